Source: an optimization exercise on an open RTL-to-GDS flow (aim: small area, a short achievable clock period and few clock cycles per item). Production flows keep margins and buffers that such runs may drop.
Where RTL was checked, it was by simulation tests only, not by an equivalence proof against the original.
The runs stand in the order in which they began. Some may have run side by side, so a run need not build on the results above it, and the first need not be the original design.
Some runs may be left out. An edit can pass the tests and still lose a function that they never use.
The RTL of runs 3, 4, 8 and 9 was laid out without a check of its function.

<file path="flow/design.v">
package amh_pkg;
  localparam logic [2047:0] SBOX = 2048'h637c777bf26b6fc53001672bfed7ab76ca82c97dfa5947f0add4a2af9ca472c0b7fd9326363ff7cc34a5e5f171d8311504c723c31896059a071280e2eb27b27509832c1a1b6e5aa0523bd6b329e32f8453d100ed20fcb15b6acbbe394a4c58cfd0efaafb434d338545f9027f503c9fa851a3408f929d38f5bcb6da2110fff3d2cd0c13ec5f974417c4a77e3d645d197360814fdc222a908846eeb814de5e0bdbe0323a0a4906245cc2d3ac629195e479e7c8376d8dd54ea96c56f4ea657aae08ba78252e1ca6b4c6e8dd741f4bbd8b8a703eb5664803f60e613557b986c11d9ee1f8981169d98e949b1e87e9ce5528df8ca1890dbfe6426841992d0fb054bb16;
  localparam int unsigned NumRounds = 10;
  typedef enum logic [12:0] {
    S_IDLE      = 13'b0000000000001,
    S_START     = 13'b0000000000010,
    S_PRE_WAIT  = 13'b0000000000100,
    S_BYTE      = 13'b0000000001000,
    S_BLK_GO    = 13'b0000000010000,
    S_BLK_WAIT  = 13'b0000000100000,
    S_PAD       = 13'b0000001000000,
    S_PAD_CHK   = 13'b0000010000000,
    S_FIN_WAIT  = 13'b0000100000000,
    S_TAIL      = 13'b0001000000000,
    S_TAIL_GO   = 13'b0010000000000,
    S_TAIL_WAIT = 13'b0100000000000,
    S_RESULT    = 13'b1000000000000
  } state_t;
  typedef struct packed {
    logic capture;    
    logic prefix;     
    logic step;       
    logic absorb;     
    logic pad;        
    logic tail;       
    logic load_out;   
    logic err;        
  } dp_cmd_t;
  typedef struct packed {
    logic rem_zero;
    logic rem_one;
    logic len_zero;
    logic lb_zero;
    logic pos_last;
    logic need_two;
    logic aes_done;
    logic out_free;
  } dp_stat_t;
  function automatic logic [7:0] sbox(input logic [7:0] a);
    sbox = SBOX[2047 - 8 * a -: 8];
  endfunction
  function automatic logic [7:0] xtime(input logic [7:0] a);
    xtime = {a[6:0], 1'b0} ^ (a[7] ? 8'h1b : 8'h00);
  endfunction
  function automatic logic [127:0] sub_shift(input logic [127:0] s);
    logic [127:0] r;
    r = '0;
    for (int c = 0; c < 4; c++) begin
      for (int w = 0; w < 4; w++) begin
        r[127 - 8 * (w + 4 * c) -: 8] = sbox(s[127 - 8 * (w + 4 * ((c + w) % 4)) -: 8]);
      end
    end
    sub_shift = r;
  endfunction
  function automatic logic [127:0] mix_columns(input logic [127:0] s);
    logic [127:0] r;
    logic [7:0] a0, a1, a2, a3;
    r = '0;
    for (int c = 0; c < 4; c++) begin
      a0 = s[127 - 32 * c -: 8];
      a1 = s[119 - 32 * c -: 8];
      a2 = s[111 - 32 * c -: 8];
      a3 = s[103 - 32 * c -: 8];
      r[127 - 32 * c -: 8] = xtime(a0) ^ xtime(a1) ^ a1 ^ a2 ^ a3;
      r[119 - 32 * c -: 8] = a0 ^ xtime(a1) ^ xtime(a2) ^ a2 ^ a3;
      r[111 - 32 * c -: 8] = a0 ^ a1 ^ xtime(a2) ^ xtime(a3) ^ a3;
      r[103 - 32 * c -: 8] = xtime(a0) ^ a0 ^ a1 ^ a2 ^ xtime(a3);
    end
    mix_columns = r;
  endfunction
  function automatic logic [127:0] key_next(input logic [127:0] rk, input logic [7:0] rcon);
    logic [127:0] k;
    logic [31:0]  t;
    k = rk;
    t = {sbox(rk[23:16]) ^ rcon, sbox(rk[15:8]), sbox(rk[7:0]), sbox(rk[31:24])};
    k[127:96] = k[127:96] ^ t;
    k[95:64]  = k[95:64] ^ k[127:96];
    k[63:32]  = k[63:32] ^ k[95:64];
    k[31:0]   = k[31:0] ^ k[63:32];
    key_next = k;
  endfunction
  function automatic logic [63:0] byte_swap(input logic [63:0] v);
    logic [63:0] r;
    r = '0;
    for (int i = 0; i < 8; i++) begin
      r[63 - 8 * i -: 8] = v[8 * i +: 8];
    end
    byte_swap = r;
  endfunction
endpackage
import amh_pkg::*;
module amh_aes
(
  input  logic         clk,
  input  logic         rst,
  input  logic         start,
  input  logic [127:0] blk,
  input  logic [127:0] key,
  output logic         done,
  output logic [127:0] result
);
  logic [127:0] st;
  logic [127:0] rk;
  logic [127:0] blk_r;
  logic [7:0]   rcon;
  logic [3:0]   rnd;
  logic         busy;
  logic [127:0] rk_next;
  logic [127:0] ss;
  logic         last_round;
  assign rk_next    = amh_pkg::key_next(rk, rcon);
  assign ss         = amh_pkg::sub_shift(st);
  assign last_round = (rnd == 4'(NumRounds));
  always_ff @(posedge clk) begin
    if (rst) begin
      busy <= 1'b0;
      done <= 1'b0;
    end else begin
      done <= 1'b0;
      if (start) begin
        busy <= 1'b1;
      end else if (busy && last_round) begin
        busy <= 1'b0;
        done <= 1'b1;
      end
    end
  end
  always_ff @(posedge clk) begin
    if (start) begin
      st    <= blk ^ key;
      rk    <= key;
      blk_r <= blk;
      rcon  <= 8'h01;
      rnd   <= 4'd1;
    end else if (busy) begin
      st   <= (last_round ? ss : amh_pkg::mix_columns(ss)) ^ rk_next;
      rk   <= rk_next;
      rcon <= amh_pkg::xtime(rcon);
      rnd  <= rnd + 4'd1;
    end
  end
  assign result = st ^ blk_r;
endmodule
import amh_pkg::*;
module amh_dp
(
  input  logic        clk,
  input  logic        rst,
  input  amh_pkg::dp_cmd_t cmd,
  output amh_pkg::dp_stat_t stat,
  input  logic [7:0]  data_byte,
  input  logic [63:0] msg_bits,
  output logic        out_valid,
  input  logic        out_stall,
  output logic        status,
  output logic [63:0] digest_high,
  output logic [63:0] digest_low
);
  logic [7:0]   cap_data;
  logic [63:0]  cap_len;
  logic [63:0]  len;
  logic [60:0]  rem;
  logic [3:0]   pos;
  logic [127:0] chain;
  logic [127:0] blkbuf;
  logic [127:0] blkbuf_next;
  logic [61:0]  cnt_sum;
  logic [60:0]  cnt;
  logic [63:0]  lenp;
  logic         lenp_16;
  logic         lenp_32;
  logic [6:0]   used;
  logic [7:0]   pad_byte;
  logic [15:0]  pad_wide;
  logic [7:0]   wbyte;
  logic         wr_en;
  logic         aes_start;
  logic [127:0] aes_blk;
  logic [127:0] aes_key;
  logic         aes_done;
  logic [127:0] aes_res;
  assign cnt_sum = {1'b0, cap_len[63:3]} + {61'd0, (cap_len[2:0] != 3'd0)};
  assign cnt     = cnt_sum[61] ? '1 : cnt_sum[60:0];
  assign lenp    = len + 64'd128;
  assign lenp_16 = (lenp[63:16] == 48'd0);
  assign lenp_32 = (lenp[63:32] == 32'd0);
  assign used    = len[6:0];
  assign pad_wide = {cap_data, 8'h00} >> len[2:0];
  assign pad_byte = pad_wide[7:0] | (8'h80 >> len[2:0]);
  always_comb begin
    stat.rem_zero = (rem == '0);
    stat.rem_one  = (rem == 61'd1);
    stat.len_zero = (cap_len == 64'd0);
    stat.lb_zero  = (len[2:0] == 3'd0);
    stat.pos_last = (pos == 4'hf);
    if (lenp_16) begin
      stat.need_two = (used >= 7'd112);
    end else if (lenp_32) begin
      stat.need_two = (used >= 7'd80);
    end else begin
      stat.need_two = (used >= 7'd16);
    end
    stat.aes_done = aes_done;
    stat.out_free = !out_valid || !out_stall;
  end
  assign wr_en = (cmd.step && (!stat.rem_one || stat.lb_zero)) || cmd.pad;
  assign wbyte = cmd.pad ? pad_byte : cap_data;
  always_comb begin
    blkbuf_next = blkbuf;
    if (aes_done || cmd.prefix) begin
      blkbuf_next = '0;
    end else if (wr_en) begin
      for (int i = 0; i < 16; i++) begin
        if (pos == 4'(i)) begin
          blkbuf_next[127 - 8 * i -: 8] = wbyte;
        end
      end
    end else if (cmd.tail) begin
      if (lenp_16) begin
        blkbuf_next[15:0] = lenp[15:0];
      end else if (lenp_32) begin
        blkbuf_next[31:0] = lenp[31:0];
      end else begin
        blkbuf_next[63:0] = len;
      end
    end
  end
  always_ff @(posedge clk) begin
    if (rst) begin
      rem <= '0;
      pos <= '0;
    end else begin
      if (cmd.prefix) begin
        rem <= cnt;
        pos <= '0;
      end else if (cmd.step) begin
        rem <= rem - 61'd1;
        if (wr_en) begin
          pos <= pos + 4'd1;
        end
      end else if (cmd.tail) begin
        pos <= '0;
      end
    end
  end
  always_ff @(posedge clk) begin
    if (cmd.capture) begin
      cap_data <= data_byte;
      cap_len  <= msg_bits;
    end
    if (cmd.prefix) begin
      len <= cap_len;
    end
    if (cmd.prefix) begin
      chain <= '0;
    end else if (aes_done) begin
      chain <= aes_res;
    end
    blkbuf <= blkbuf_next;
  end
  assign aes_start = cmd.prefix || cmd.absorb;
  assign aes_blk   = cmd.prefix ? {amh_pkg::byte_swap(cap_len), 64'd0} : blkbuf;
  assign aes_key   = cmd.prefix ? 128'd0 : chain;
  amh_aes u_aes (
    .clk    (clk),
    .rst    (rst),
    .start  (aes_start),
    .blk    (aes_blk),
    .key    (aes_key),
    .done   (aes_done),
    .result (aes_res)
  );
  always_ff @(posedge clk) begin
    if (rst) begin
      out_valid <= 1'b0;
    end else if (cmd.load_out) begin
      out_valid <= 1'b1;
    end else if (!out_stall) begin
      out_valid <= 1'b0;
    end
  end
  always_ff @(posedge clk) begin
    if (cmd.load_out) begin
      status      <= cmd.err;
      digest_high <= cmd.err ? 64'd0 : chain[127:64];
      digest_low  <= cmd.err ? 64'd0 : chain[63:0];
    end
  end
endmodule
import amh_pkg::*;
module amh_ctrl
(
  input  logic     clk,
  input  logic     rst,
  input  logic     in_valid,
  output logic     in_stall,
  input  amh_pkg::dp_stat_t stat,
  output amh_pkg::dp_cmd_t cmd
);
  amh_pkg::state_t state;
  amh_pkg::state_t state_next;
  logic   err;
  logic   err_next;
  assign in_stall = (state != S_IDLE);
  always_ff @(posedge clk) begin
    if (rst) begin
      state <= S_IDLE;
      err   <= 1'b0;
    end else begin
      state <= state_next;
      err   <= err_next;
    end
  end
  always_comb begin
    state_next = state;
    err_next   = err;
    cmd        = '0;
    cmd.err    = err;
    unique case (state)
      S_IDLE: begin
        if (in_valid) begin
          cmd.capture = 1'b1;
          state_next  = S_START;
        end
      end
      S_START: begin
        if (!stat.rem_zero) begin
          state_next = S_BYTE;
        end else if (stat.len_zero) begin
          err_next   = 1'b1;
          state_next = S_RESULT;
        end else begin
          cmd.prefix = 1'b1;
          state_next = S_PRE_WAIT;
        end
      end
      S_PRE_WAIT: begin
        if (stat.aes_done) begin
          state_next = S_BYTE;
        end
      end
      S_BYTE: begin
        cmd.step = 1'b1;
        if ((!stat.rem_one || stat.lb_zero) && stat.pos_last) begin
          state_next = S_BLK_GO;
        end else if (stat.rem_one) begin
          state_next = S_PAD;
        end else begin
          state_next = S_IDLE;
        end
      end
      S_BLK_GO: begin
        cmd.absorb = 1'b1;
        state_next = S_BLK_WAIT;
      end
      S_BLK_WAIT: begin
        if (stat.aes_done) begin
          state_next = stat.rem_zero ? S_PAD : S_IDLE;
        end
      end
      S_PAD: begin
        cmd.pad    = 1'b1;
        state_next = S_PAD_CHK;
      end
      S_PAD_CHK: begin
        if (stat.need_two) begin
          cmd.absorb = 1'b1;
          state_next = S_FIN_WAIT;
        end else begin
          state_next = S_TAIL;
        end
      end
      S_FIN_WAIT: begin
        if (stat.aes_done) begin
          state_next = S_TAIL;
        end
      end
      S_TAIL: begin
        cmd.tail   = 1'b1;
        state_next = S_TAIL_GO;
      end
      S_TAIL_GO: begin
        cmd.absorb = 1'b1;
        state_next = S_TAIL_WAIT;
      end
      S_TAIL_WAIT: begin
        if (stat.aes_done) begin
          err_next   = 1'b0;
          state_next = S_RESULT;
        end
      end
      S_RESULT: begin
        if (stat.out_free) begin
          cmd.load_out = 1'b1;
          err_next     = 1'b0;
          state_next   = S_IDLE;
        end
      end
      default: begin
        state_next = S_IDLE;
      end
    endcase
  end
endmodule
import amh_pkg::*;
module aes_mmo_hash_core
(
  input  logic        clk,
  input  logic        rst,
  input  logic        in_valid,
  output logic        in_stall,
  input  logic [7:0]  data_byte,
  input  logic [63:0] msg_bits,
  output logic        out_valid,
  input  logic        out_stall,
  output logic        status,
  output logic [63:0] digest_high,
  output logic [63:0] digest_low
);
  amh_pkg::dp_cmd_t cmd;
  amh_pkg::dp_stat_t stat;
  amh_ctrl u_ctrl (
    .clk      (clk),
    .rst      (rst),
    .in_valid (in_valid),
    .in_stall (in_stall),
    .stat     (stat),
    .cmd      (cmd)
  );
  amh_dp u_dp (
    .clk         (clk),
    .rst         (rst),
    .cmd         (cmd),
    .stat        (stat),
    .data_byte   (data_byte),
    .msg_bits    (msg_bits),
    .out_valid   (out_valid),
    .out_stall   (out_stall),
    .status      (status),
    .digest_high (digest_high),
    .digest_low  (digest_low)
  );
endmodule
</file>
<file path="flow/constraint.sdc">
create_clock -name core_clock -period 8.0 [get_ports {clk}]
set_input_delay 1.6000 -clock core_clock [delete_from_list [all_inputs] [get_ports {clk}]]
set_output_delay 1.6000 -clock core_clock [all_outputs]
set_load 0.01 [all_outputs]
</file>
<file path="flow/config.mk">
export PLATFORM = sky130hd
export DESIGN_NAME = aes_mmo_hash_core
export DESIGN_NICKNAME = aes_mmo_hash_core
export VERILOG_FILES = /design/flow/design.v
export SDC_FILE = /design/flow/constraint.sdc
export NUM_CORES = 8
export LEC_CHECK = 0
export CAP_MARGIN = 20
export CORE_MARGIN = 2
export CORE_UTILIZATION = 25
export PLACE_DENSITY = 0.5
export SLEW_MARGIN = 20
</file>
<file path="flow/run.sh">
#!/bin/bash
# synth_recipe.tcl (not shown) runs the flow's synth.tcl, then flattens the netlist and writes it again
# the make line also repeats each setting of config.mk as NAME=value (left out here)
make -C /OpenROAD-flow-scripts/flow DESIGN_CONFIG=/design/flow/config.mk WORK_HOME=/design/flow/orfs CLKGATE_MAP_FILE= SYNTH_SCRIPT=/design/flow/synth_recipe.tcl finish
</file>
==> results list, run 1 <==
- In this design, the stage delay of the slowest critical-path cell is 0.90 ns.
- The worst hold path belongs to the class reg2reg.
- Transition time at the pin with the least slew margin: 1.30 ns
* Top cell type's share of synthesized area: 14.0%
- Number of buffers inserted during clock tree synthesis: 136
- Mean Syn Cell Area: 7.04 sq um
* Category of the most critical setup path: reg2reg
* Remaining global-route overflow: 0
* Pins Over Slew Limit: 0
- Counting flops with a built-in enable in the synthesized netlist gives 649.
* Post-synthesis sequential area ratio: 19.0%
* Worst max-slew margin expressed relative to the limit: 12.6%
- Weighted congestion reported at the end of routability-driven placement: 1.03
* Critical path launch point type: register
- Hold repair after CTS inserted 0 buffers.
- The total count of hold-check failures in the final report is 0.
- After synthesis the cells add up to 139000 sq um.
* Level count of the clock H-tree: 4
- STA classifies the critical path endpoint as a register.
- Core Rows: 274
* Number of nets in the layout: 19433
* Met2 routing resource usage after global routing: 44.9%
- The longest clock path from root to sink contains 4 buffers.
* Number of filler instances in the final layout: 61261
- Of all nets on the critical path, the largest fanout is 66.
- Buffers added to address setup during post-CTS repair amount to 0.
- Initial Util: 25.1%
- For the final routed database, the setup TNS stands at 0 ns.
- Clock tree synthesis selected as its root buffer the cell sky130_fd_sc_hd__clkbuf_16.
* Horizontal die dimension: 750 um
* Count of instances resized after the clock tree is built: 0
* Multi-input gate area: 104000 sq um
- Warnings from Yosys: 3
- The total area inside the core boundary comes to 556000 sq um.
* Period utilization: 93.5%
- Latest clock arrival within the worst-skew pair: 0.96 ns
- Initial DRC Count: 30843
- CTS tree: done
* Final worst clock skew: 0.141 ns
- The slowest stage of the critical path is the sky130_fd_sc_hd__ha_4 cell.
- Data arrives at the worst endpoint at 8.14 ns.
* Synth cell types: 131
- Entering global routing, the biggest net connects 148 pins.
* Unrepaired setup endpoints after global routing: no
* Share of synthesized registers carrying an async set or reset: 0%
- Die footprint: 563000 sq um
- The library cell used most frequently in the layout, excluding fill and tap cells, is sky130_fd_sc_hd__nand2_1.
- I/O pins: 207
* CTS clock-pin slew for the worst setup and hold paths: 0.06 ns
- Of the cells placed in the final design, the portion with a size suffix greater than 1 is 9.96%.
- Area grow syn2layout: 12.4%
* Global-route usage over all layers: 30.5%
- In this run the tool buffered the top-level ports with 206 buffer cells.
- For this run, the top clock speed supported by timing is 134 MHz.
* Run status: complete, no violations
- Global-route wire length before repair: 1270000 um
* Total via count in the routed design: 174154
- Required time at the endpoint of the critical path: 8.66 ns
- In the synthesized netlist the dominant register cell turns out to be sky130_fd_sc_hd__edfxtp_1.
* Vias in the first global route: 157756
- The number of nets in the synthesized netlist is 20174.
- In this run, synthesis produced a sequential element count of 999.
* Number of clock sinks seen by CTS: 999
* Vias per cell: 6.54
* Number of antenna violations at the first check in global routing: 51
- Leading post-synthesis cells by cell area: sky130_fd_sc_hd__edfxtp_1, sky130_fd_sc_hd__a21oi_1, sky130_fd_sc_hd__o21ai_0
- Global routing used 7.05% of the available met3 tracks.
- The wire-length estimate of the detail-placed layout is 669000 um.
* Final setup fails: 0
* Die span in y: 750 um
* Total wirelength of the detailed-routed design: 912000 um
* Critical path cell sequence: clkinv_1 -> ha_1 -> ha_4 -> nand2b_1 -> nor2_1 -> nor2_1 -> o21ai_0 -> o211a_1 -> a311oi_1 -> a211oi_2 -> mux2_2 -> xnor2_1 -> xnor2_1 -> mux2i_1 -> xor2_1 -> o21ai_0
* Synthesized netlist cell count: 19776
* TritonRoute pass-1 iters: 7
- For this run, design rule violations remaining after detail routing come to 0.
- Dividing the detail-routed wire length by the instance count gives 34.3 um.
- GR peak layer: met2
* Min Tclk post-route: 7.48 ns
* Top library cells by usage in the layout, fill and taps aside: sky130_fd_sc_hd__nand2_1, sky130_fd_sc_hd__a21oi_1, sky130_fd_sc_hd__nor2_1
- Across the whole layout, storage elements account for 26500 sq um.
* Post-detailed-route count of antenna-violating nets: 0
- Dominant cell type by area after synthesis: sky130_fd_sc_hd__edfxtp_1
* Number of violations of the max-capacitance limit: 0
* Met1 track utilization from global routing: 40.9%
-- registers in the layout, indices dropped and copies added (netlist names), 4 cells and up --
signal            count
u_dp.u_aes.rcon       8
u_ctrl.state         13
u_dp.pos              4
u_dp.chain          128
u_dp.len             64
u_dp.digest_high     64
u_dp.u_aes.blk_r    128
u_dp.u_aes.rnd        4
u_dp.blkbuf         128
u_dp.rem             61
u_dp.cap_len         64
u_dp.u_aes.st       128
u_dp.u_aes.rk       128
u_dp.digest_low      64
u_dp.cap_data         8
-- metrics by stage --
| stage | worst slack (ns) | utilization (%) | cell area, sq um | hold slack, ns | cells |
|---|---|---|---|---|---|
| 2_1_floorplan | 0.564 | - | 139000 | 0.424 | 19776 |
| 3_3_place_gp | 0.528 | 27.3 | 152000 | 0.455 | 26346 |
| 3_5_place_dp | 0.697 | 27.3 | 152000 | 0.466 | 26349 |
| 4_1_cts | 0.686 | 28.2 | 156000 | 0.461 | 26593 |
| 5_1_grt | 0.403 | 28.2 | 156000 | 0.491 | 26598 |
| 6_report | 0.516 | 28.2 | 156000 | 0.470 | 26609 |
-- final timing paths --
| path | end | slack, ns | from | cells past startpoint |
|---|---|---|---|---|
| worst min-delay path | u_dp.chain[110]$_SDFFE_PP0P_ | 0.47 | u_dp.u_aes.blk_r[110]$_DFFE_PP_ | 2 |
| worst max-delay path | u_dp.u_aes.st[72]$_DFFE_PP_ | 0.52 | u_dp.u_aes.st[97]$_DFFE_PP_ | 16 |
| worst max register to register | u_dp.u_aes.st[72]$_DFFE_PP_ | 0.52 | u_dp.u_aes.st[97]$_DFFE_PP_ | 16 |
| worst min register to register | u_dp.chain[110]$_SDFFE_PP0P_ | 0.47 | u_dp.u_aes.blk_r[110]$_DFFE_PP_ | 2 |
-- layer usage --
metal / vias up / wire, um
li1: 73506 / -
met1: 84979 / 366000
met2: 13146 / 378000
met3: 2491 / 105000
met4: 32 / 62500
met5: - / 529
-- cells by family after synthesis --
family | count (synthesis) | synth area share (%)
muxes | 245 | 2.07
and+or+nand+nor | 6818 | 23.6
xor gates and xnor gates | 1270 | 8.34
AOI/OAI and AO/OA | 7685 | 37.1
buffers and inverters | 2437 | 6.97
DFF | 999 | 19.0
adders and majority gates | 322 | 2.91
-- synth_stat cells (all sizes together) (165+ instances only) --
master and number:
a211oi 630, a21oi 1769, a221oi 218, a311oi 193, a31oi 399, and2 165
buf 663, clkbuf 1508, dfxtp 350, edfxtp 649, ha 318, inv 243
nand2 2017, nand2b 255, nand3 584, nand4 177, nor2 1655, nor2b 359
nor3 665, nor4 197, o211ai 441, o21ai 1673, o221ai 191, o22ai 221
o311ai 186, o31ai 203, or3 187, xnor2 894, xor2 359
-- critical path: cells and delay by family (launching register included) --
family                     cells  cell delay [ns]
DFF                            1             0.52
AOI/OAI and AO/OA              5             1.98
xor gates and xnor gates       3             0.72
and+or+nand+nor                3             0.86
adders and majority gates      2             1.58
muxes                          2             0.98
buffers and inverters          1             0.57
-- area by class of cell --
type | instances | area share, %
sequential | 999 | 16.9
antenna | 16 | 0.0256
clock inverter | 58 | 0.452
inverter | 266 | 0.648
multi-input combinational | 16340 | 66.6
clock buffer | 186 | 2.48
timing repair buffer | 1292 | 6.91
tap | 7452 | 5.96
Testbench counts, summed over its fixed seeds: cycles 151,482, items 37,553.
Power of run 1 is left out: the tool's default activity adds up to more than one toggle a clock period on the data nets, which glitch-free logic cannot reach.
==> run 2: changes to the inputs <==
==> flow/design.v (replaced) <==
package amh_pkg;
  function automatic logic [7:0] xtime(input logic [7:0] a);
    xtime = {a[6:0], 1'b0} ^ (a[7] ? 8'h1b : 8'h00);
  endfunction
  function automatic logic [127:0] shift_rows(input logic [127:0] s);
    logic [127:0] r;
    r = '0;
    for (int c = 0; c < 4; c++) begin
      for (int w = 0; w < 4; w++) begin
        r[127 - 8 * (w + 4 * c) -: 8] = s[127 - 8 * (w + 4 * ((c + w) % 4)) -: 8];
      end
    end
    shift_rows = r;
  endfunction
  function automatic logic [127:0] mix_columns(input logic [127:0] s);
    logic [127:0] r;
    logic [7:0] a0, a1, a2, a3, t;
    r = '0;
    for (int c = 0; c < 4; c++) begin
      a0 = s[127 - 32 * c -: 8];
      a1 = s[119 - 32 * c -: 8];
      a2 = s[111 - 32 * c -: 8];
      a3 = s[103 - 32 * c -: 8];
      t  = a0 ^ a1 ^ a2 ^ a3;
      r[127 - 32 * c -: 8] = a0 ^ t ^ xtime(a0 ^ a1);
      r[119 - 32 * c -: 8] = a1 ^ t ^ xtime(a1 ^ a2);
      r[111 - 32 * c -: 8] = a2 ^ t ^ xtime(a2 ^ a3);
      r[103 - 32 * c -: 8] = a3 ^ t ^ xtime(a3 ^ a0);
    end
    mix_columns = r;
  endfunction
  function automatic logic [7:0] rcon(input logic [3:0] r);
    case (r)
      4'd1:    rcon = 8'h01;
      4'd2:    rcon = 8'h02;
      4'd3:    rcon = 8'h04;
      4'd4:    rcon = 8'h08;
      4'd5:    rcon = 8'h10;
      4'd6:    rcon = 8'h20;
      4'd7:    rcon = 8'h40;
      4'd8:    rcon = 8'h80;
      4'd9:    rcon = 8'h1b;
      4'd10:   rcon = 8'h36;
      default: rcon = 8'h00;
    endcase
  endfunction
  function automatic logic [63:0] byte_swap(input logic [63:0] v);
    logic [63:0] r;
    for (int i = 0; i < 8; i++) begin
      r[63 - 8 * i -: 8] = v[8 * i +: 8];
    end
    byte_swap = r;
  endfunction
endpackage
import amh_pkg::*;
module amh_aes
(
  input  logic         clk,
  input  logic         rst,
  input  logic         load,      
  input  logic [127:0] blk_in,
  input  logic         clear,     
  output logic         busy,
  output logic         last,      
  output logic [127:0] chain
);
  logic [127:0] st;
  logic [127:0] rk;
  logic [127:0] blk;
  logic [3:0]   rnd;
  logic [127:0] sb;
  logic [127:0] sr;
  logic [31:0]  ksb;
  logic [127:0] kin;
  logic [127:0] knext;
  logic [3:0]   kround;
  assign busy  = (rnd != 4'd0);
  assign last  = (rnd == 4'd10);
  assign chain = rk;
  for (genvar i = 0; i < 16; i++) begin : g_sb
    amh_sbox u_sb (.a(st[127 - 8 * i -: 8]), .y(sb[127 - 8 * i -: 8]));
  end
  assign sr = amh_pkg::shift_rows(sb);
  assign kround = load ? 4'd1 : rnd + 4'd1;
  amh_sbox u_ksb0 (.a(rk[23:16]), .y(ksb[31:24]));
  amh_sbox u_ksb1 (.a(rk[15:8]),  .y(ksb[23:16]));
  amh_sbox u_ksb2 (.a(rk[7:0]),   .y(ksb[15:8]));
  amh_sbox u_ksb3 (.a(rk[31:24]), .y(ksb[7:0]));
  always_comb begin
    kin = rk;
    kin[127:96] = rk[127:96] ^ ksb ^ {amh_pkg::rcon(kround), 24'd0};
    kin[95:64]  = rk[95:64] ^ kin[127:96];
    kin[63:32]  = rk[63:32] ^ kin[95:64];
    kin[31:0]   = rk[31:0] ^ kin[63:32];
    knext = kin;
  end
  always_ff @(posedge clk) begin
    if (rst) begin
      rnd <= 4'd0;
    end else if (load) begin
      rnd <= 4'd1;
    end else if (last) begin
      rnd <= 4'd0;
    end else if (busy) begin
      rnd <= rnd + 4'd1;
    end
  end
  always_ff @(posedge clk) begin
    if (load) begin
      st <= blk_in ^ rk;
    end else begin
      st <= amh_pkg::mix_columns(sr) ^ rk;
    end
    if (load) begin
      blk <= blk_in;
    end
    if (rst || clear) begin
      rk <= '0;
    end else if (last) begin
      rk <= sr ^ rk ^ blk;
    end else if (load || busy) begin
      rk <= knext;
    end
  end
endmodule
module amh_sbox
(
  input  logic [7:0] a,
  output logic [7:0] y
);
  logic U0, U1, U2, U3, U4, U5, U6, U7;
  logic T1, T2, T3, T4, T5, T6, T7, T8, T9, T10, T11, T12;
  logic T13, T14, T15, T16, T17, T18, T19, T20, T21, T22, T23, T24;
  logic T25, T26, T27, M1, M2, M3, M4, M5, M6, M7, M8, M9;
  logic M10, M11, M12, M13, M14, M15, M16, M17, M18, M19, M20, M21;
  logic M22, M23, M24, M25, M26, M27, M28, M29, M30, M31, M32, M33;
  logic M34, M35, M36, M37, M38, M39, M40, M41, M42, M43, M44, M45;
  logic M46, M47, M48, M49, M50, M51, M52, M53, M54, M55, M56, M57;
  logic M58, M59, M60, M61, M62, M63, L0, L1, L2, L3, L4, L5;
  logic L6, L7, L8, L9, L10, L11, L12, L13, L14, L15, L16, L17;
  logic L18, L19, L20, L21, L22, L23, L24, L25, L26, L27, L28, L29;
  logic S0, S1, S2, S3, S4, S5, S6, S7;
  assign {U0, U1, U2, U3, U4, U5, U6, U7} = a;
  assign T1 = U0 ^ U3;
  assign T2 = U0 ^ U5;
  assign T3 = U0 ^ U6;
  assign T4 = U3 ^ U5;
  assign T5 = U4 ^ U6;
  assign T6 = T1 ^ T5;
  assign T7 = U1 ^ U2;
  assign T8 = U7 ^ T6;
  assign T9 = U7 ^ T7;
  assign T10 = T6 ^ T7;
  assign T11 = U1 ^ U5;
  assign T12 = U2 ^ U5;
  assign T13 = T3 ^ T4;
  assign T14 = T6 ^ T11;
  assign T15 = T5 ^ T11;
  assign T16 = T5 ^ T12;
  assign T17 = T9 ^ T16;
  assign T18 = U3 ^ U7;
  assign T19 = T7 ^ T18;
  assign T20 = T1 ^ T19;
  assign T21 = U6 ^ U7;
  assign T22 = T7 ^ T21;
  assign T23 = T2 ^ T22;
  assign T24 = T2 ^ T10;
  assign T25 = T20 ^ T17;
  assign T26 = T3 ^ T16;
  assign T27 = T1 ^ T12;
  assign M1 = T13 & T6;
  assign M2 = T23 & T8;
  assign M3 = T14 ^ M1;
  assign M4 = T19 & U7;
  assign M5 = M4 ^ M1;
  assign M6 = T3 & T16;
  assign M7 = T22 & T9;
  assign M8 = T26 ^ M6;
  assign M9 = T20 & T17;
  assign M10 = M9 ^ M6;
  assign M11 = T1 & T15;
  assign M12 = T4 & T27;
  assign M13 = M12 ^ M11;
  assign M14 = T2 & T10;
  assign M15 = M14 ^ M11;
  assign M16 = M3 ^ M2;
  assign M17 = M5 ^ T24;
  assign M18 = M8 ^ M7;
  assign M19 = M10 ^ M15;
  assign M20 = M16 ^ M13;
  assign M21 = M17 ^ M15;
  assign M22 = M18 ^ M13;
  assign M23 = M19 ^ T25;
  assign M24 = M22 ^ M23;
  assign M25 = M22 & M20;
  assign M26 = M21 ^ M25;
  assign M27 = M20 ^ M21;
  assign M28 = M23 ^ M25;
  assign M29 = M28 & M27;
  assign M30 = M26 & M24;
  assign M31 = M20 & M23;
  assign M32 = M27 & M31;
  assign M33 = M27 ^ M25;
  assign M34 = M21 & M22;
  assign M35 = M24 & M34;
  assign M36 = M24 ^ M25;
  assign M37 = M21 ^ M29;
  assign M38 = M32 ^ M33;
  assign M39 = M23 ^ M30;
  assign M40 = M35 ^ M36;
  assign M41 = M38 ^ M40;
  assign M42 = M37 ^ M39;
  assign M43 = M37 ^ M38;
  assign M44 = M39 ^ M40;
  assign M45 = M42 ^ M41;
  assign M46 = M44 & T6;
  assign M47 = M40 & T8;
  assign M48 = M39 & U7;
  assign M49 = M43 & T16;
  assign M50 = M38 & T9;
  assign M51 = M37 & T17;
  assign M52 = M42 & T15;
  assign M53 = M45 & T27;
  assign M54 = M41 & T10;
  assign M55 = M44 & T13;
  assign M56 = M40 & T23;
  assign M57 = M39 & T19;
  assign M58 = M43 & T3;
  assign M59 = M38 & T22;
  assign M60 = M37 & T20;
  assign M61 = M42 & T1;
  assign M62 = M45 & T4;
  assign M63 = M41 & T2;
  assign L0 = M61 ^ M62;
  assign L1 = M50 ^ M56;
  assign L2 = M46 ^ M48;
  assign L3 = M47 ^ M55;
  assign L4 = M54 ^ M58;
  assign L5 = M49 ^ M61;
  assign L6 = M62 ^ L5;
  assign L7 = M46 ^ L3;
  assign L8 = M51 ^ M59;
  assign L9 = M52 ^ M53;
  assign L10 = M53 ^ L4;
  assign L11 = M60 ^ L2;
  assign L12 = M48 ^ M51;
  assign L13 = M50 ^ L0;
  assign L14 = M52 ^ M61;
  assign L15 = M55 ^ L1;
  assign L16 = M56 ^ L0;
  assign L17 = M57 ^ L1;
  assign L18 = M58 ^ L8;
  assign L19 = M63 ^ L4;
  assign L20 = L0 ^ L1;
  assign L21 = L1 ^ L7;
  assign L22 = L3 ^ L12;
  assign L23 = L18 ^ L2;
  assign L24 = L15 ^ L9;
  assign L25 = L6 ^ L10;
  assign L26 = L7 ^ L9;
  assign L27 = L8 ^ L10;
  assign L28 = L11 ^ L14;
  assign L29 = L11 ^ L17;
  assign S0 = L6 ^ L24;
  assign S1 = ~(L16 ^ L26);
  assign S2 = ~(L19 ^ L28);
  assign S3 = L6 ^ L21;
  assign S4 = L20 ^ L22;
  assign S5 = L25 ^ L29;
  assign S6 = ~(L13 ^ L27);
  assign S7 = ~(L6 ^ L23);
  assign y = {S0, S1, S2, S3, S4, S5, S6, S7};
endmodule
import amh_pkg::*;
module aes_mmo_hash_core
(
  input  logic        clk,
  input  logic        rst,
  input  logic        in_valid,
  output logic        in_stall,
  input  logic [7:0]  data_byte,
  input  logic [63:0] msg_bits,
  output logic        out_valid,
  input  logic        out_stall,
  output logic        status,
  output logic [63:0] digest_high,
  output logic [63:0] digest_low
);
  logic [63:0]  len;         
  logic [60:0]  rem;         
  logic         in_msg;      
  logic [127:0] ibuf;        
  logic [4:0]   cnt;         
  logic         pre_pend;    
  logic         fin_pend;    
  logic         tail_pend;   
  logic         zero_pend;   
  logic         last_job;    
  logic         take;
  logic         first;
  logic         len_zero;
  logic [63:0]  lm1;
  logic [60:0]  rem0;
  logic [2:0]   b_in;
  logic         is_last;
  logic [7:0]   pad_byte;
  logic [7:0]   wdata;
  logic [3:0]   wpos;
  logic         can_start;
  logic         aes_busy;
  logic         aes_last;
  logic [127:0] chain;
  logic         data_rdy;
  logic         do_pre;
  logic         do_data;
  logic         do_fin;
  logic         do_tail;
  logic         do_zero;
  logic         load;
  logic [127:0] blk_in;
  logic         taken;
  logic [63:0]  lenp;
  logic         lenp_16;
  logic         lenp_32;
  logic         need_two;
  logic [127:0] tail_blk;
  logic [4:0]   nb;
  logic         pad_en;
  logic         tail_en;
  assign lenp     = len + 64'd128;
  assign lenp_16  = (lenp[63:16] == 48'd0);
  assign lenp_32  = (lenp[63:32] == 32'd0);
  always_comb begin
    tail_blk = '0;
    if (lenp_16) begin
      need_two       = (len[6:0] >= 7'd112);
      tail_blk[15:0] = lenp[15:0];
    end else if (lenp_32) begin
      need_two       = (len[6:0] >= 7'd80);
      tail_blk[31:0] = lenp[31:0];
    end else begin
      need_two       = (len[6:0] >= 7'd16);
      tail_blk[63:0] = len;
    end
  end
  assign taken    = out_valid && !out_stall;
  assign data_rdy = (cnt == 5'd16) && !(fin_pend && (len[2:0] != 3'd0));
  assign do_pre   = !aes_busy && pre_pend && !out_valid;
  assign do_data  = !aes_busy && !pre_pend && data_rdy;
  assign do_fin   = !aes_busy && !pre_pend && !data_rdy && fin_pend;
  assign do_tail  = !aes_busy && !pre_pend && !fin_pend && tail_pend;
  assign do_zero  = !aes_busy && zero_pend && !out_valid;
  assign load     = do_pre || do_data || do_fin || do_tail;
  assign nb      = do_data ? 5'd16 : (do_fin ? cnt : 5'd0);
  assign pad_en  = do_fin && (len[2:0] == 3'd0);
  assign tail_en = (do_fin && !need_two) || do_tail;
  always_comb begin
    if (do_pre) begin
      blk_in = {amh_pkg::byte_swap(len), 64'd0};
    end else begin
      for (int j = 0; j < 16; j++) begin
        blk_in[127 - 8 * j -: 8] =
            ((5'(j) < nb) ? ibuf[127 - 8 * j -: 8] : 8'h00)
          | ((pad_en && (5'(j) == nb)) ? 8'h80 : 8'h00)
          | (tail_en ? tail_blk[127 - 8 * j -: 8] : 8'h00);
      end
    end
  end
  amh_aes u_aes (
    .clk    (clk),
    .rst    (rst),
    .load   (load),
    .blk_in (blk_in),
    .clear  (taken),
    .busy   (aes_busy),
    .last   (aes_last),
    .chain  (chain)
  );
  assign can_start = (!fin_pend || (do_fin && !need_two)) && !tail_pend && !zero_pend;
  assign in_stall  = in_msg ? ((cnt == 5'd16) && !do_data) : !can_start;
  assign take      = in_valid && !in_stall;
  assign first     = !in_msg;
  assign len_zero = (msg_bits == 64'd0);
  assign lm1      = msg_bits - 64'd1;
  assign rem0     = (lm1[63:3] == '1) ? {{60{1'b1}}, 1'b0} : lm1[63:3];
  assign b_in     = first ? msg_bits[2:0] : len[2:0];
  assign is_last  = first ? (!len_zero && (rem0 == 61'd0)) : (rem == 61'd1);
  assign pad_byte = ({data_byte, 8'h00} >> b_in) | (8'h80 >> b_in);
  assign wdata    = (is_last && (b_in != 3'd0)) ? pad_byte : data_byte;
  assign wpos     = (do_data || do_fin) ? 4'd0 : cnt[3:0];
  always_ff @(posedge clk) begin
    if (rst) begin
      in_msg    <= 1'b0;
      cnt       <= 5'd0;
      pre_pend  <= 1'b0;
      fin_pend  <= 1'b0;
      tail_pend <= 1'b0;
      zero_pend <= 1'b0;
      last_job  <= 1'b0;
      out_valid <= 1'b0;
    end else begin
      if (do_pre) pre_pend <= 1'b0;
      if (do_fin) fin_pend <= 1'b0;
      if (do_tail) tail_pend <= 1'b0;
      if (do_fin && need_two) tail_pend <= 1'b1;
      if (do_zero) zero_pend <= 1'b0;
      if (load) last_job <= (do_fin && !need_two) || do_tail;
      cnt <= ((do_data || do_fin) ? 5'd0 : cnt) + 5'(take && !(first && len_zero));
      if (take) begin
        if (first) begin
          if (len_zero) begin
            zero_pend <= 1'b1;
          end else begin
            pre_pend <= 1'b1;
            in_msg   <= !is_last;
          end
        end else if (is_last) begin
          in_msg <= 1'b0;
        end
        if (is_last) fin_pend <= 1'b1;
      end
      if ((aes_last && last_job) || do_zero) begin
        out_valid <= 1'b1;
      end else if (taken) begin
        out_valid <= 1'b0;
      end
    end
  end
  always_ff @(posedge clk) begin
    if (take) begin
      if (first) begin
        len <= msg_bits;
        rem <= rem0;
      end else begin
        rem <= rem - 61'd1;
      end
    end
    if (take && !(first && len_zero)) begin
      for (int j = 0; j < 16; j++) begin
        if (wpos == 4'(j)) ibuf[127 - 8 * j -: 8] <= wdata;
      end
    end
    if ((aes_last && last_job) || do_zero) begin
      status <= do_zero;
    end
  end
  assign digest_high = chain[127:64];
  assign digest_low  = chain[63:0];
endmodule
==> results list, run 2 <==
* Hold Vio Cnt, Final: 0 (unchanged)
- The HPWL after detailed placement was 258000 um (-61%).
- The placeable core region came to 297000 sq um (-47%).
- Top cell type's share of synthesized area: 16.5% (+2.5 points)
- Share of synthesized registers carrying an async set or reset: 0% (unchanged)
* Critical path launch point type: register
- Min-Delay Startpoint: last_job$_SDFFE_PP0N_
- The number of buffers on the longest clock path is 3 (-1).
- The area growth from synthesis to layout is 14.4%.
- Die span in y: 549 um (-27%)
- Most frequent cells after synthesis: sky130_fd_sc_hd__xnor2_1, sky130_fd_sc_hd__nor2_1, sky130_fd_sc_hd__nand2_1, sky130_fd_sc_hd__xor2_1, sky130_fd_sc_hd__a21oi_1
- The maximum number of pins on one net before global-route repair came to 116 (-22%).
- Worst max-slew margin expressed relative to the limit: 12.6% (-0.029 points)
- In this design, the largest share of critical-path delay is due to XOR/XNOR gates.
* Core Rows: 200 (-27%)
* Vias per cell: 5.41 (-17%)
- Crit path capture type: register
* Top library cells by usage in the layout, fill and taps aside: sky130_fd_sc_hd__xnor2_1, sky130_fd_sc_hd__nor2_1, sky130_fd_sc_hd__nand2_1
* Final worst clock skew: 0.0227 ns (-0.118 ns)
- Launching instance or port of the critical path: u_aes.st[68]$_DFF_P_
- The number of violations reported at the end of detailed-routing iteration 0 came to 7750 (-75%).
- I/O pins: 207 (unchanged)
- Port Buffers: 206 (unchanged)
- Worst hold margin: 0.493 ns (+0.0235 ns)
* Most frequent standard cell in the layout excluding fill and tap cells: sky130_fd_sc_hd__xnor2_1
- The remaining number of nets flagged by the antenna check after routing came to 0 (unchanged).
- The initial core utilization was 25.1% (+0.026 points).
- The number of standard cells after synthesis was 8709 (-56%).
- The post-synthesis cell area is 74400 sq um (-47%).
* Number of filler instances in the final layout: 31393 (-49%)
* Latest clock arrival within the worst-skew pair: 0.72 ns (-0.24 ns)
* Max FO, Critical Path: 21 (-68%)
- CTS tree: done
- Run status: complete, no violations
- The all-layer global routing usage came to 20.6% (-9.9 points).
* Largest incremental delay on the critical path: 0.87 ns (-0.03 ns)
- Horizontal die dimension: 549 um (-27%)
* Vias in the first global route: 65177 (-59%)
- Period utilization: 96.7% (+3.2 points)
- Post-route DRC violation count: 0 (unchanged)
- The critical path goes through xor3_2 -> xnor2_1 -> xnor2_1 -> ha_1 -> or3_1 -> and3_1 -> or4_1 -> and2_1 -> o311ai_0 -> nand2b_1 -> xor2_4 -> xnor2_2 -> xnor3_1 -> xnor2_1 -> xnor2_1 -> a21oi_1 -> xnor2_1.
- By startpoint and endpoint, the worst setup path is classified as reg2reg.
- The average detailed-routed wire length per instance came to 25.2 um (-26%).
* Pins Over Slew Limit: 0 (unchanged)
- Clock root buffer: sky130_fd_sc_hd__clkbuf_16
- Number of flops mapped to enable cells by yosys: 382 (-41%)
* Number of antenna violations at the first check in global routing: 14 (-73%)
* Global-route wire length before repair: 466000 um (-63%)
* Arrival time of the worst setup path: 8.32 ns (+0.18 ns)
- Worst r2r src: u_aes.st[68]$_DFF_P_
* Min Tclk post-route: 7.74 ns (+0.254 ns)
- The count of unique library cells instantiated by Yosys was 118 (-9.9%).
* Total via count in the routed design: 69668 (-60%)
* Unrepaired setup endpoints after global routing: no
- Dominant cell type by area after synthesis: sky130_fd_sc_hd__xnor2_1
- The total CTS buffers is 82 (-40%).
* Worst min-delay path category: reg2reg
* Number of nets in the layout: 8980 (-54%)
- The sink count of the clock tree is 654 (-35%).
- In the synthesized netlist the dominant register cell turns out to be sky130_fd_sc_hd__edfxtp_1.
* Slowest cell on the critical path: sky130_fd_sc_hd__dfxtp_1
- Required time at the endpoint of the critical path: 8.58 ns (-0.08 ns)
* Level count of the clock H-tree: 3 (-1)
- The setup TNS after final layout was 0 ns (unchanged).
* Final setup fails: 0 (unchanged)
* Die footprint: 302000 sq um (-46%)
* Number of violations of the max-capacitance limit: 0 (unchanged)
- The fraction of final layout cells sized beyond drive strength 1 is 8.71% (-1.2 points).
* Post-synthesis sequential area ratio: 22.7% (+3.7 points)
* TritonRoute pass-1 iters: 6 (-1)
* Most instantiated library cell after synthesis: sky130_fd_sc_hd__xnor2_1
- The clock transition at the registers of the reported paths is 0.06 ns (about the same).
- Leading post-synthesis cells by cell area: sky130_fd_sc_hd__xnor2_1, sky130_fd_sc_hd__edfxtp_1, sky130_fd_sc_hd__dfxtp_1
* Net count after synthesis: 8837 (-56%)
* Transition time at the pin with the least slew margin: 1.30 ns (-0.00326 ns)
* Top cell by count, worst path: sky130_fd_sc_hd__xnor2_1
* Total wirelength of the detailed-routed design: 324000 um (-64%)
- The total congestion overflow came to 0 (unchanged).
* Number of buffers and inverters on the critical path: 0 (-1)
- The mean post-synth cell area came to 8.54 sq um (+21%).
- The fmax came to 129 MHz (-3.3%).
- Warnings from Yosys: 2 (-1)
* Weighted congestion reported at the end of routability-driven placement: 0.968 (-6.0%)
- The post-synthesis register bit count was 654 (-35%).
## run 2: layer usage
metal / global-route usage (%) / wire (um) / vias up
met2: 32.9 / 146000 / 2922
met4: 9.76 / 18000 / 8
met3: 2.28 / 19800 / 469
li1: - / - / 31881
met5: 0 / 59 / -
met1: 27.6 / 140000 / 34388
## run 2: tightest hold or removal path: stages, from the launching register on
cell                      delay, ns
sky130_fd_sc_hd__dfxtp_1       0.32
sky130_fd_sc_hd__nand2_1       0.06
sky130_fd_sc_hd__a21oi_1       0.06
## run 2: per-stage QoR
stage          cell area [sq um]  util (%)  setup WS [ns]  std cells
2_1_floorplan              74400         -           1.40       8709
3_3_place_gp               82200      27.7          0.211      12705
3_5_place_dp               82200      27.7          0.341      12707
4_1_cts                    85000      28.7          0.304      12859
5_1_grt                    85100      28.7         0.0210      12861
6_report                   85100      28.7          0.262      12866
## run 2: path summary, 6_finish.rpt
path	endpoint	slack (ns)	cells past startpoint
max reg2reg	u_aes.st[51]$_DFF_P_	0.26	17
min	last_job$_SDFFE_PP0N_	0.49	2
min reg2reg	last_job$_SDFFE_PP0N_	0.49	2
max	u_aes.st[51]$_DFF_P_	0.26	17
## run 2: kinds of logic (layout without fill, tap and decap cells)
| group | Yosys count | count (layout) | share of synthesized area, % |
|---|---|---|---|
| AOI/OAI and AO/OA | 2302 | 2302 | 20.7 |
| xor gates and xnor gates | 2343 | 2343 | 33.3 |
| adders and majority gates | 74 | 74 | 1.17 |
| buffers and inverters | 665 | 876 | 3.62 |
| DFF | 654 | 654 | 22.7 |
| muxes | 187 | 187 | 2.62 |
| other | 0 | 7 | 0 |
| and+or+nand+nor | 2484 | 2484 | 15.8 |
## run 2: what timing repair did
action | 4_1_cts | 5_1_grt
hold buffers | 0 | 0
gates resized for setup | 0 | 3
setup buffers | 0 | 0
endpoints found under the setup margin | 0 | 2
## run 2: cell type report
type                       count  area, sq um  area share, %
antenna                        7         17.5         0.0206
tap                         3939         4930           5.79
clock inverter                37          465          0.547
timing repair buffer         594         4990           5.87
sequential                   654        16900           19.9
multi-input combinational   7390        54900           64.6
inverter                     130          493          0.579
clock buffer                 115         2320           2.73
Testbench counts for the RTL of run 2, summed over its fixed seeds: cycles 44,158, items 37,553.
Power of run 2 is left out for the same reason.
==> run 3: changes to the inputs <==
--- a/flow/design.v
+++ b/flow/design.v
@@ -54,73 +54,2 @@
 endpackage
-import amh_pkg::*;
-module amh_aes
-(
-  input  logic         clk,
-  input  logic         rst,
-  input  logic         load,      
-  input  logic [127:0] blk_in,
-  input  logic         clear,     
-  output logic         busy,
-  output logic         last,      
-  output logic [127:0] chain
-);
-  logic [127:0] st;
-  logic [127:0] rk;
-  logic [127:0] blk;
-  logic [3:0]   rnd;
-  logic [127:0] sb;
-  logic [127:0] sr;
-  logic [31:0]  ksb;
-  logic [127:0] kin;
-  logic [127:0] knext;
-  logic [3:0]   kround;
-  assign busy  = (rnd != 4'd0);
-  assign last  = (rnd == 4'd10);
-  assign chain = rk;
-  for (genvar i = 0; i < 16; i++) begin : g_sb
-    amh_sbox u_sb (.a(st[127 - 8 * i -: 8]), .y(sb[127 - 8 * i -: 8]));
-  end
-  assign sr = amh_pkg::shift_rows(sb);
-  assign kround = load ? 4'd1 : rnd + 4'd1;
-  amh_sbox u_ksb0 (.a(rk[23:16]), .y(ksb[31:24]));
-  amh_sbox u_ksb1 (.a(rk[15:8]),  .y(ksb[23:16]));
-  amh_sbox u_ksb2 (.a(rk[7:0]),   .y(ksb[15:8]));
-  amh_sbox u_ksb3 (.a(rk[31:24]), .y(ksb[7:0]));
-  always_comb begin
-    kin = rk;
-    kin[127:96] = rk[127:96] ^ ksb ^ {amh_pkg::rcon(kround), 24'd0};
-    kin[95:64]  = rk[95:64] ^ kin[127:96];
-    kin[63:32]  = rk[63:32] ^ kin[95:64];
-    kin[31:0]   = rk[31:0] ^ kin[63:32];
-    knext = kin;
-  end
-  always_ff @(posedge clk) begin
-    if (rst) begin
-      rnd <= 4'd0;
-    end else if (load) begin
-      rnd <= 4'd1;
-    end else if (last) begin
-      rnd <= 4'd0;
-    end else if (busy) begin
-      rnd <= rnd + 4'd1;
-    end
-  end
-  always_ff @(posedge clk) begin
-    if (load) begin
-      st <= blk_in ^ rk;
-    end else begin
-      st <= amh_pkg::mix_columns(sr) ^ rk;
-    end
-    if (load) begin
-      blk <= blk_in;
-    end
-    if (rst || clear) begin
-      rk <= '0;
-    end else if (last) begin
-      rk <= sr ^ rk ^ blk;
-    end else if (load || busy) begin
-      rk <= knext;
-    end
-  end
-endmodule
 module amh_sbox
@@ -297,3 +226,8 @@
   logic         zero_pend;   
-  logic         last_job;    
+  logic [127:0] st;
+  logic [127:0] rk;
+  logic [127:0] blk;
+  logic [3:0]   rnd;         
+  logic         cur_pre;     
+  logic         cur_last;    
   logic         take;
@@ -301,4 +235,3 @@
   logic         len_zero;
-  logic [63:0]  lm1;
-  logic [60:0]  rem0;
+  logic         last0;
   logic [2:0]   b_in;
@@ -309,5 +242,5 @@
   logic         can_start;
-  logic         aes_busy;
-  logic         aes_last;
-  logic [127:0] chain;
+  logic         busy;
+  logic         last;
+  logic         slot;
   logic         data_rdy;
@@ -318,5 +251,6 @@
   logic         do_zero;
-  logic         load;
+  logic         do_blk;
+  logic         done_msg;
   logic [127:0] blk_in;
-  logic         taken;
+  logic [63:0]  pre_blk;
   logic [63:0]  lenp;
@@ -324,3 +258,7 @@
   logic         lenp_32;
-  logic         need_two;
+  logic         need_two_c;
+  logic         need_two;    
+  logic         tl16;        
+  logic         tl32;        
+  logic         sat;
   logic [127:0] tail_blk;
@@ -329,2 +267,9 @@
   logic         tail_en;
+  logic [127:0] sb;
+  logic [127:0] sr;
+  logic [31:0]  ksb;
+  logic [127:0] knext;
+  logic [127:0] ff;
+  logic [127:0] hout;
+  logic [127:0] xsrc;
   assign lenp     = len + 64'd128;
@@ -333,11 +278,15 @@
   always_comb begin
-    tail_blk = '0;
     if (lenp_16) begin
-      need_two       = (len[6:0] >= 7'd112);
-      tail_blk[15:0] = lenp[15:0];
+      need_two_c = (len[6:0] >= 7'd112);
     end else if (lenp_32) begin
-      need_two       = (len[6:0] >= 7'd80);
+      need_two_c = (len[6:0] >= 7'd80);
+    end else begin
+      need_two_c = (len[6:0] >= 7'd16);
+    end
+    tail_blk = '0;
+    if (tl16) begin
+      tail_blk[15:0] = lenp[15:0];
+    end else if (tl32) begin
       tail_blk[31:0] = lenp[31:0];
     end else begin
-      need_two       = (len[6:0] >= 7'd16);
       tail_blk[63:0] = len;
@@ -345,10 +294,18 @@
   end
-  assign taken    = out_valid && !out_stall;
+  always_ff @(posedge clk) begin
+    need_two <= need_two_c;
+    tl16     <= lenp_16;
+    tl32     <= lenp_32;
+  end
+  assign busy     = (rnd != 4'd0);
+  assign last     = (rnd == 4'd10);
+  assign slot     = !busy || (last && !cur_last);
   assign data_rdy = (cnt == 5'd16) && !(fin_pend && (len[2:0] != 3'd0));
-  assign do_pre   = !aes_busy && pre_pend && !out_valid;
-  assign do_data  = !aes_busy && !pre_pend && data_rdy;
-  assign do_fin   = !aes_busy && !pre_pend && !data_rdy && fin_pend;
-  assign do_tail  = !aes_busy && !pre_pend && !fin_pend && tail_pend;
-  assign do_zero  = !aes_busy && zero_pend && !out_valid;
-  assign load     = do_pre || do_data || do_fin || do_tail;
+  assign do_pre   = (!busy || last) && pre_pend;
+  assign do_data  = slot && !out_valid && !pre_pend && data_rdy;
+  assign do_fin   = slot && !out_valid && !pre_pend && !data_rdy && fin_pend;
+  assign do_tail  = slot && !out_valid && !pre_pend && !fin_pend && tail_pend;
+  assign do_zero  = !busy && !out_valid && zero_pend;
+  assign do_blk   = do_data || do_fin || do_tail;
+  assign done_msg = last && cur_last;
   assign nb      = do_data ? 5'd16 : (do_fin ? cnt : 5'd0);
@@ -357,24 +314,69 @@
   always_comb begin
+    for (int j = 0; j < 16; j++) begin
+      blk_in[127 - 8 * j -: 8] =
+          ((5'(j) < nb) ? ibuf[127 - 8 * j -: 8] : 8'h00)
+        | ((pad_en && (5'(j) == nb)) ? 8'h80 : 8'h00)
+        | (tail_en ? tail_blk[127 - 8 * j -: 8] : 8'h00);
+    end
+  end
+  assign pre_blk = amh_pkg::byte_swap(len);
+  for (genvar i = 0; i < 16; i++) begin : g_sb
+    amh_sbox u_sb (.a(st[127 - 8 * i -: 8]), .y(sb[127 - 8 * i -: 8]));
+  end
+  assign sr = amh_pkg::shift_rows(sb);
+  amh_sbox u_ksb0 (.a(rk[23:16]), .y(ksb[31:24]));
+  amh_sbox u_ksb1 (.a(rk[15:8]),  .y(ksb[23:16]));
+  amh_sbox u_ksb2 (.a(rk[7:0]),   .y(ksb[15:8]));
+  amh_sbox u_ksb3 (.a(rk[31:24]), .y(ksb[7:0]));
+  always_comb begin
+    logic [31:0] t;
+    t = ksb ^ {amh_pkg::rcon(rnd), 24'd0};
+    knext[127:96] = rk[127:96] ^ t;
+    knext[95:64]  = (rk[127:96] ^ rk[95:64]) ^ t;
+    knext[63:32]  = (rk[127:96] ^ rk[95:64] ^ rk[63:32]) ^ t;
+    knext[31:0]   = (rk[127:96] ^ rk[95:64] ^ rk[63:32] ^ rk[31:0]) ^ t;
+  end
+  assign ff   = cur_pre ? {pre_blk, 64'd0} : blk;
+  assign hout = sr ^ knext ^ ff;
+  assign xsrc = last ? hout : (busy ? amh_pkg::mix_columns(sr) ^ knext : rk);
+  always_ff @(posedge clk) begin
     if (do_pre) begin
-      blk_in = {amh_pkg::byte_swap(len), 64'd0};
+      st <= {pre_blk, 64'd0};
+    end else if (do_blk) begin
+      st <= blk_in ^ xsrc;
     end else begin
-      for (int j = 0; j < 16; j++) begin
-        blk_in[127 - 8 * j -: 8] =
-            ((5'(j) < nb) ? ibuf[127 - 8 * j -: 8] : 8'h00)
-          | ((pad_en && (5'(j) == nb)) ? 8'h80 : 8'h00)
-          | (tail_en ? tail_blk[127 - 8 * j -: 8] : 8'h00);
-      end
+      st <= xsrc;
+    end
+    if (do_pre) begin
+      rk <= '0;
+    end else if (busy) begin
+      rk <= last ? hout : knext;
+    end
+    if (do_blk) begin
+      blk <= blk_in;
+    end else if (done_msg) begin
+      blk <= hout;
+    end else if (do_zero) begin
+      blk <= '0;
+    end
+    if (do_pre || do_blk) begin
+      cur_pre  <= do_pre;
+      cur_last <= (do_fin && !need_two) || do_tail;
+    end
+    if (done_msg || do_zero) begin
+      status <= do_zero;
+    end
+  end
+  always_ff @(posedge clk) begin
+    if (rst) begin
+      rnd <= 4'd0;
+    end else if (do_pre || do_blk) begin
+      rnd <= 4'd1;
+    end else if (last) begin
+      rnd <= 4'd0;
+    end else if (busy) begin
+      rnd <= rnd + 4'd1;
     end
   end
-  amh_aes u_aes (
-    .clk    (clk),
-    .rst    (rst),
-    .load   (load),
-    .blk_in (blk_in),
-    .clear  (taken),
-    .busy   (aes_busy),
-    .last   (aes_last),
-    .chain  (chain)
-  );
-  assign can_start = (!fin_pend || (do_fin && !need_two)) && !tail_pend && !zero_pend;
+  assign can_start = (!fin_pend || (do_fin && !need_two)) && (!tail_pend || do_tail) && !zero_pend;
   assign in_stall  = in_msg ? ((cnt == 5'd16) && !do_data) : !can_start;
@@ -383,6 +385,6 @@
   assign len_zero = (msg_bits == 64'd0);
-  assign lm1      = msg_bits - 64'd1;
-  assign rem0     = (lm1[63:3] == '1) ? {{60{1'b1}}, 1'b0} : lm1[63:3];
+  assign last0    = (msg_bits[63:4] == 60'd0) && (msg_bits[3] ? (msg_bits[2:0] == 3'd0) : (msg_bits[2:0] != 3'd0));
+  assign sat      = (len[63:3] == '1);
   assign b_in     = first ? msg_bits[2:0] : len[2:0];
-  assign is_last  = first ? (!len_zero && (rem0 == 61'd0)) : (rem == 61'd1);
+  assign is_last  = first ? last0 : (rem == ((len[2:0] != 3'd0) && !sat ? 61'd1 : 61'd2));
   assign pad_byte = ({data_byte, 8'h00} >> b_in) | (8'h80 >> b_in);
@@ -398,3 +400,2 @@
       zero_pend <= 1'b0;
-      last_job  <= 1'b0;
       out_valid <= 1'b0;
@@ -406,3 +407,2 @@
       if (do_zero) zero_pend <= 1'b0;
-      if (load) last_job <= (do_fin && !need_two) || do_tail;
       cnt <= ((do_data || do_fin) ? 5'd0 : cnt) + 5'(take && !(first && len_zero));
@@ -414,3 +414,3 @@
             pre_pend <= 1'b1;
-            in_msg   <= !is_last;
+            in_msg   <= !last0;
           end
@@ -421,5 +421,5 @@
       end
-      if ((aes_last && last_job) || do_zero) begin
+      if (done_msg || do_zero) begin
         out_valid <= 1'b1;
-      end else if (taken) begin
+      end else if (!out_stall) begin
         out_valid <= 1'b0;
@@ -432,3 +432,3 @@
         len <= msg_bits;
-        rem <= rem0;
+        rem <= msg_bits[63:3];
       end else begin
@@ -442,8 +442,5 @@
     end
-    if ((aes_last && last_job) || do_zero) begin
-      status <= do_zero;
-    end
   end
-  assign digest_high = chain[127:64];
-  assign digest_low  = chain[63:0];
+  assign digest_high = blk[127:64];
+  assign digest_low  = blk[63:0];
 endmodule
==> flow/flow/run.sh (new file) <==
#!/bin/bash
# Own layout flow: the standard flow, except that synthesis maps the
# logic with the ABC script in flow/synth.abc instead of ORFS's speed script.
# Registers, their names and the flattening are those of the standard
# synthesis (synth_recipe.tcl): only the ABC call changes.
set -euo pipefail
W=$(pwd)
mkdir -p "$W/mysynth"
sed "s#^  log_cmd abc {\*}\$abc_args#  set abc_args [lreplace \$abc_args 1 1 $W/flow/synth.abc]\n  log_cmd abc {*}\$abc_args#" \
  "$FLOW_HOME/scripts/synth.tcl" > "$W/mysynth/synth_mod.tcl"
grep -q "lreplace" "$W/mysynth/synth_mod.tcl"
sed "s#^source \$::env(SCRIPTS_DIR)/synth.tcl#source $W/mysynth/synth_mod.tcl#" "$W/synth_recipe.tcl" > "$W/mysynth/synth.tcl"
grep -q "synth_mod" "$W/mysynth/synth.tcl"
sed "s#SYNTH_SCRIPT=[^ ]*#SYNTH_SCRIPT=$W/mysynth/synth.tcl#" "$W/standard.sh" > "$W/mysynth/standard_synth.sh"
grep -q "mysynth/synth.tcl" "$W/mysynth/standard_synth.sh"
bash "$W/mysynth/standard_synth.sh" synth > "$W/synth_make.log" 2>&1
bash "$W/standard.sh" > "$W/layout_make.log" 2>&1
==> flow/flow/synth.abc (new file) <==
strash
dc2
&get -n
&dch -f
&nf
&put
==> flow/standard.sh (new file) <==
#!/bin/bash
# synth_recipe.tcl (not shown) runs the flow's synth.tcl, then flattens the netlist and writes it again
# the make line also repeats each setting of config.mk as NAME=value (left out here)
make -C /OpenROAD-flow-scripts/flow DESIGN_CONFIG=/design/flow/config.mk WORK_HOME=/design/flow/orfs CLKGATE_MAP_FILE= SYNTH_SCRIPT=/design/flow/synth_recipe.tcl "${@:-finish}"
--- a/flow/config.mk
+++ b/flow/config.mk
@@ -9,4 +9,4 @@
 export CORE_MARGIN = 2
-export CORE_UTILIZATION = 25
-export PLACE_DENSITY = 0.5
+export CORE_UTILIZATION = 40
+export PLACE_DENSITY = 0.6
 export SLEW_MARGIN = 20
removed: flow/run.sh
==> results list, run 3 <==
* Run status: complete, no violations
* Total via count in the routed design: 52796 (-24%)
* Share of the core filled with cells: 46.1% (+17 points)
* Number of flops mapped to enable cells by yosys: 384 (+0.52%)
* Clock root buffer: sky130_fd_sc_hd__clkbuf_16
- STA classifies the critical path startpoint as a register.
- Global-route wire length before repair: 346000 um (-26%)
- The area share of the leading cell type in the synthesized netlist was 19.6% (+3.1 points).
- The number of placed I/O pins came to 207 (unchanged).
* Post-synthesis sequential area ratio: 27.7% (+4.9 points)
- The area of placed instances was 67400 sq um (-18%).
* Min Tclk post-route: 7.57 ns (-0.166 ns)
* Number of filler instances in the final layout: 14585 (-54%)
- The post-route clock period utilization came to 94.6% (-2.1 points).
* Worst max-slew margin expressed relative to the limit: 17.7% (+5.1 points)
- The yosys synthesis warning count came to 1 (-1).
- In this run the worst hold path is classified as reg2reg.
- The height of the chip is 396 um (-28%).
* Initial DRC Count: 6346 (-18%)
- Transition time at the pin with the least slew margin: 1.24 ns (-0.0624 ns)
* Area grow syn2layout: 14.2%
- Fraction of the mapped netlist area in adder cells: 1.02% (-0.16 points)
- The total count of hold-check failures in the final report came to 0 (unchanged).
- The worst setup path is captured at a register.
- The summed area of non-filler cells in the final layout is 70300 sq um (-17%).
* Post-synthesis cell area: 61500 sq um (-17%)
- CTS tree: done
- The final setup skew was 0.0414 ns (+0.0186 ns).
- The critical path is of the reg2reg type.
- Required time at the endpoint of the critical path: 8.58 ns (about the same)
- Sequential cell area: 17000 sq um (+0.58%)
* Number of clock sinks seen by CTS: 658 (+0.61%)
* TritonRoute pass-1 iters: 7 (+1)
- Core box area: 152000 sq um (-49%)
- The number of buffers added on ports came to 206 (unchanged).
- The buffers inserted during post-CTS setup optimization came to 0 (unchanged).
- CTS clock-pin slew for the worst setup and hold paths: 0.06 ns (about the same)
* Level count of the clock H-tree: 3 (unchanged)
- The post-layout net count was 7042 (-22%).
* Most frequent cells after synthesis: sky130_fd_sc_hd__xnor2_1, sky130_fd_sc_hd__xor2_1, sky130_fd_sc_hd__nand2_1, sky130_fd_sc_hd__nor2_1, sky130_fd_sc_hd__a21oi_1
- Mean routed wirelength per cell: 27.0 um (+7.2%)
* Top library cells by usage in the layout, fill and taps aside: sky130_fd_sc_hd__xnor2_1, sky130_fd_sc_hd__xor2_1, sky130_fd_sc_hd__nand2_1
- Die footprint: 157000 sq um (-48%)
- The final number of max-transition violations came to 0 (unchanged).
- The global placer's final weighted congestion is 1.03 (+6.5%).
* Leading post-synthesis cells by cell area: sky130_fd_sc_hd__xnor2_1, sky130_fd_sc_hd__edfxtp_1, sky130_fd_sc_hd__xor2_1
- The HPWL after detailed placement is 190000 um (-26%).
- Total wirelength of the detailed-routed design: 244000 um (-25%)
- Horizontal die dimension: 396 um (-28%)
- The post-detailed-route via-to-cell ratio came to 5.85 (+8.1%).
- The number of buffers on the longest clock path came to 3 (unchanged).
- Post-detailed-route count of antenna-violating nets: 0 (unchanged)
- The number of core rows is 143 (-28%).
- The post-synth net total was 6608 (-25%).
- Unrepaired setup endpoints after global routing: no
* Slack of the critical path: 0.428 ns (+0.166 ns)
- The all-layer global routing usage was 29.9% (+9.4 points).
* Initial Util: 40.4% (+15 points)
- Synth cell types: 69 (-42%)
- The setup TNS after final layout is 0 ns (unchanged).
* Mean Syn Cell Area: 9.49 sq um (+11%)
- Most frequent standard cell in the layout excluding fill and tap cells: sky130_fd_sc_hd__xnor2_1
* Latest clock arrival within the worst-skew pair: 0.70 ns (-0.02 ns)
- Most frequently used flop master after synthesis: sky130_fd_sc_hd__edfxtp_1
- Mux contribution to synthesized area: 2.88% (+0.26 points)
* Count of instances resized after the clock tree is built: 0 (unchanged)
* Final setup fails: 0 (unchanged)
* Post-route DRC violation count: 0 (unchanged)
- Fraction of the mapped netlist area in compound gates: 14.0% (-6.7 points)
* Max FO, Critical Path: 9 (-57%)
* Share of post-route cells with drive strength above 1: 4.32% (-4.4 points)
- Remaining global-route overflow: 0 (unchanged)
- Share of synthesized registers carrying an async set or reset: 0% (unchanged)
- sky130_fd_sc_hd__xnor2_1 is the most common cell in the netlist.
- Vias in the first global route: 49082 (-25%)
* Number of buffers inserted during clock tree synthesis: 82 (unchanged)
- Number of antenna violations at the first check in global routing: 14 (unchanged)
- The number of hold buffers added after CTS came to 0 (unchanged).
- The post-synthesis register bit count was 658 (+0.61%).
- Dominant cell type by area after synthesis: sky130_fd_sc_hd__xnor2_1
- By area, the combinational part of the netlist is dominated by XOR/XNOR gates.
* Arrival time of the worst setup path: 8.15 ns (-0.17 ns)
- The number of standard cells after synthesis was 6482 (-26%).
- Area fraction in and, or, nand and nor cells after synthesis: 13.3% (-2.5 points)
* Fmax: 132 MHz (+2.2%)
- Maximum number of pins on one net before global-route repair: 173 (+49%)
- Xor-xnor portion of the synthesized cell area: 40.8% (+7.5 points)
- Number of violations of the max-capacitance limit: 0 (unchanged)
* Worst slack at placement: 0.489 ns (+0.148 ns)
- Multi-input gate area: 44500 sq um (-19%)
==> run 3: cell types whose count changed in the layout (fill, tap and decap cells not counted), moves of 105 or more <==
cell / change
sky130_fd_sc_hd__buf_4: -246
sky130_fd_sc_hd__nor2_1: -236
sky130_fd_sc_hd__a21oi_1: -137
sky130_fd_sc_hd__nor3_1: -175
sky130_fd_sc_hd__nand3_1: -144
sky130_fd_sc_hd__o22ai_1: -105
sky130_fd_sc_hd__xor2_1: +134
sky130_fd_sc_hd__inv_1: -127
==> run 3: area by class of cell <==
class                      instances  share of cell area (%)
clock buffer                     110                    3.34
antenna                            6                  0.0214
inverter                          49                   0.265
clock inverter                    43                   0.630
multi-input combinational       5775                    63.3
tap                             2030                    3.61
sequential                       658                    24.2
timing repair buffer             350                    4.58
==> run 3: per-stage QoR <==
| stage | hold WS, ns | cells |
|---|---|---|
| global placement | 0.467 | 8862 |
| detailed placement | 0.471 | 8862 |
| finish | 0.480 | 9021 |
| CTS | 0.481 | 9015 |
| floorplan | 0.440 | 6482 |
| global route | 0.500 | 9015 |
==> run 3: kinds of logic (layout without fill, tap and decap cells) <==
family / Yosys count / count (layout)
AO/OA/AOI/OAI: 1410 / 1410
XOR/XNOR: 2405 / 2405
adder cells (fa/ha/maj): 50 / 50
buffers and inverters: 49 / 552
flip-flops: 658 / 658
multiplexers: 176 / 176
other: 0 / 6
AND/OR/NAND/NOR: 1734 / 1734
==> run 3: final timing paths <==
path	startpoint	end	slack, ns	depth (start not counted)
worst max-delay path	rk[15]$_SDFFE_PP0N_	st[51]$_SDFF_PP0_	0.43	21
worst min-delay path	zero_pend$_SDFF_PP0_	zero_pend$_SDFF_PP0_	0.48	2
worst max register to register	rk[15]$_SDFFE_PP0N_	st[51]$_SDFF_PP0_	0.43	21
worst min register to register	zero_pend$_SDFF_PP0_	zero_pend$_SDFF_PP0_	0.48	2
==> run 3: routing by layer <==
| layer | track usage (%) | part of all wire, % | vias to the layer above |
|---|---|---|---|
| met2 | 45.4 | 43 | 2830 |
| met1 | 41.1 | 41 | 25543 |
| li1 | - | - | 23946 |
| met5 | 0 | 0.018 | - |
| met4 | 14.7 | 5.7 | 8 |
| met3 | 5.25 | 9.8 | 469 |
==> run 3: critical path, stage by stage (launching register included) <==
cell	delay [ns]
sky130_fd_sc_hd__dfxtp_1	0.63
sky130_fd_sc_hd__xor2_1	0.47
sky130_fd_sc_hd__xnor2_2	0.23
sky130_fd_sc_hd__xnor2_1	0.24
sky130_fd_sc_hd__ha_1	0.28
sky130_fd_sc_hd__xnor2_1	0.33
sky130_fd_sc_hd__xor3_1	0.45
sky130_fd_sc_hd__a311oi_1	0.41
sky130_fd_sc_hd__a21oi_1	0.16
sky130_fd_sc_hd__a211oi_1	0.43
sky130_fd_sc_hd__xnor2_1	0.26
sky130_fd_sc_hd__xnor3_1	0.41
sky130_fd_sc_hd__xnor3_1	0.36
sky130_fd_sc_hd__xnor2_1	0.67
sky130_fd_sc_hd__buf_4	0.36
sky130_fd_sc_hd__xor2_1	0.24
sky130_fd_sc_hd__xnor2_1	0.22
sky130_fd_sc_hd__o21ai_0	0.15
sky130_fd_sc_hd__a2bb2oi_1	0.18
sky130_fd_sc_hd__o21ai_0	0.59
sky130_fd_sc_hd__o21ai_0	0.15
sky130_fd_sc_hd__a21oi_1	0.24
Power of run 3 is left out for the same reason.
==> run 4: changes to the inputs <==
--- a/flow/design.v
+++ b/flow/design.v
@@ -226,3 +226,3 @@
   logic         zero_pend;   
-  logic [127:0] st;
+  logic [127:0] st;          
   logic [127:0] rk;
@@ -273,3 +273,3 @@
   logic [127:0] hout;
-  logic [127:0] xsrc;
+  logic [127:0] sx;
   assign lenp     = len + 64'd128;
@@ -322,4 +322,5 @@
   assign pre_blk = amh_pkg::byte_swap(len);
+  assign sx = st ^ rk;
   for (genvar i = 0; i < 16; i++) begin : g_sb
-    amh_sbox u_sb (.a(st[127 - 8 * i -: 8]), .y(sb[127 - 8 * i -: 8]));
+    amh_sbox u_sb (.a(sx[127 - 8 * i -: 8]), .y(sb[127 - 8 * i -: 8]));
   end
@@ -340,3 +341,2 @@
   assign hout = sr ^ knext ^ ff;
-  assign xsrc = last ? hout : (busy ? amh_pkg::mix_columns(sr) ^ knext : rk);
   always_ff @(posedge clk) begin
@@ -345,5 +345,5 @@
     end else if (do_blk) begin
-      st <= blk_in ^ xsrc;
+      st <= blk_in;
     end else begin
-      st <= xsrc;
+      st <= amh_pkg::mix_columns(sr);
     end
==> flow/flow/run.sh (replaced) <==
#!/bin/bash
# Own layout flow: the standard flow (standard.sh), except for the ABC
# technology mapping inside synthesis. The S-box module amh_sbox is kept as
# its own module through ABC, mapped with flow/sbox.abc, and the rest of the
# design is mapped with flow/top.abc; the design is then flattened as in
# synth_recipe.tcl. Registers are untouched by ABC, so their names and cells
# are those of the standard synthesis.
set -euo pipefail
W=$(pwd)
mkdir -p "$W/mysynth"
sed "s#^  log_cmd abc {\*}\$abc_args#  set abc_sb [lreplace \$abc_args 1 1 $W/flow/sbox.abc]\n  set abc_top [lreplace \$abc_args 1 1 $W/flow/top.abc]\n  log_cmd abc {*}\$abc_sb amh_sbox\n  log_cmd abc {*}\$abc_top \$::env(DESIGN_NAME)#" \
  "$FLOW_HOME/scripts/synth.tcl" > "$W/mysynth/synth_mod.tcl"
grep -q "abc_sb amh_sbox" "$W/mysynth/synth_mod.tcl"
sed "s#^source \$::env(SCRIPTS_DIR)/synth.tcl#source $W/mysynth/synth_mod.tcl#" "$W/synth_recipe.tcl" > "$W/mysynth/synth.tcl"
grep -q "synth_mod" "$W/mysynth/synth.tcl"
sed "s#SYNTH_SCRIPT=[^ ]*#SYNTH_SCRIPT=$W/mysynth/synth.tcl SYNTH_KEEP_MODULES=amh_sbox#" "$W/standard.sh" > "$W/mysynth/standard_synth.sh"
grep -q "mysynth/synth.tcl" "$W/mysynth/standard_synth.sh"
bash "$W/mysynth/standard_synth.sh" synth > "$W/synth_make.log" 2>&1
bash "$W/standard.sh" > "$W/layout_make.log" 2>&1
==> flow/flow/sbox.abc (new file) <==
strash
dc2
&get -n
&dch -f
&nf
&put
buffer -c
topo
stime -c
upsize -c
dnsize -c
==> flow/flow/top.abc (new file) <==
strash
dc2
&get -n
&dch -f
&nf
&put
--- a/flow/config.mk
+++ b/flow/config.mk
@@ -11,2 +11,3 @@
 export PLACE_DENSITY = 0.6
+export SETUP_SLACK_MARGIN = 2.0
 export SLEW_MARGIN = 20
removed: flow/flow/synth.abc
==> results list, run 4 <==
- Number of buffers inserted during clock tree synthesis: 78 (-4.9%)
- The sink count of the clock tree is 658 (unchanged).
- Crit path to: rk[30]$_SDFFE_PP0P_
- Minimum setup slack among reg-to-reg paths: 2.08 ns (+1.65 ns)
- The setup TNS after final layout is 0 ns (unchanged).
- Final setup fails: 0 (unchanged)
- Share of synthesized registers carrying an async set or reset: 0% (unchanged)
- The critical path is of the reg2reg type.
- In this run the most critical hold path is launched from ibuf[98]$_DFFE_PP_.
- The average detailed-routed wire length per instance was 27.7 um (+2.4%).
- Leading post-synthesis cells by cell area: sky130_fd_sc_hd__edfxtp_1, sky130_fd_sc_hd__xnor2_1, sky130_fd_sc_hd__xor2_1
- Post-synthesis cell area: 60900 sq um (-1.1%)
- The via count came to 51331 (-2.8%).
* Run status: complete, no violations
* Most frequent standard cell in the layout excluding fill and tap cells: sky130_fd_sc_hd__xnor2_1
- The fmax came to 169 MHz (+28%).
* CTS Buffer Depth: 3 (unchanged)
* Number of filler instances in the final layout: 13834 (-5.1%)
- In this design, the largest share of critical-path delay is due to XOR/XNOR gates.
- Area grow syn2layout: 23.1%
- Post-detailed-route count of antenna-violating nets: 0 (unchanged)
- Final worst clock skew: 0.0473 ns (+0.00587 ns)
* Worst min-delay path category: reg2reg
- Clock root buffer: sky130_fd_sc_hd__clkbuf_16
- The initial antenna violation count was 5 (-9).
* Launching instance or port of the critical path: rk[21]$_SDFFE_PP0P_
- Crit path capture type: register
- Core Rows: 143 (unchanged)
- The global placer's final weighted congestion is 0.985 (-4.5%).
- The post-route clock period utilization is 74.0% (-21 points).
* Number of flops mapped to enable cells by yosys: 384 (unchanged)
- The routed wire length was 241000 um (-1.2%).
- The worst register-to-register path ends at rk[30]$_SDFFE_PP0P_.
* Post-Place Cell Area: 64900 sq um (-3.7%)
* Mean Syn Cell Area: 9.80 sq um (+3.2%)
* Largest incremental delay on the critical path: 0.52 ns (-0.15 ns)
- Initial Util: 40.2% (-0.21 points)
- CTS tree: done
- Core box area: 152000 sq um (-0.59%)
* DP HPWL: 184000 um (-3.1%)
- The total count of hold-check failures in the final report is 0 (unchanged).
- The wire length of the first global-routing pass is 340000 um (-1.6%).
* Maximum number of pins on one net before global-route repair: 137 (-21%)
- Max FO, Critical Path: 6 (-3)
- Synthesized netlist cell count: 6210 (-4.2%)
- Register-to-Register Path Depth: 25 (+19%)
- Number of buffers and inverters on the critical path: 4 (+3)
- Global-route usage over all layers: 29.5% (-0.41 points)
- Remaining global-route overflow: 0 (unchanged)
* Port Buffers: 206 (unchanged)
- Seq cells post-synth: 658 (unchanged)
- The summed area of non-filler cells in the final layout came to 74900 sq um (+6.6%).
- Post-synthesis sequential area ratio: 28.0% (+0.31 points)
* Slowest cell on the critical path: sky130_fd_sc_hd__xnor3_2
* Most instantiated library cell after synthesis: sky130_fd_sc_hd__xnor2_1
* Level count of the clock H-tree: 3 (unchanged)
* Required time at the endpoint of the critical path: 8.52 ns (-0.06 ns)
* Pins Over Slew Limit: 0 (unchanged)
* Latest clock arrival within the worst-skew pair: 0.70 ns (about the same)
- The number of iterations in the first detailed-routing pass was 7 (unchanged).
- The clock transition at the registers of the reported paths came to 0.07 ns (about the same).
* Top cell by count, worst path: sky130_fd_sc_hd__xnor2_2
- Net count after synthesis: 6336 (-4.1%)
* Transition time at the pin with the least slew margin: 1.13 ns (-0.105 ns)
* Die footprint: 155000 sq um (-1.1%)
* Most frequently used flop master after synthesis: sky130_fd_sc_hd__edfxtp_1
- Number of violations of the max-capacitance limit: 0 (unchanged)
- Horizontal die dimension: 394 um (-0.54%)
- The relative max-transition margin came to 23.9% (+6.2 points).
- Setup repair after global routing could not meet its margin everywhere.
- The via count of the first global-routing pass was 48557 (-1.1%).
- Cell depth of the worst setup path: 25 (+19%)
- Min Tclk post-route: 5.92 ns (-1.65 ns)
- Synth cell types: 74 (+7.2%)
- The number of remaining DRC errors came to 0 (unchanged).
* Most frequent cells after synthesis: sky130_fd_sc_hd__xnor2_1, sky130_fd_sc_hd__xor2_1, sky130_fd_sc_hd__nor2_1, sky130_fd_sc_hd__a21oi_1, sky130_fd_sc_hd__edfxtp_1
- I/O pins: 207 (unchanged)
- Min-Delay Path Depth: 2 (unchanged)
- Initial DRC Count: 5936 (-6.5%)
* Die span in y: 394 um (-0.54%)
- The fraction of final layout cells sized beyond drive strength 1 was 18.9% (+15 points).
- In the layout the commonest cells are sky130_fd_sc_hd__xnor2_1, sky130_fd_sc_hd__xor2_1, sky130_fd_sc_hd__nor2_1.
* Number of nets in the layout: 6737 (-4.3%)
- Warnings from Yosys: 1 (unchanged)
* Arrival time of the worst setup path: 6.43 ns (-1.72 ns)
- Top cell type's share of synthesized area: 18.9% (-0.61 points)
* Critical path launch point type: register
- In this run the critical register-to-register path is launched from rk[21]$_SDFFE_PP0P_.
- Dominant cell type by area after synthesis: sky130_fd_sc_hd__edfxtp_1
- Vias per cell: 5.89 (+0.71%)
[run 4: kinds of logic after synthesis]
kind of cell    count (synthesis)  share of synthesized area [%]
simple gates                 1382                           10.7
buf+inv                       351                           3.52
xor+xnor                     2362                           40.8
mux                           103                           1.72
fa+ha+maj                      50                           1.03
compound gates               1304                           14.3
flops                         658                           28.0
[run 4: final cells by class]
cell class                      count  area (sq um)  area share [%]
Clock buffer                       98          2200            2.94
Timing Repair Buffer              541          4770            6.37
Clock inverter                     48           638           0.852
Multi-Input combinational cell   5201         47100            62.9
Antenna cell                        2          5.00         0.00668
Inverter                          131           497           0.663
Sequential cell                   658         17200            22.9
Tap cell                         2030          2540            3.39
[run 4: stage by stage]
step	hold slack [ns]	std cells	setup WS [ns]	util (%)
global route	0.529	8707	1.84	49.4
global placement	0.466	8355	0.230	42.8
finish	0.509	8709	2.08	49.4
floorplan	0.440	6210	2.15	-
detailed placement	0.482	8355	0.585	42.9
CTS	0.494	8535	1.75	46.5
[run 4: layer usage]
metal | global-route usage (%) | share of wire (%)
met4 | 16.2 | 6.6
met2 | 44.3 | 43
met3 | 4.72 | 9.9
met1 | 40.6 | 40
met5 | 0 | 0
[run 4: modules after synthesis (local to each module, per instance)]
module	cells inside	copies in the design
aes_mmo_hash_core	3410	1
amh_sbox	140	20
[run 4: repair_timing]
item | in CTS | in global routing
pin swaps | 28 | 194
setup endpoints to repair | 368 | 345
setup buffers | 34 | 171
resized for setup | 353 | 479
endpoints found under the hold margin | 0 | 0
hold buffers | 0 | 0
[run 4: worst min-delay path by stage]
stage,endpoint,slack (ns)
after detailed placement,tail_pend$_SDFFE_PP0P_,0.48
after global placement,zero_pend$_SDFF_PP0_,0.47
after global routing,tail_pend$_SDFFE_PP0P_,0.53
after CTS,tail_pend$_SDFFE_PP0P_,0.49
after floorplan,tail_pend$_SDFFE_PP0P_,0.44
final,st[98]$_DFF_P_,0.51
[run 4: tightest hold or removal path: stages, from the launching register on]
cell                       delay (ns)
sky130_fd_sc_hd__edfxtp_1        0.32
sky130_fd_sc_hd__nand2_1         0.06
sky130_fd_sc_hd__a21oi_1         0.10
Power of run 4 is left out for the same reason.
==> run 5: changes to the inputs <==
--- a/flow/design.v
+++ b/flow/design.v
@@ -332,11 +332,13 @@
   always_comb begin
-    logic [31:0] t;
+    logic [31:0]  t;
+    logic [127:0] e;
     t = ksb ^ {amh_pkg::rcon(rnd), 24'd0};
-    knext[127:96] = rk[127:96] ^ t;
-    knext[95:64]  = (rk[127:96] ^ rk[95:64]) ^ t;
-    knext[63:32]  = (rk[127:96] ^ rk[95:64] ^ rk[63:32]) ^ t;
-    knext[31:0]   = (rk[127:96] ^ rk[95:64] ^ rk[63:32] ^ rk[31:0]) ^ t;
+    e[127:96] = rk[127:96];
+    e[95:64]  = e[127:96] ^ rk[95:64];
+    e[63:32]  = e[95:64] ^ rk[63:32];
+    e[31:0]   = e[63:32] ^ rk[31:0];
+    knext = e ^ {4{t}};
+    hout  = (sr ^ {4{t}}) ^ (e ^ ff);
   end
-  assign ff   = cur_pre ? {pre_blk, 64'd0} : blk;
-  assign hout = sr ^ knext ^ ff;
+  assign ff = cur_pre ? {pre_blk, 64'd0} : blk;
   always_ff @(posedge clk) begin
==> flow/flow/run.sh (replaced) <==
#!/bin/bash
# Own layout flow: the standard flow (standard.sh), except that the ABC
# technology mapping inside synthesis uses flow/synth.abc (an area-oriented
# mapping followed by buffering and gate sizing) in place of ORFS's speed
# script. Everything before that step, including the register names and
# cells, is the standard synthesis (synth_recipe.tcl).
set -euo pipefail
W=$(pwd)
mkdir -p "$W/mysynth"
sed "s#^  log_cmd abc {\*}\$abc_args#  set abc_args [lreplace \$abc_args 1 1 $W/flow/synth.abc]\n  log_cmd abc {*}\$abc_args#" \
  "$FLOW_HOME/scripts/synth.tcl" > "$W/mysynth/synth_mod.tcl"
grep -q "flow/synth.abc" "$W/mysynth/synth_mod.tcl"
sed "s#^source \$::env(SCRIPTS_DIR)/synth.tcl#source $W/mysynth/synth_mod.tcl#" "$W/synth_recipe.tcl" > "$W/mysynth/synth.tcl"
grep -q "synth_mod" "$W/mysynth/synth.tcl"
sed "s#SYNTH_SCRIPT=[^ ]*#SYNTH_SCRIPT=$W/mysynth/synth.tcl#" "$W/standard.sh" > "$W/mysynth/standard_synth.sh"
grep -q "mysynth/synth.tcl" "$W/mysynth/standard_synth.sh"
bash "$W/mysynth/standard_synth.sh" synth > "$W/synth_make.log" 2>&1
bash "$W/standard.sh" > "$W/layout_make.log" 2>&1
==> flow/flow/synth.abc (new file) <==
strash
dc2
&get -n
&dch -f
&nf
&put
buffer -c
topo
stime -c
upsize -c
dnsize -c
--- a/flow/config.mk
+++ b/flow/config.mk
@@ -11,3 +11,3 @@
 export PLACE_DENSITY = 0.6
-export SETUP_SLACK_MARGIN = 2.0
+export SETUP_SLACK_MARGIN = 1.0
 export SLEW_MARGIN = 20
removed: flow/flow/sbox.abc
removed: flow/flow/top.abc
==> results list, run 5 <==
- Run status: complete, no violations
- Most frequent standard cell in the layout excluding fill and tap cells: sky130_fd_sc_hd__xnor2_1
* Mean routed wirelength per cell: 29.2 um (+5.4%)
- Seq cells post-synth: 658 (unchanged)
* Pins Over Slew Limit: 0 (unchanged)
- The initial antenna violation count is 15 (+10).
- The yosys synthesis warning count came to 1 (unchanged).
- The width of the die was 392 um (-0.55%).
* Total via count in the routed design: 50697 (-1.2%)
* Fraction of the mapped netlist area in compound gates: 13.5% (-0.83 points)
* Dominant cell type by area after synthesis: sky130_fd_sc_hd__xnor2_1
* Count of hold buffers inserted by post-cts repair: 0 (unchanged)
- CTS Buffer Depth: 3 (unchanged)
- The critical path is of the reg2reg type.
* CTS clock-pin slew for the worst setup and hold paths: 0.06 ns (about the same)
* Share of synthesized registers carrying an async set or reset: 0% (unchanged)
- From synthesis to final layout, the design area changed by 13.4%.
- TritonRoute pass-1 iters: 6 (-1)
- Initial Util: 40.2% (+0.073 points)
* Share of the core filled with cells: 45.6% (-3.8 points)
- Core Rows: 142 (-0.70%)
* Leading post-synthesis cells by cell area: sky130_fd_sc_hd__xnor2_1, sky130_fd_sc_hd__edfxtp_1, sky130_fd_sc_hd__dfxtp_1
- The number of placed I/O pins came to 207 (unchanged).
- Required time at the endpoint of the critical path: 8.36 ns (-0.16 ns)
* Xor-xnor portion of the synthesized cell area: 41.5% (+0.72 points)
- Top library cells by usage in the layout, fill and taps aside: sky130_fd_sc_hd__xnor2_1, sky130_fd_sc_hd__xor2_1, sky130_fd_sc_hd__nor2_1
- Weighted congestion reported at the end of routability-driven placement: 1.04 (+5.2%)
- By instance count, the leading cell after synthesis is sky130_fd_sc_hd__xnor2_1.
* Fmax: 145 MHz (-14%)
- Arrival time of the worst setup path: 7.27 ns (+0.84 ns)
- Min Tclk post-route: 6.91 ns (+0.997 ns)
- The sink count of the clock tree came to 658 (unchanged).
- Level count of the clock H-tree: 3 (unchanged)
- Top cell type's share of synthesized area: 21.3% (+2.4 points)
* Net count after synthesis: 6419 (+1.3%)
- Post-route DRC violation count: 0 (unchanged)
- Worst min-delay path category: reg2reg
- The post-synthesis cell area came to 60200 sq um (-1.1%).
- Post-synthesis sequential area ratio: 28.3% (+0.31 points)
- The actual slew at the worst max-slew pin is 1.20 ns (+0.0753 ns).
- The maximum number of pins on one net before global-route repair came to 129 (-5.8%).
* Max FO, Critical Path: 7 (+1)
- Critical path launch point type: register
* Fraction of the mapped netlist area in adder cells: 1.04% (+0.011 points)
* Sum Neg Setup Slack: 0 ns (unchanged)
- Most frequent cells after synthesis: sky130_fd_sc_hd__xnor2_1, sky130_fd_sc_hd__xor2_1, sky130_fd_sc_hd__nor2_1, sky130_fd_sc_hd__nand2_1, sky130_fd_sc_hd__a21oi_1
* Mean Syn Cell Area: 9.57 sq um (-2.4%)
- Latest clock arrival within the worst-skew pair: 0.70 ns (about the same)
- Unrepaired setup endpoints after global routing: yes
- Number of violations of the max-capacitance limit: 0 (unchanged)
- The total count of hold-check failures in the final report was 0 (unchanged).
- Area fraction in and, or, nand and nor cells after synthesis: 11.9% (+1.2 points)
- Vias in the first global route: 48183 (-0.77%)
- Most frequently used flop master after synthesis: sky130_fd_sc_hd__edfxtp_1
* Period utilization: 86.4% (+12 points)
- Number of flops mapped to enable cells by yosys: 384 (unchanged)
- The number of filler instances in the final layout is 14383 (+4.0%).
- By area, the combinational part of the netlist is dominated by XOR/XNOR gates.
- Initial DRC Count: 6065 (+2.2%)
- The number of standard cells after synthesis is 6293 (+1.3%).
* Clock root buffer: sky130_fd_sc_hd__clkbuf_16
- The final setup skew is 0.0518 ns (+0.00450 ns).
- Synth cell types: 109 (+47%)
- The floorplan die area came to 154000 sq um (-1.1%).
* Crit path capture type: register
- The HPWL after detailed placement came to 196000 um (+6.7%).
* Global-route wire length before repair: 351000 um (+3.2%)
* Remaining global-route overflow: 0 (unchanged)
- Share of post-route cells with drive strength above 1: 8.85% (-10 points)
* Number of buffers inserted during clock tree synthesis: 78 (unchanged)
- The number of buffers added on ports was 206 (unchanged).
- The height of the chip is 392 um (-0.55%).
- The relative max-transition margin is 19.4% (-4.5 points).
- The post-detailed-route via-to-cell ratio was 5.91 (+0.21%).
- The placeable core region is 150000 sq um (-1.3%).
* Total wirelength of the detailed-routed design: 250000 um (+3.8%)
- The post-layout net count is 6624 (-1.7%).
- TritonCTS built the clock tree.
* Post-detailed-route count of antenna-violating nets: 0 (unchanged)
- Global-route usage over all layers: 31.7% (+2.1 points)
- The mux cell area share after synthesis is 1.84% (+0.12 points).
* Final setup fails: 0 (unchanged)
## run 5: path summary, 6_finish.rpt
kind,start,end,slack [ns],cells past startpoint
min reg2reg,zero_pend$_SDFF_PP0_,zero_pend$_SDFF_PP0_,0.49,2
min,zero_pend$_SDFF_PP0_,zero_pend$_SDFF_PP0_,0.49,2
max,rk[25]$_SDFFE_PP0P_,blk[4]$_DFFE_PP_,1.09,19
max reg2reg,rk[25]$_SDFFE_PP0P_,blk[4]$_DFFE_PP_,1.09,19
## run 5: cell type report
cell class                 instances  area [sq um]  area share, %
timing repair buffer             343          3100           4.54
inverter                          75           284          0.416
sequential                       658         17000           24.9
clock inverter                    51           638          0.935
clock buffer                      95          2180           3.20
antenna                            3          7.51         0.0110
tap                             2016          2520           3.69
multi-input combinational       5342         42500           62.3
## run 5: routing by layer
metal | share of wire, % | GRT usage (%)
met1 | 39 | 40.9
met2 | 43 | 47.1
met3 | 11 | 7.76
met4 | 7.5 | 20.2
met5 | 0.022 | 0
## run 5: worst max-delay path, cell delays in order (launching register included)
cell                      delay [ns]
sky130_fd_sc_hd__dfxtp_1        0.56
sky130_fd_sc_hd__xor2_2         0.44
sky130_fd_sc_hd__xnor2_2        0.19
sky130_fd_sc_hd__xnor2_1        0.25
sky130_fd_sc_hd__ha_1           0.28
sky130_fd_sc_hd__xnor2_1        0.30
sky130_fd_sc_hd__xnor3_1        0.42
sky130_fd_sc_hd__o211a_1        0.25
sky130_fd_sc_hd__o22ai_1        0.29
sky130_fd_sc_hd__mux2i_1        0.34
sky130_fd_sc_hd__nor2_1         0.11
sky130_fd_sc_hd__xnor2_2        0.35
sky130_fd_sc_hd__xor2_2         0.22
sky130_fd_sc_hd__xnor2_1        0.74
sky130_fd_sc_hd__xnor2_2        0.28
sky130_fd_sc_hd__xor2_1         0.28
sky130_fd_sc_hd__xnor2_1        0.55
sky130_fd_sc_hd__xnor2_1        0.21
sky130_fd_sc_hd__xnor2_1        0.34
sky130_fd_sc_hd__o21ai_0        0.15
## run 5: repair_timing
item	in CTS	in global routing
setup buffers	0	2
gates resized for setup	7	42
pin swaps	0	2
endpoints found under the hold margin	0	0
setup endpoints to repair	20	227
## run 5: cells by family after synthesis
| logic type | after synthesis |
|---|---|
| xor+xnor | 2412 |
| simple gates | 1503 |
| compound gates | 1269 |
| flops | 658 |
| buf+inv | 293 |
| mux | 108 |
| fa+ha+maj | 50 |
## run 5: stage by stage
step	area [sq um]	setup slack [ns]	hold slack, ns	std cells
finish	68300	1.09	0.486	8583
global route	68300	0.845	0.497	8580
global placement	65100	0.669	0.460	8429
floorplan	60200	1.47	0.446	6293
CTS	68000	0.889	0.479	8577
detailed placement	65100	0.592	0.472	8431
Testbench counts for the RTL of run 5, summed over its fixed seeds: cycles 42,525, items 37,553.
Power of run 5 is left out for the same reason.
==> run 6: changes to the inputs <==
--- a/flow/config.mk
+++ b/flow/config.mk
@@ -11,3 +11,3 @@
 export PLACE_DENSITY = 0.6
-export SETUP_SLACK_MARGIN = 1.0
+export SETUP_SLACK_MARGIN = 2.2
 export SLEW_MARGIN = 20
==> results list, run 6 <==
- The summed area of non-filler cells in the final layout is 79600 sq um (+17%).
- Unrepaired setup endpoints after global routing: yes
* Fmax: 172 MHz (+19%)
* Register-to-Register Path Depth: 20 (+1)
* Vias per cell: 5.92 (+0.24%)
- The number of iterations in the first detailed-routing pass came to 7 (+1).
- The floorplan die area came to 154000 sq um (unchanged).
- The number of instances in the placed design came to 8401 (-0.36%).
- The time the worst path needs with I/O delays and setup is 5.80 ns (-1.12 ns).
- Min-Delay Path Depth: 2 (unchanged)
- The actual slew at the worst max-slew pin is 1.33 ns (+0.126 ns).
* Final worst clock skew: 0.0350 ns (-0.0167 ns)
* Post-Place Cell Area: 64900 sq um (-0.24%)
* Leading post-synthesis cells by cell area: sky130_fd_sc_hd__xnor2_1, sky130_fd_sc_hd__edfxtp_1, sky130_fd_sc_hd__dfxtp_1
- The maximum number of pins on one net before global-route repair came to 121 (-6.2%).
* Category of the most critical setup path: reg2reg
* Most frequent cells after synthesis: sky130_fd_sc_hd__xnor2_1, sky130_fd_sc_hd__xor2_1, sky130_fd_sc_hd__nor2_1, sky130_fd_sc_hd__nand2_1, sky130_fd_sc_hd__a21oi_1
- Mean Syn Cell Area: 9.57 sq um (unchanged)
* Port Buffers: 206 (unchanged)
- Post-synthesis cell area: 60200 sq um (unchanged)
- Post-synthesis sequential area ratio: 28.3% (unchanged)
- The number of remaining DRC errors was 0 (unchanged).
- The global placer's final weighted congestion is 1.04 (+0.64%).
* Top cell type's share of synthesized area: 21.3% (unchanged)
* Number of clock sinks seen by CTS: 658 (unchanged)
* Worst max-slew margin expressed relative to the limit: 11.3% (-8.1 points)
- The post-layout net count came to 7052 (+6.5%).
- The number of hold buffers added after CTS is 0 (unchanged).
- Number of buffers inserted during clock tree synthesis: 80 (+2.6%)
- Largest incremental delay on the critical path: 0.56 ns (-0.18 ns)
- The total count of hold-check failures in the final report was 0 (unchanged).
* Capturing point of the worst reg2reg path: ibuf[112]$_DFFE_PP_
- Core box area: 150000 sq um (unchanged)
- Warnings from Yosys: 1 (unchanged)
- TritonCTS built the clock tree.
- Latest clock arrival within the worst-skew pair: 0.70 ns (about the same)
- The startpoint identified for the worst register-to-register timing path is len[15]$_DFFE_PP_.
- Core Rows: 142 (unchanged)
- The async set-or-reset flop fraction in the synthesized netlist came to 0% (unchanged).
- Non-Filler Instances: 9015 (+5.0%)
* Crit path capture type: register
* Synthesized netlist cell count: 6293 (unchanged)
- Die span in y: 392 um (unchanged)
* Remaining global-route overflow: 0 (unchanged)
- The number of enable flip-flop cells after synthesis is 384 (unchanged).
- Multi-input gate area: 50000 sq um (+18%)
- STA classifies the critical path startpoint as a register.
- The register-to-register setup slack is 2.20 ns (+1.12 ns).
- For this run, the leading register cell type out of synthesis is sky130_fd_sc_hd__edfxtp_1.
* Final setup fails: 0 (unchanged)
- Level count of the clock H-tree: 3 (unchanged)
- The via count of the first global-routing pass is 49408 (+2.5%).
- Seq cells post-synth: 658 (unchanged)
- The fraction of final layout cells sized beyond drive strength 1 was 26.2% (+17 points).
* Initial Util: 40.2% (unchanged)
* I/O pins: 207 (unchanged)
- CTS clock-pin slew for the worst setup and hold paths: 0.07 ns (about the same)
* Period utilization: 72.5% (-14 points)
- The register area is 17300 sq um (+1.4%).
* Dominant cell type by area after synthesis: sky130_fd_sc_hd__xnor2_1
- Sum Neg Setup Slack: 0 ns (unchanged)
* Mean routed wirelength per cell: 29.3 um (+0.42%)
- Total wirelength of the detailed-routed design: 264000 um (+5.5%)
- Arrival time of the worst setup path: 6.24 ns (-1.03 ns)
* Net count after synthesis: 6419 (unchanged)
- Post-detailed-route count of antenna-violating nets: 0 (unchanged)
- The tree is rooted in a sky130_fd_sc_hd__clkbuf_16.
* Area grow syn2layout: 32.2%
- Global-route usage over all layers: 32.3% (+0.63 points)
- Among the stages of the critical path, the cell type that occurs most often is sky130_fd_sc_hd__nand4_1.
* Slowest cell on the critical path: sky130_fd_sc_hd__edfxtp_1
* Top library cells by usage in the layout, fill and taps aside: sky130_fd_sc_hd__xnor2_1, sky130_fd_sc_hd__buf_4, sky130_fd_sc_hd__nor2_1
* Number of filler instances in the final layout: 13092 (-9.0%)
- The count of unique library cells instantiated by Yosys is 109 (unchanged).
- Horizontal die dimension: 392 um (unchanged)
- The final number of max-transition violations came to 0 (unchanged).
- Total via count in the routed design: 53375 (+5.3%)
- The path with the worst hold slack has its endpoint at zero_pend$_SDFF_PP0_.
- The number of buffers on the longest clock path came to 3 (unchanged).
* Worst min-delay path category: reg2reg
- The largest driver fanout on the critical path is 6 (-1).
* Global-route wire length before repair: 359000 um (+2.1%)
* Critical path cell sequence: and2_1 -> nand4_1 -> nor4b_4 -> and4_1 -> and4_4 -> nand4_1 -> nor4_4 -> nand3_2 -> nor3_4 -> and3_4 -> nand4_1 -> nor4_4 -> nand4_1 -> o21ai_2 -> mux2i_2 -> o32ai_4 -> buf_4 -> and3b_2 -> a21o_4 -> buf_6
* Min-Delay Startpoint: zero_pend$_SDFF_PP0_
- Share of the core filled with cells: 53.2% (+7.6 points)
- The worst endpoint required time is 8.44 ns (+0.08 ns).
* Most frequent standard cell in the layout excluding fill and tap cells: sky130_fd_sc_hd__xnor2_1
- The number of violations reported at the end of detailed-routing iteration 0 is 6541 (+7.8%).
* DP HPWL: 196000 um (about the same)
- Number of antenna violations at the first check in global routing: 14 (-1)
- Run status: complete, no violations
- Number of violations of the max-capacitance limit: 0 (unchanged)
- The most common cell in the synthesized netlist is sky130_fd_sc_hd__xnor2_1.
run 6: timing repair:
action                     CTS  global route
pin swaps                  122           289
resized for setup          575           666
setup buffers              123           331
cloned                       0             5
setup endpoints to repair  501           488
run 6: cells by family (layout without fill, tap and decap cells):
logic type	Yosys count	after routing	synth area share, %
mux	108	112	1.84
fa+ha+maj	50	50	1.04
other cells	0	5	0
xor+xnor	2412	2412	41.5
simple gates	1503	1503	11.9
buf+inv	293	989	1.95
compound gates	1269	1270	13.5
flops	658	658	28.3
run 6: worst max-delay path, delay by kind of cell, from the launching register on:
family / cells / cell delay [ns]
AOI/OAI and AO/OA: 3 / 0.76
buffers and inverters: 2 / 0.39
DFF: 1 / 0.56
muxes: 1 / 0.29
and+or+nand+nor: 14 / 3.51
run 6: final cells by class:
class                           instances  share of cell area (%)
Tap cell                             2016                    3.17
Inverter                               75                   0.360
Multi-Input combinational cell       5347                    62.8
Clock inverter                         39                   0.435
Timing Repair Buffer                  764                    8.61
Antenna cell                            5                  0.0157
Sequential cell                       658                    21.7
Clock buffer                          111                    2.88
run 6: worst max path at each step:
stage	startpoint	to	slack, ns	cells after the start
after detailed placement	rk[31]$_SDFFE_PP0P_	blk[7]$_DFFE_PP_	0.64	19
after global routing	len[15]$_DFFE_PP_	ibuf[8]$_DFFE_PP_	1.96	20
after global placement	rk[26]$_SDFFE_PP0P_	blk[7]$_DFFE_PP_	0.59	20
after floorplan	rk[1]$_SDFFE_PP0P_	st[107]$_DFF_P_	2.26	21
final	len[15]$_DFFE_PP_	ibuf[112]$_DFFE_PP_	2.20	20
after CTS	rk[24]$_SDFFE_PP0P_	blk[7]$_DFFE_PP_	2.09	20
run 6: layer usage:
layer  vias to the layer above  global-route usage [%]  part of all wire, %
li1                      23226                       -                    -
met1                     26265                    42.8                   38
met2                      3210                    48.0                   43
met3                       666                    7.12                   11
met4                         8                    19.7                  7.8
met5                         -                       0                0.017
run 6: stage by stage:
step                      setup slack (ns)  hold WS [ns]
after floorplan                       2.26         0.446
after global placement               0.590         0.475
after detailed placement             0.643         0.476
after CTS                             2.09         0.484
after global routing                  1.96         0.532
final                                 2.20         0.497
Power of run 6 is left out for the same reason.
==> run 7: changes to the inputs <==
--- a/flow/flow/run.sh
+++ b/flow/flow/run.sh
@@ -9,3 +9,3 @@
 mkdir -p "$W/mysynth"
-sed "s#^  log_cmd abc {\*}\$abc_args#  set abc_args [lreplace \$abc_args 1 1 $W/flow/synth.abc]\n  log_cmd abc {*}\$abc_args#" \
+sed "s#^  log_cmd abc {\*}\$abc_args#  set abc_args [lreplace \$abc_args 1 1 $W/flow/synth.abc]\n  lappend abc_args -dont_use sky130_fd_sc_hd__xor3_1 -dont_use sky130_fd_sc_hd__xor3_2 -dont_use sky130_fd_sc_hd__xor3_4 -dont_use sky130_fd_sc_hd__xnor3_1 -dont_use sky130_fd_sc_hd__xnor3_2 -dont_use sky130_fd_sc_hd__xnor3_4\n  log_cmd abc {*}\$abc_args#" \
   "$FLOW_HOME/scripts/synth.tcl" > "$W/mysynth/synth_mod.tcl"
==> results list, run 7 <==
- Run status: complete, no violations
* Number of violations of the max-capacitance limit: 0 (unchanged)
- The register-to-register setup slack was 2.09 ns (-0.11 ns).
- The total count of hold-check failures in the final report came to 0 (unchanged).
- Share of synthesized registers carrying an async set or reset: 0% (unchanged)
- Maximum number of pins on one net before global-route repair: 163 (+35%)
- Die footprint: 153000 sq um (-0.30%)
- The setup slack after layout came to 2.09 ns (-0.112 ns).
* Number of buffers inserted during clock tree synthesis: 78 (-2.5%)
- The final setup skew is 0.0447 ns (+0.00966 ns).
- Dominant cell type by area after synthesis: sky130_fd_sc_hd__xnor2_1
* Min-Delay Path Depth: 2 (unchanged)
* TritonRoute pass-1 iters: 7 (unchanged)
- Required time at the endpoint of the critical path: 8.53 ns (+0.09 ns)
- Post-route DRC violation count: 0 (unchanged)
- The worst hold path begins at zero_pend$_SDFF_PP0_.
- The post-synth net total came to 6832 (+6.4%).
* Pins Over Slew Limit: 0 (unchanged)
* Most instantiated library cell after synthesis: sky130_fd_sc_hd__xnor2_1
* Unrepaired setup endpoints after global routing: yes
* Vias in the first global route: 52052 (+5.4%)
* Mean Syn Cell Area: 8.95 sq um (-6.4%)
- Crit path capture type: register
- Synthesized netlist cell count: 6706 (+6.6%)
- The initial core utilization came to 40.2% (-0.074 points).
* Top cell type's share of synthesized area: 22.8% (+1.5 points)
* Arrival time of the worst setup path: 6.44 ns (+0.20 ns)
* Number of antenna violations at the first check in global routing: 14 (unchanged)
* Share of post-route cells with drive strength above 1: 26.1% (-0.077 points)
- Post-synthesis sequential area ratio: 28.4% (+0.085 points)
* Final setup fails: 0 (unchanged)
* DP HPWL: 193000 um (-1.3%)
* Most frequently used flop master after synthesis: sky130_fd_sc_hd__edfxtp_1
* Warnings from Yosys: 1 (unchanged)
- Global-route wire length before repair: 356000 um (-0.84%)
- STA classifies the critical path startpoint as a register.
- The setup TNS after final layout is 0 ns (unchanged).
- Vias per cell: 6.00 (+1.4%)
* Total wirelength of the detailed-routed design: 260000 um (-1.6%)
- Worst min-delay path category: reg2reg
- The post-synthesis cell area was 60000 sq um (-0.30%).
- Register-to-Register Path Depth: 24 (+20%)
- The number of buffers added on ports came to 206 (unchanged).
* Max FO, Critical Path: 5 (-1)
- Horizontal die dimension: 391 um (-0.15%)
- Leading post-synthesis cells by cell area: sky130_fd_sc_hd__xnor2_1, sky130_fd_sc_hd__edfxtp_1, sky130_fd_sc_hd__xor2_1
- The actual slew at the worst max-slew pin came to 1.16 ns (-0.172 ns).
* Worst r2r src: st[108]$_DFF_P_
- Top library cells by usage in the layout, fill and taps aside: sky130_fd_sc_hd__xnor2_1, sky130_fd_sc_hd__buf_4, sky130_fd_sc_hd__xor2_1
- From synthesis to final layout, the design area changed by 35.0%.
* Min Tclk post-route: 5.91 ns (+0.112 ns)
* Fmax: 169 MHz (-1.9%)
- Number of nets in the layout: 7482 (+6.1%)
- The number of buffers on the longest clock path was 3 (unchanged).
- The number of enable flip-flop cells after synthesis is 384 (unchanged).
- Most frequent cells after synthesis: sky130_fd_sc_hd__xnor2_1, sky130_fd_sc_hd__xor2_1, sky130_fd_sc_hd__a21oi_1, sky130_fd_sc_hd__nor2_1, sky130_fd_sc_hd__nand2_1
* Clock root buffer: sky130_fd_sc_hd__clkbuf_16
* Mean routed wirelength per cell: 27.5 um (-6.0%)
- The post-synthesis register bit count is 658 (unchanged).
- Total via count in the routed design: 56648 (+6.1%)
- Worst slack at placement: 0.213 ns (-0.430 ns)
- The all-layer global routing usage is 31.6% (-0.74 points).
* Worst max-slew margin expressed relative to the limit: 22.7% (+11 points)
- The count of unique library cells instantiated by Yosys is 111 (+1.8%).
* Period utilization: 73.9% (+1.4 points)
- Capturing point of the worst reg2reg path: st[43]$_SDFF_PP0_
- Remaining global-route overflow: 0 (unchanged)
- Category of the most critical setup path: reg2reg
- Latest clock arrival within the worst-skew pair: 0.68 ns (-0.02 ns)
* Endpoint with the worst hold slack: zero_pend$_SDFF_PP0_
- The number of core rows was 142 (unchanged).
* Die span in y: 391 um (-0.15%)
* Weighted congestion reported at the end of routability-driven placement: 1.02 (-2.6%)
* Most frequent standard cell in the layout excluding fill and tap cells: sky130_fd_sc_hd__xnor2_1
- The clock transition at the registers of the reported paths came to 0.06 ns (about the same).
- CTS tree: done
- The remaining number of nets flagged by the antenna check after routing came to 0 (unchanged).
* Initial DRC Count: 6999 (+7.0%)
* Core box area: 149000 sq um (-0.12%)
- The number of placed I/O pins was 207 (unchanged).
- The sink count of the clock tree came to 658 (unchanged).
- The number of levels the H-tree was split into is 3 (unchanged).
-- run 7: cell types whose count changed after synthesis, moves of 21 or more --
cell                       change
sky130_fd_sc_hd__a211o_1      +25
sky130_fd_sc_hd__a21oi_1      +44
sky130_fd_sc_hd__a221oi_1     +24
sky130_fd_sc_hd__and3_1       +32
sky130_fd_sc_hd__nand3_1      +62
sky130_fd_sc_hd__nor2_1       -24
sky130_fd_sc_hd__nor3_1       +45
sky130_fd_sc_hd__o21ai_0      +84
sky130_fd_sc_hd__or3_1        +21
sky130_fd_sc_hd__xnor2_1     +100
sky130_fd_sc_hd__xnor3_1     -143
sky130_fd_sc_hd__xor2_1       +52
sky130_fd_sc_hd__xor3_1       -25
-- run 7: cells by family after synthesis --
group                      after synthesis  synth area share (%)
AOI/OAI and AO/OA                     1559                  16.9
xor gates and xnor gates              2359                  36.1
adders and majority gates               50                  1.04
buffers and inverters                  296                  1.93
DFF                                    658                  28.4
muxes                                   99                  1.69
and+or+nand+nor                       1685                  13.9
-- run 7: cell type report --
cell class	count	area [sq um]
fillers	12794	68400
multi-input cells	5754	51300
flip-flops and latches	658	17200
repair buffers	790	7040
well taps	2016	2520
clock buffers	104	2200
clock inverters	40	462
inverters	74	283
diodes	1	2.50
-- run 7: worst max-delay path by stage --
| stage | to | from |
|---|---|---|
| after floorplan | st[51]$_SDFF_PP0_ | rk[57]$_SDFFE_PP0P_ |
| after global placement | blk[17]$_DFFE_PP_ | rk[15]$_SDFFE_PP0P_ |
| after detailed placement | blk[17]$_DFFE_PP_ | rk[15]$_SDFFE_PP0P_ |
| after CTS | blk[7]$_DFFE_PP_ | rk[27]$_SDFFE_PP0P_ |
| after global routing | st[43]$_SDFF_PP0_ | st[108]$_DFF_P_ |
| final | st[43]$_SDFF_PP0_ | st[108]$_DFF_P_ |
-- run 7: critical path, cell delays in order (launching register included) --
cell and delay, ns:
sky130_fd_sc_hd__dfxtp_4 0.38, sky130_fd_sc_hd__xor2_4 0.16, sky130_fd_sc_hd__buf_12 0.15, sky130_fd_sc_hd__xor2_4 0.19
sky130_fd_sc_hd__xnor2_2 0.28, sky130_fd_sc_hd__xnor2_2 0.18, sky130_fd_sc_hd__inv_2 0.08, sky130_fd_sc_hd__ha_4 0.17
sky130_fd_sc_hd__or3_4 0.41, sky130_fd_sc_hd__a211oi_4 0.25, sky130_fd_sc_hd__nor3_1 0.09, sky130_fd_sc_hd__or4_1 0.57
sky130_fd_sc_hd__o211ai_1 0.21, sky130_fd_sc_hd__xor2_2 0.36, sky130_fd_sc_hd__buf_4 0.19, sky130_fd_sc_hd__nor3b_4 0.06
sky130_fd_sc_hd__or4_4 0.51, sky130_fd_sc_hd__nand3_1 0.18, sky130_fd_sc_hd__nand3_2 0.15, sky130_fd_sc_hd__a21oi_4 0.21
sky130_fd_sc_hd__a211oi_2 0.08, sky130_fd_sc_hd__or3_1 0.40, sky130_fd_sc_hd__a21oi_1 0.15, sky130_fd_sc_hd__nand3b_1 0.27
sky130_fd_sc_hd__a21oi_2 0.09
-- run 7: per-stage QoR --
stage	instances	instance area, sq um	util, %	hold WS (ns)
after global routing	9436	81000	54.2	0.553
final	9437	81000	54.2	0.516
after CTS	9148	73400	49.2	0.509
after detailed placement	8843	64900	43.4	0.477
after global placement	8843	64900	43.4	0.462
after floorplan	6706	60000	-	0.446
-- run 7: metal layers --
metal  vias up  global-route usage, %  part of all wire (%)
li1      25005                      -                     -
met1     27667                   42.0                    39
met2      3277                   47.7                    43
met3       691                   5.99                    10
met4         8                   18.2                   7.5
met5         -                      0                 0.019
-- run 7: repair_timing --
item                       CTS  global route
pin swaps                  142           293
setup buffers              161           286
gates cloned                 0             2
setup endpoints to repair  510           482
resized for setup          629           818
hold buffers                 0             0
Power of run 7 is left out for the same reason.
==> run 8: changes to the inputs <==
--- a/flow/design.v
+++ b/flow/design.v
@@ -221,2 +221,3 @@
   logic [127:0] ibuf;        
+  logic [7:0]   lastb;       
   logic [4:0]   cnt;         
@@ -236,7 +237,6 @@
   logic         last0;
-  logic [2:0]   b_in;
   logic         is_last;
   logic [7:0]   pad_byte;
-  logic [7:0]   wdata;
-  logic [3:0]   wpos;
+  logic [15:0]  pad_wide;
+  logic [15:0]  wsel;        
   logic         can_start;
@@ -262,3 +262,4 @@
   logic         tl32;        
-  logic         sat;
+  logic         sat;         
+  logic         rem_hi0;
   logic [127:0] tail_blk;
@@ -266,2 +267,3 @@
   logic         pad_en;
+  logic         part;        
   logic         tail_en;
@@ -310,5 +312,8 @@
   assign done_msg = last && cur_last;
-  assign nb      = do_data ? 5'd16 : (do_fin ? cnt : 5'd0);
-  assign pad_en  = do_fin && (len[2:0] == 3'd0);
-  assign tail_en = (do_fin && !need_two) || do_tail;
+  assign part     = (len[2:0] != 3'd0);
+  assign nb       = do_data ? 5'd16 : (do_fin ? cnt - 5'(part) : 5'd0);
+  assign pad_en   = do_fin;
+  assign tail_en  = (do_fin && !need_two) || do_tail;
+  assign pad_wide = {lastb, 8'h00} >> len[2:0];
+  assign pad_byte = pad_wide[7:0] | (8'h80 >> len[2:0]);
   always_comb begin
@@ -317,3 +322,3 @@
           ((5'(j) < nb) ? ibuf[127 - 8 * j -: 8] : 8'h00)
-        | ((pad_en && (5'(j) == nb)) ? 8'h80 : 8'h00)
+        | ((pad_en && (5'(j) == nb)) ? pad_byte : 8'h00)
         | (tail_en ? tail_blk[127 - 8 * j -: 8] : 8'h00);
@@ -383,3 +388,3 @@
   assign can_start = (!fin_pend || (do_fin && !need_two)) && (!tail_pend || do_tail) && !zero_pend;
-  assign in_stall  = in_msg ? ((cnt == 5'd16) && !do_data) : !can_start;
+  assign in_stall  = in_msg ? (cnt[4] && !(slot && !out_valid && !pre_pend)) : !can_start;
   assign take      = in_valid && !in_stall;
@@ -388,8 +393,10 @@
   assign last0    = (msg_bits[63:4] == 60'd0) && (msg_bits[3] ? (msg_bits[2:0] == 3'd0) : (msg_bits[2:0] != 3'd0));
-  assign sat      = (len[63:3] == '1);
-  assign b_in     = first ? msg_bits[2:0] : len[2:0];
-  assign is_last  = first ? last0 : (rem == ((len[2:0] != 3'd0) && !sat ? 61'd1 : 61'd2));
-  assign pad_byte = ({data_byte, 8'h00} >> b_in) | (8'h80 >> b_in);
-  assign wdata    = (is_last && (b_in != 3'd0)) ? pad_byte : data_byte;
-  assign wpos     = (do_data || do_fin) ? 4'd0 : cnt[3:0];
+  assign rem_hi0  = (rem[60:2] == 59'd0);
+  assign is_last  = first ? last0
+                  : rem_hi0 && (rem[1:0] == (((len[2:0] != 3'd0) && !sat) ? 2'd1 : 2'd2));
+  always_comb begin
+    for (int j = 0; j < 16; j++) begin
+      wsel[j] = in_msg ? (cnt[3:0] == 4'(j)) : (j == 0);
+    end
+  end
   always_ff @(posedge clk) begin
@@ -435,2 +442,3 @@
         rem <= msg_bits[63:3];
+        sat <= (msg_bits[63:3] == '1);
       end else begin
@@ -439,6 +447,7 @@
     end
-    if (take && !(first && len_zero)) begin
-      for (int j = 0; j < 16; j++) begin
-        if (wpos == 4'(j)) ibuf[127 - 8 * j -: 8] <= wdata;
-      end
+    if (take) begin
+      lastb <= data_byte;
+    end
+    for (int j = 0; j < 16; j++) begin
+      if (take && wsel[j]) ibuf[127 - 8 * j -: 8] <= data_byte;
     end
--- a/flow/flow/run.sh
+++ b/flow/flow/run.sh
@@ -9,3 +9,3 @@
 mkdir -p "$W/mysynth"
-sed "s#^  log_cmd abc {\*}\$abc_args#  set abc_args [lreplace \$abc_args 1 1 $W/flow/synth.abc]\n  lappend abc_args -dont_use sky130_fd_sc_hd__xor3_1 -dont_use sky130_fd_sc_hd__xor3_2 -dont_use sky130_fd_sc_hd__xor3_4 -dont_use sky130_fd_sc_hd__xnor3_1 -dont_use sky130_fd_sc_hd__xnor3_2 -dont_use sky130_fd_sc_hd__xnor3_4\n  log_cmd abc {*}\$abc_args#" \
+sed "s#^  log_cmd abc {\*}\$abc_args#  set abc_args [lreplace \$abc_args 1 1 $W/flow/synth.abc]\n  log_cmd abc {*}\$abc_args#" \
   "$FLOW_HOME/scripts/synth.tcl" > "$W/mysynth/synth_mod.tcl"
==> results list, run 8 <==
- Warnings from Yosys: 1 (unchanged)
- Multi-input gate area: 49300 sq um (-3.9%)
- The total CTS buffers came to 79 (+1.3%).
- The fmax was 170 MHz (+0.69%).
- CTS clock-pin slew for the worst setup and hold paths: 0.06 ns (about the same)
* Number of violations of the max-capacitance limit: 0 (unchanged)
- Remaining global-route overflow: 0 (unchanged)
- The initial antenna violation count came to 15 (+1).
- After synthesis, the largest family of logic cells by area is XOR/XNOR gates.
* TritonRoute pass-1 iters: 8 (+1)
- Worst max-slew margin expressed relative to the limit: 4.49% (-18 points)
- The arithmetic-cell share of the synthesized area counting full adders, half adders and majority gates is 1.09% (+0.052 points).
* Transition time at the pin with the least slew margin: 1.42 ns (+0.259 ns)
- Top cell type's share of synthesized area: 22.1% (-0.70 points)
- The number of violations reported at the end of detailed-routing iteration 0 was 6903 (-1.4%).
- The via count of the first global-routing pass is 50037 (-3.9%).
- Initial Util: 40.3% (+0.10 points)
* Port Buffers: 206 (unchanged)
* Count of hold buffers inserted by post-cts repair: 0 (unchanged)
- Share of synthesized registers carrying an async set or reset: 0% (unchanged)
- Worst min-delay path category: reg2reg
- Core box area: 148000 sq um (-1.2%)
- CTS Buffer Depth: 3 (unchanged)
* Share of post-route cells with drive strength above 1: 25.0% (-1.1 points)
- Area fraction in and, or, nand and nor cells after synthesis: 11.4% (-2.5 points)
* Unrepaired setup endpoints after global routing: yes
- The critical path goes through xor2_4 -> xnor2_4 -> buf_12 -> xnor2_1 -> or4_4 -> o211a_1 -> or4_4 -> a21o_1 -> a211o_1 -> mux2_4 -> xor2_4 -> nor2_2 -> xnor2_2 -> buf_4 -> buf_4 -> xnor3_2 -> xor2_2 -> xnor2_1 -> xnor2_1 -> a21oi_1 -> a21oi_1.
- Post-synthesis sequential area ratio: 29.0% (+0.67 points)
* CTS tree: done
- Core Rows: 141 (-0.70%)
- Global-route usage over all layers: 32.2% (+0.62 points)
- Period utilization: 73.4% (-0.51 points)
- The HPWL after detailed placement came to 191000 um (-1.5%).
* Post-detailed-route count of antenna-violating nets: 0 (unchanged)
- The post-detailed-route via-to-cell ratio came to 6.04 (+0.68%).
- Latest clock arrival within the worst-skew pair: 0.70 ns (+0.02 ns)
* Total via count in the routed design: 53657 (-5.3%)
* Maximum number of pins on one net before global-route repair: 144 (-12%)
- I/O pins: 207 (unchanged)
- Die span in y: 390 um (-0.46%)
- The combined buffer and inverter count along the critical path came to 3 (unchanged).
- In the layout the commonest cells are sky130_fd_sc_hd__xnor2_1, sky130_fd_sc_hd__buf_4, sky130_fd_sc_hd__xor2_1.
- The share of the synthesized area in compound gates (AO/OA/AOI/OAI) was 14.2% (-2.7 points).
- The number of enable flip-flop cells after synthesis was 392 (+2.1%).
* Mux contribution to synthesized area: 1.85% (+0.15 points)
* Most instantiated library cell after synthesis: sky130_fd_sc_hd__xnor2_1
- Net count after synthesis: 6403 (-6.3%)
* Min Tclk post-route: 5.87 ns (-0.0407 ns)
- The largest stage delay on the critical path is 0.58 ns (about the same).
- The routed wire length was 259000 um (about the same).
- Arrival time of the worst setup path: 6.43 ns (about the same)
* Global-route wire length before repair: 355000 um (-0.16%)
- The most numerous cell type found on the critical path is sky130_fd_sc_hd__xnor2_1.
* Area grow syn2layout: 32.4%
- Required time at the endpoint of the critical path: 8.56 ns (+0.03 ns)
- The floorplan die area was 152000 sq um (-0.91%).
- The post-synthesis register bit count was 666 (+1.2%).
- The number of filler instances in the final layout was 12883 (+0.70%).
* Run status: complete, no violations
* Crit path capture type: register
- The kind of cell with the highest combined delay along the critical path is XOR/XNOR gates.
- The mean post-synth cell area was 9.48 sq um (+5.9%).
- The post-synthesis cell area came to 59500 sq um (-0.92%).
- Mean routed wirelength per cell: 29.2 um (+6.2%)
- Synthesized netlist cell count: 6275 (-6.4%)
- The setup TNS after final layout was 0 ns (unchanged).
* Sequential cell area: 17500 sq um (+1.3%)
- Post-route DRC violation count: 0 (unchanged)
* Final worst clock skew: 0.0367 ns (-0.00803 ns)
- Leaving out fill and tap cells, the most frequent cell in the layout is sky130_fd_sc_hd__xnor2_1.
* Level count of the clock H-tree: 3 (unchanged)
- Hold Vio Cnt, Final: 0 (unchanged)
* Synth cell types: 96 (-14%)
- Clock root buffer: sky130_fd_sc_hd__clkbuf_16
- The largest driver fanout on the critical path came to 7 (+2).
- In the post-synthesis netlist, the biggest area contributors are sky130_fd_sc_hd__xnor2_1, sky130_fd_sc_hd__edfxtp_1, sky130_fd_sc_hd__xor2_1.
- The worst setup path is of the reg2reg kind.
* Final setup fails: 0 (unchanged)
* Most frequently used flop master after synthesis: sky130_fd_sc_hd__edfxtp_1
- The largest total area in the synthesized netlist belongs to sky130_fd_sc_hd__xnor2_1.
- The slowest stage of the critical path belongs to the cell sky130_fd_sc_hd__or4_4.
* Most frequent cells after synthesis: sky130_fd_sc_hd__xnor2_1, sky130_fd_sc_hd__xor2_1, sky130_fd_sc_hd__nor2_1, sky130_fd_sc_hd__a21oi_1, sky130_fd_sc_hd__edfxtp_1
* Horizontal die dimension: 390 um (-0.46%)
- Xor-xnor portion of the synthesized cell area: 40.5% (+4.4 points)
- The sink count of the clock tree came to 666 (+1.2%).
- The post-layout net count came to 7002 (-6.4%).
- Pins Over Slew Limit: 0 (unchanged)
- Critical path launch point type: register
- Weighted congestion reported at the end of routability-driven placement: 1.04 (+2.8%)
==> run 8: changes by cell type after synthesis, moves of 32 or more <==
cell / delta
sky130_fd_sc_hd__a22oi_1: +32
sky130_fd_sc_hd__xnor2_2: -39
sky130_fd_sc_hd__o21ai_0: -107
sky130_fd_sc_hd__nand3_1: -55
sky130_fd_sc_hd__xnor3_1: +144
sky130_fd_sc_hd__and3_1: -33
sky130_fd_sc_hd__nor2_1: +45
sky130_fd_sc_hd__nor3_1: -65
sky130_fd_sc_hd__xnor2_1: -62
==> run 8: routing by layer <==
metal	up-vias	share of wire, %	GRT usage [%]
met5	-	0.035	0
met4	14	8.2	21.4
met3	832	12	8.42
met2	3500	43	47.9
met1	26094	37	41.1
li1	23217	-	-
==> run 8: worst paths after layout <==
| path | end | slack (ns) | cells after the start | from |
|---|---|---|---|---|
| max | st[114]$_DFF_P_ | 2.13 | 21 | rk[83]$_SDFFE_PP0P_ |
| min | zero_pend$_SDFF_PP0_ | 0.49 | 2 | zero_pend$_SDFF_PP0_ |
| max reg2reg | st[114]$_DFF_P_ | 2.13 | 21 | rk[83]$_SDFFE_PP0P_ |
| min reg2reg | zero_pend$_SDFF_PP0_ | 0.49 | 2 | zero_pend$_SDFF_PP0_ |
==> run 8: final cells by class <==
class / instances / area share, %
Inverter: 72 / 0.346
Sequential cell: 666 / 22.2
Multi-Input combinational cell: 5310 / 62.6
Antenna cell: 7 / 0.0222
Timing Repair Buffer: 745 / 8.37
Tap cell: 1930 / 3.07
Clock inverter: 46 / 0.732
Clock buffer: 102 / 2.71
==> run 8: cells by family after synthesis <==
kind of cell / after synthesis
XOR/XNOR: 2419
AND/OR/NAND/NOR: 1436
AO/OA/AOI/OAI: 1296
flip-flops: 666
buffers and inverters: 300
multiplexers: 106
adder cells (fa/ha/maj): 52
==> run 8: worst register-to-register path, stage by stage (launching register included) <==
cell                      delay, ns
sky130_fd_sc_hd__dfxtp_2       0.41
sky130_fd_sc_hd__xor2_4        0.29
sky130_fd_sc_hd__xnor2_4       0.12
sky130_fd_sc_hd__buf_12        0.15
sky130_fd_sc_hd__xnor2_1       0.16
sky130_fd_sc_hd__or4_4         0.52
sky130_fd_sc_hd__o211a_1       0.17
sky130_fd_sc_hd__or4_4         0.58
sky130_fd_sc_hd__a21o_1        0.21
sky130_fd_sc_hd__a211o_1       0.33
sky130_fd_sc_hd__mux2_4        0.36
sky130_fd_sc_hd__xor2_4        0.21
sky130_fd_sc_hd__nor2_2        0.20
sky130_fd_sc_hd__xnor2_2       0.14
sky130_fd_sc_hd__buf_4         0.16
sky130_fd_sc_hd__buf_4         0.13
sky130_fd_sc_hd__xnor3_2       0.56
sky130_fd_sc_hd__xor2_2        0.27
sky130_fd_sc_hd__xnor2_1       0.16
sky130_fd_sc_hd__xnor2_1       0.14
sky130_fd_sc_hd__a21oi_1       0.33
sky130_fd_sc_hd__a21oi_1       0.15
==> run 8: repair_timing <==
item,4_1_cts,5_1_grt
gates resized for setup,654,601
pin swaps,110,234
setup buffers,127,259
gates cloned,0,1
endpoints found under the setup margin,369,296
==> run 8: per-stage QoR <==
stage	instance area (sq um)	std cells	utilization [%]	hold slack (ns)	worst slack (ns)
2_1_floorplan	59500	6275	-	0.446	2.20
3_3_place_gp	64400	8332	43.6	0.466	0.730
3_5_place_dp	64400	8332	43.6	0.477	0.611
4_1_cts	72600	8607	49.1	0.485	2.12
5_1_grt	78700	8871	53.3	0.506	2.00
6_report	78800	8878	53.3	0.487	2.13
Power of run 8 is left out for the same reason.
==> run 9: changes to the inputs <==
--- a/flow/design.v
+++ b/flow/design.v
@@ -231,3 +231,2 @@
   logic [3:0]   rnd;         
-  logic         cur_pre;     
   logic         cur_last;    
@@ -253,2 +252,3 @@
   logic         done_msg;
+  logic         out_free;    
   logic [127:0] blk_in;
@@ -273,3 +273,2 @@
   logic [127:0] knext;
-  logic [127:0] ff;
   logic [127:0] hout;
@@ -305,3 +304,4 @@
   assign data_rdy = (cnt == 5'd16) && !(fin_pend && (len[2:0] != 3'd0));
-  assign do_pre   = (!busy || last) && pre_pend;
+  assign out_free = !out_valid || !out_stall;
+  assign do_pre   = !busy && pre_pend && out_free;
   assign do_data  = slot && !out_valid && !pre_pend && data_rdy;
@@ -310,3 +310,3 @@
   assign do_zero  = !busy && !out_valid && zero_pend;
-  assign do_blk   = do_data || do_fin || do_tail;
+  assign do_blk   = do_pre || do_data || do_fin || do_tail;
   assign done_msg = last && cur_last;
@@ -318,2 +318,3 @@
   assign pad_byte = pad_wide[7:0] | (8'h80 >> len[2:0]);
+  assign pre_blk = amh_pkg::byte_swap(len);
   always_comb begin
@@ -323,6 +324,6 @@
         | ((pad_en && (5'(j) == nb)) ? pad_byte : 8'h00)
-        | (tail_en ? tail_blk[127 - 8 * j -: 8] : 8'h00);
+        | (tail_en ? tail_blk[127 - 8 * j -: 8] : 8'h00)
+        | ((do_pre && (j < 8)) ? pre_blk[63 - 8 * (j % 8) -: 8] : 8'h00);
     end
   end
-  assign pre_blk = amh_pkg::byte_swap(len);
   assign sx = st ^ rk;
@@ -345,9 +346,6 @@
     knext = e ^ {4{t}};
-    hout  = (sr ^ {4{t}}) ^ (e ^ ff);
+    hout  = (sr ^ {4{t}}) ^ (e ^ blk);
   end
-  assign ff = cur_pre ? {pre_blk, 64'd0} : blk;
   always_ff @(posedge clk) begin
-    if (do_pre) begin
-      st <= {pre_blk, 64'd0};
-    end else if (do_blk) begin
+    if (do_blk) begin
       st <= blk_in;
@@ -356,3 +354,3 @@
     end
-    if (do_pre) begin
+    if (do_pre || do_zero) begin
       rk <= '0;
@@ -363,9 +361,4 @@
       blk <= blk_in;
-    end else if (done_msg) begin
-      blk <= hout;
-    end else if (do_zero) begin
-      blk <= '0;
     end
-    if (do_pre || do_blk) begin
-      cur_pre  <= do_pre;
+    if (do_blk) begin
       cur_last <= (do_fin && !need_two) || do_tail;
@@ -379,3 +372,3 @@
       rnd <= 4'd0;
-    end else if (do_pre || do_blk) begin
+    end else if (do_blk) begin
       rnd <= 4'd1;
@@ -454,4 +447,4 @@
   end
-  assign digest_high = blk[127:64];
-  assign digest_low  = blk[63:0];
+  assign digest_high = rk[127:64];
+  assign digest_low  = rk[63:0];
 endmodule
--- a/flow/config.mk
+++ b/flow/config.mk
@@ -7,7 +7,7 @@
 export LEC_CHECK = 0
-export CAP_MARGIN = 20
+export CAP_MARGIN = 5
 export CORE_MARGIN = 2
-export CORE_UTILIZATION = 40
-export PLACE_DENSITY = 0.6
+export CORE_UTILIZATION = 30
+export PLACE_DENSITY = 0.5
 export SETUP_SLACK_MARGIN = 2.2
-export SLEW_MARGIN = 20
+export SLEW_MARGIN = 5
==> results list, run 9 <==
- The final setup skew came to 0.0427 ns (+0.00602 ns).
- Share of the core filled with cells: 39.2% (-14 points)
- CTS Buffer Depth: 3 (unchanged)
- Seq cells post-synth: 665 (-0.15%)
* Warnings from Yosys: 1 (unchanged)
* Period utilization: 71.4% (-1.9 points)
- Net count after synthesis: 6217 (-2.9%)
* Count of hold buffers inserted by post-cts repair: 0 (unchanged)
- Area grow syn2layout: 30.1%
- The via count came to 49009 (-8.7%).
- The average detailed-routed wire length per instance is 26.2 um (-10%).
- Level count of the clock H-tree: 3 (unchanged)
* Latest clock arrival within the worst-skew pair: 0.71 ns (about the same)
- The commonest cells after synthesis are sky130_fd_sc_hd__xnor2_1, sky130_fd_sc_hd__xor2_1, sky130_fd_sc_hd__nor2_1, sky130_fd_sc_hd__edfxtp_1, sky130_fd_sc_hd__nand2_1.
* SO Faults: capacitance limit, slew limit
* Clock root buffer: sky130_fd_sc_hd__clkbuf_16
* Number of buffers inserted during clock tree synthesis: 84 (+6.3%)
* Leading post-synthesis cells by cell area: sky130_fd_sc_hd__edfxtp_1, sky130_fd_sc_hd__xnor2_1, sky130_fd_sc_hd__xor2_1
- Transition time at the pin with the least slew margin: 1.51 ns (+0.0880 ns)
* Max FO, Critical Path: 10 (+3)
- TritonRoute pass-1 iters: 6 (-2)
- Worst max-slew margin expressed relative to the limit: -1.44% (-5.9 points)
- The final setup violation count is 0 (unchanged).
- The maximum number of pins on one net before global-route repair came to 117 (-19%).
- Fmax: 175 MHz (+2.7%)
* Post-detailed-route count of antenna-violating nets: 0 (unchanged)
* Hold Vio Cnt, Final: 0 (unchanged)
- The fraction of final layout cells sized beyond drive strength 1 came to 23.2% (-1.8 points).
- Sum Neg Setup Slack: 0 ns (unchanged)
* Global-route usage over all layers: 23.4% (-8.8 points)
* Total wirelength of the detailed-routed design: 242000 um (-6.7%)
- Required time at the endpoint of the critical path: 8.49 ns (-0.07 ns)
* Category of the most critical setup path: reg2reg
* Post-synthesis sequential area ratio: 29.3% (+0.33 points)
- Die footprint: 199000 sq um (+31%)
* DP HPWL: 192000 um (+0.82%)
- Number of violations of the max-capacitance limit: 1 (+1)
* Post-route DRC violation count: 0 (unchanged)
* Global-route wire length before repair: 339000 um (-4.5%)
- The number of core rows was 162 (+15%).
- The min-delay analysis places its worst path in the category reg2reg.
- The setup slack after layout is 2.29 ns (+0.156 ns).
- Port Buffers: 206 (unchanged)
* Most frequently used flop master after synthesis: sky130_fd_sc_hd__edfxtp_1
- Number of antenna violations at the first check in global routing: 9 (-6)
* Die span in y: 446 um (+15%)
* Share of synthesized registers carrying an async set or reset: 0% (unchanged)
* Most frequent standard cell in the layout excluding fill and tap cells: sky130_fd_sc_hd__xnor2_1
* Pins Over Slew Limit: 3 (+3)
* Synth cell types: 106 (+10%)
- Vias in the first global route: 46567 (-6.9%)
- The pre-CTS worst setup slack is 0.323 ns (-0.289 ns).
- The mean post-synth cell area came to 9.64 sq um (+1.7%).
* Post-Place Cell Area: 64400 sq um (about the same)
- Number of filler instances in the final layout: 19017 (+48%)
* CTS tree: done
- The total congestion overflow was 0 (unchanged).
- I/O pins: 207 (unchanged)
* Unrepaired setup endpoints after global routing: yes
- Area of all placed cells without fillers: 76400 sq um (-3.0%)
* Top cell type's share of synthesized area: 20.0% (-2.1 points)
* Number of clock sinks seen by CTS: 665 (-0.15%)
- Number of nets in the layout: 6760 (-3.5%)
* Dominant cell type by area after synthesis: sky130_fd_sc_hd__edfxtp_1
* Critical path launch point type: register
- The register-to-register setup slack came to 2.29 ns (+0.16 ns).
* Number of flops mapped to enable cells by yosys: 391 (-0.26%)
- Run status: failed layout checks
- Initial Util: 30.2% (-10 points)
- The data arrival time of the critical path came to 6.20 ns (-0.23 ns).
- Post-synthesis cell area: 58700 sq um (-1.3%)
- The width of the die came to 446 um (+15%).
- The clock transition at the registers of the reported paths was 0.06 ns (about the same).
- The worst setup path is captured at a register.
- Vias per cell: 5.30 (-12%)
- The number of violations reported at the end of detailed-routing iteration 0 is 4685 (-32%).
- The global placer's final weighted congestion came to 0.969 (-7.1%).
- In the layout the commonest cells are sky130_fd_sc_hd__xnor2_1, sky130_fd_sc_hd__xor2_1, sky130_fd_sc_hd__nor2_1.
- The number of standard cells after synthesis is 6089 (-3.0%).
- Min Tclk post-route: 5.71 ns (-0.156 ns)
- Core box area: 195000 sq um (+32%)
- In the post-synthesis netlist, the cell with the most instances is sky130_fd_sc_hd__xnor2_1.
[run 9: changes by cell type in the layout (fill, tap and decap cells not counted), moves of 27 or more]
cell,before,now
sky130_fd_sc_hd__xor2_4,117,85
sky130_fd_sc_hd__xor2_1,468,498
sky130_fd_sc_hd__xnor2_1,1139,1019
sky130_fd_sc_hd__nor2b_1,83,36
sky130_fd_sc_hd__o221ai_1,73,6
sky130_fd_sc_hd__a221oi_1,58,2
sky130_fd_sc_hd__a21o_1,15,85
sky130_fd_sc_hd__xnor3_1,78,111
sky130_fd_sc_hd__mux2i_1,75,12
sky130_fd_sc_hd__o21ai_0,228,311
sky130_fd_sc_hd__a21oi_1,384,294
sky130_fd_sc_hd__buf_4,489,404
sky130_fd_sc_hd__o21bai_1,17,44
[run 9: critical path: stages (launching register included)]
cell and delay [ns]:
sky130_fd_sc_hd__dfxtp_4 0.43, sky130_fd_sc_hd__xnor2_2 0.42, sky130_fd_sc_hd__xnor2_2 0.23, sky130_fd_sc_hd__xnor2_4 0.28, sky130_fd_sc_hd__xnor2_1 0.15, sky130_fd_sc_hd__ha_1 0.24, sky130_fd_sc_hd__a21boi_0 0.16, sky130_fd_sc_hd__or2_2 0.37
sky130_fd_sc_hd__xnor3_1 0.49, sky130_fd_sc_hd__nor2_1 0.15, sky130_fd_sc_hd__a221o_1 0.36, sky130_fd_sc_hd__xor2_1 0.18, sky130_fd_sc_hd__nand2b_1 0.18, sky130_fd_sc_hd__xnor2_2 0.18, sky130_fd_sc_hd__buf_4 0.17, sky130_fd_sc_hd__xnor2_1 0.21
sky130_fd_sc_hd__xnor2_1 0.10, sky130_fd_sc_hd__buf_4 0.18, sky130_fd_sc_hd__xnor2_1 0.29, sky130_fd_sc_hd__xnor2_1 0.14, sky130_fd_sc_hd__xnor2_1 0.36, sky130_fd_sc_hd__o21ai_0 0.22
[run 9: repair_timing]
action,CTS,global route
setup endpoints to repair,251,216
setup buffers,90,189
resized for setup,590,479
pin swaps,90,162
endpoints found under the hold margin,0,0
[run 9: area by class of cell]
cell class                      count  area (sq um)  area share (%)
Inverter                           81           309           0.405
Timing Repair Buffer              630          5480            7.18
Antenna cell                        3          7.51         0.00983
Sequential cell                   665         17400            22.8
Clock buffer                      107          2410            3.15
Tap cell                         2542          3180            4.16
Multi-Input combinational cell   5170         47100            61.6
Clock inverter                     51           498           0.652
[run 9: metal layers]
layer | global-route usage (%) | vias to the layer above | routed length, um
li1 | - | 22470 | -
met1 | 31.2 | 24326 | 103000
met2 | 37.7 | 1816 | 111000
met3 | 3.56 | 391 | 15900
met4 | 9.84 | 6 | 12600
met5 | 0 | - | 43
[run 9: through the flow]
stage	hold slack, ns	cells
floorplan	0.446	6089
global placement	0.472	8807
detailed placement	0.479	8808
CTS	0.488	9056
global route	0.525	9247
finish	0.488	9249
[run 9: final timing paths]
kind | cells past startpoint | startpoint | to
setup / recovery | 21 | rk[15]$_SDFFE_PP0P_ | st[86]$_DFF_P_
hold / removal | 2 | zero_pend$_SDFF_PP0_ | zero_pend$_SDFF_PP0_
setup reg to reg | 21 | rk[15]$_SDFFE_PP0P_ | st[86]$_DFF_P_
hold reg to reg | 2 | zero_pend$_SDFF_PP0_ | zero_pend$_SDFF_PP0_
[run 9: cells by family (layout without fill, tap and decap cells)]
kind of cell,count (synthesis),in the layout,synth area share [%]
buffers and inverters,254,869,1.69
multiplexers,31,31,0.556
other,0,3,0
AND/OR/NAND/NOR,1476,1476,11.9
XOR/XNOR,2310,2310,41.0
flip-flops,665,665,29.3
AO/OA/AOI/OAI,1301,1301,14.4
adder cells (fa/ha/maj),52,52,1.11
Power of run 9 is left out for the same reason.

port drivers added, routing unchanged:
In the flow no input, the clock included, has a driving cell. The finished layouts below were timed again as built, in two steps. Step 1 sets driving cells, clkbuf_16 on the clock port and buf_2 on the other inputs (assumed; they add their load-dependent delay and slew). Step 2 moves the port delays by t, midway between the first and last clock arrival at a register: inputs arrive t later, outputs are due t later. That takes back most of the time a late clock gives input paths. a / b / c = no drivers / after step 1 / after step 2; a / b = the first two.
run | t, ns | setup slack, ns | hold WS [ns] | slew at the worst register clock pin (ns)
run 1 | 1.008 | 0.516 / 0.516 / 0.516 | 0.470 / 0.470 / 0.470 | 0.08 / 0.08
run 2 | 0.791 | 0.262 / 0.262 / 0.262 | 0.493 / 0.493 / 0.493 | 0.07 / 0.07
run 3 | 0.752 | 0.428 / 0.428 / 0.428 | 0.480 / 0.480 / 0.480 | 0.07 / 0.07
run 4 | 0.754 | 2.083 / 2.024 / 2.083 | 0.509 / 0.509 / 0.509 | 0.07 / 0.07
run 5 | 0.749 | 1.086 / 1.086 / 1.086 | 0.486 / 0.486 / 0.486 | 0.07 / 0.07
run 6 | 0.758 | 2.201 / 2.201 / 2.201 | 0.497 / 0.497 / 0.497 | 0.07 / 0.07
run 7 | 0.732 | 2.089 / 2.089 / 2.089 | 0.516 / 0.516 / 0.516 | 0.07 / 0.07
run 8 | 0.752 | 2.130 / 2.130 / 2.130 | 0.487 / 0.487 / 0.487 | 0.08 / 0.08
run 9 | 0.772 | 2.285 / 2.285 / 2.285 | 0.488 / 0.488 / 0.488 | 0.07 / 0.07
